This is an optimization exercise on Yosys and OpenROAD, whose aim is small area, a short achievable clock period and few clock cycles, not a production implementation.
The RTL was checked by simulation tests, not by an equivalence proof against the original design.
The runs stand in the order in which they began. Some may have run side by side, so a run need not build on the results above it, and the first need not be the original design.
The series may have gaps, and a smaller design here may also do less where the tests do not look.

### flow/design.v
package isim_pkg;
   localparam int DEF_NUM_RULES  = 16;
   localparam int DEF_MAX_RANGES = 16;
   localparam int BAR_BITS       = 12;
   localparam int IDX_IN_W       = 4;
   localparam int WEIGHT_W       = 16;
   localparam int HAND_W         = 2;
   localparam int STATUS_W       = 3;
   localparam int COUNT_OUT_W    = 5;
   typedef enum logic [STATUS_W-1:0] {
      ST_CREATED  = 3'd0,
      ST_MERGED   = 3'd1,
      ST_ORDER    = 3'd2,
      ST_MISMATCH = 3'd3,
      ST_FULL     = 3'd4
   } status_type;
   typedef enum logic [2:0] {
      S_IDLE,
      S_META,
      S_SCAN,
      S_CHECK,
      S_MOVE,
      S_PLACE
   } state_type;
   typedef struct packed {
      logic wr_en;
      logic rd_en;
   } ram_ctl_type;
   function automatic integer addr_bits(input integer depth);
      addr_bits = (depth > 1) ? $clog2(depth) : 1;
   endfunction
endpackage
module isim_ram
#(
   parameter int DEPTH = isim_pkg::DEF_NUM_RULES,
   parameter int WIDTH = 2 * isim_pkg::BAR_BITS,
   localparam int AW = isim_pkg::addr_bits(DEPTH)
) (
   input  logic             clock,
   input  isim_pkg::ram_ctl_type      ctl,
   input  logic [AW-1:0]    wr_addr,
   input  logic [WIDTH-1:0] wr_data,
   input  logic [AW-1:0]    rd_addr,
   output logic [WIDTH-1:0] rd_data
);
   logic [WIDTH-1:0] mem_ff [DEPTH];
   logic [WIDTH-1:0] rd_data_ff;
   always_ff @(posedge clock) begin
      if (ctl.wr_en) begin
         mem_ff[wr_addr] <= wr_data;
      end
      if (ctl.rd_en) begin
         rd_data_ff <= mem_ff[rd_addr];
      end
   end
   assign rd_data = rd_data_ff;
endmodule
module isim_seq
#(
   parameter int NUM_RULES  = isim_pkg::DEF_NUM_RULES,
   parameter int MAX_RANGES = isim_pkg::DEF_MAX_RANGES,
   localparam int IDX_W   = isim_pkg::addr_bits(NUM_RULES),
   localparam int CNT_W   = $clog2(MAX_RANGES + 1),
   localparam int META_W  = isim_pkg::WEIGHT_W + isim_pkg::HAND_W + CNT_W,
   localparam int RADDR_W = isim_pkg::addr_bits(NUM_RULES * MAX_RANGES),
   localparam int RANGE_W = 2 * isim_pkg::BAR_BITS
) (
   input  logic                   clock,
   input  logic                   reset,
   input  logic                   req_valid,
   output logic                   req_ready,
   input  logic [isim_pkg::IDX_IN_W-1:0]    req_rule_index,
   input  logic [isim_pkg::BAR_BITS-1:0]    req_start_bar,
   input  logic [isim_pkg::BAR_BITS-1:0]    req_end_bar,
   input  logic [isim_pkg::WEIGHT_W-1:0]    req_rule_weight,
   input  logic [isim_pkg::HAND_W-1:0]      req_hand_kind,
   output logic                   rsp_valid,
   input  logic                   rsp_ready,
   output logic [isim_pkg::STATUS_W-1:0]    rsp_status,
   output logic [isim_pkg::COUNT_OUT_W-1:0] rsp_range_count,
   output logic [isim_pkg::BAR_BITS-1:0]    rsp_merged_start,
   output logic [isim_pkg::BAR_BITS-1:0]    rsp_merged_end,
   output isim_pkg::ram_ctl_type            meta_ctl,
   output logic [IDX_W-1:0]       meta_wr_addr,
   output logic [IDX_W-1:0]       meta_rd_addr,
   output logic [META_W-1:0]      meta_wdata,
   input  logic [META_W-1:0]      meta_rdata,
   output isim_pkg::ram_ctl_type            range_ctl,
   output logic [RADDR_W-1:0]     range_wr_addr,
   output logic [RADDR_W-1:0]     range_rd_addr,
   output logic [RANGE_W-1:0]     range_wdata,
   input  logic [RANGE_W-1:0]     range_rdata
);
   logic [IDX_W+isim_pkg::IDX_IN_W-1:0] req_idx_ext;
   logic                      req_fire;
   logic                      out_free;
   isim_pkg::state_type               state_ff, state_in;
   logic [IDX_W-1:0]        idx_ff, idx_in;
   logic                    in_range_ff, in_range_in;
   logic [isim_pkg::BAR_BITS-1:0]     s_ff, s_in, e_ff, e_in;
   logic [isim_pkg::WEIGHT_W-1:0]     w_ff, w_in;
   logic [isim_pkg::HAND_W-1:0]       h_ff, h_in;
   logic [CNT_W-1:0]        cnt_ff, cnt_in;
   logic [CNT_W-1:0]        k_ff, k_in;
   logic [CNT_W-1:0]        p_ff, p_in;
   logic [CNT_W-1:0]        ptr_ff, ptr_in;
   logic [CNT_W-1:0]        src_ff, src_in;
   logic                    rd_vld_ff, rd_vld_in;
   logic [NUM_RULES-1:0]    valid_ff, valid_in;
   logic                    rsp_valid_ff, rsp_valid_in;
   isim_pkg::status_type              rsp_status_ff, rsp_status_in;
   logic [CNT_W-1:0]        rsp_count_ff, rsp_count_in;
   logic [isim_pkg::BAR_BITS-1:0]     rsp_start_ff, rsp_start_in;
   logic [isim_pkg::BAR_BITS-1:0]     rsp_end_ff, rsp_end_in;
   logic                    rule_vld;
   logic                    param_diff;
   logic [isim_pkg::WEIGHT_W-1:0]     meta_w;
   logic [isim_pkg::HAND_W-1:0]       meta_h;
   logic [CNT_W-1:0]        meta_cnt;
   logic [CNT_W-1:0]        cur_cnt;
   logic [CNT_W-1:0]        new_cnt;
   logic [isim_pkg::BAR_BITS-1:0]     rd_s, rd_e;
   logic                    rd_ovl;
   logic                    move_dn;
   logic                    list_full;
   logic                    issue;
   logic                    emit, emit_go;
   logic                    set_valid;
   isim_pkg::status_type              emit_status;
   logic [CNT_W-1:0]        emit_cnt;
   logic [isim_pkg::BAR_BITS-1:0]     emit_s, emit_e;
   logic [CNT_W-1:0]        rd_slot, wr_slot;
   logic [RADDR_W-1:0]      rule_base;
   assign req_ready   = (state_ff == isim_pkg::S_IDLE);
   assign req_fire    = req_valid && req_ready;
   assign out_free    = !rsp_valid_ff || rsp_ready;
   assign req_idx_ext = (IDX_W + isim_pkg::IDX_IN_W)'(req_rule_index);
   assign meta_w     = meta_rdata[META_W-1 -: isim_pkg::WEIGHT_W];
   assign meta_h     = meta_rdata[CNT_W +: isim_pkg::HAND_W];
   assign meta_cnt   = meta_rdata[CNT_W-1:0];
   assign rule_vld   = valid_ff[idx_ff];
   assign cur_cnt    = rule_vld ? meta_cnt : '0;
   assign param_diff = (meta_w != w_ff) || (meta_h != h_ff);
   assign new_cnt    = cnt_ff - k_ff + CNT_W'(1);
   assign rd_s    = range_rdata[RANGE_W-1 -: isim_pkg::BAR_BITS];
   assign rd_e    = range_rdata[isim_pkg::BAR_BITS-1:0];
   assign rd_ovl  = (rd_e >= s_ff) && (rd_s <= e_ff);
   assign move_dn   = (k_ff == '0);
   assign list_full = move_dn && (cnt_ff == CNT_W'(MAX_RANGES));
   assign rule_base     = RADDR_W'(idx_ff) * RADDR_W'(MAX_RANGES);
   assign range_rd_addr = rule_base + RADDR_W'(rd_slot);
   assign range_wr_addr = rule_base + RADDR_W'(wr_slot);
   assign meta_rd_addr  = req_idx_ext[IDX_W-1:0];
   assign meta_wr_addr  = idx_ff;
   always_comb begin
      state_in = state_ff;
      case (state_ff)
         isim_pkg::S_IDLE: begin
            if (req_fire) state_in = isim_pkg::S_META;
         end
         isim_pkg::S_META: begin
            if (!emit) state_in = isim_pkg::S_SCAN;
            else if (out_free) state_in = isim_pkg::S_IDLE;
         end
         isim_pkg::S_SCAN: begin
            if (!issue) state_in = isim_pkg::S_CHECK;
         end
         isim_pkg::S_CHECK: begin
            if (!emit) state_in = isim_pkg::S_MOVE;
            else if (out_free) state_in = isim_pkg::S_IDLE;
         end
         isim_pkg::S_MOVE: begin
            if (!issue) state_in = isim_pkg::S_PLACE;
         end
         isim_pkg::S_PLACE: begin
            if (out_free) state_in = isim_pkg::S_IDLE;
         end
         default: state_in = isim_pkg::S_IDLE;
      endcase
   end
   always_comb begin
      emit        = 1'b0;
      emit_status = isim_pkg::ST_MERGED;
      emit_cnt    = '0;
      emit_s      = '0;
      emit_e      = '0;
      issue       = 1'b0;
      rd_slot     = ptr_ff;
      wr_slot     = '0;
      meta_ctl    = '0;
      range_ctl   = '0;
      meta_wdata  = {w_ff, h_ff, new_cnt};
      range_wdata = {s_ff, e_ff};
      set_valid   = 1'b0;
      case (state_ff)
         isim_pkg::S_IDLE: begin
            meta_ctl.rd_en = req_fire;
         end
         isim_pkg::S_META: begin
            if (!in_range_ff) begin
               emit        = 1'b1;
               emit_status = isim_pkg::ST_MISMATCH;
            end else if (s_ff > e_ff) begin
               emit        = 1'b1;
               emit_status = isim_pkg::ST_ORDER;
               emit_cnt    = cur_cnt;
            end else if (!rule_vld) begin
               emit            = 1'b1;
               emit_status     = isim_pkg::ST_CREATED;
               emit_cnt        = CNT_W'(1);
               emit_s          = s_ff;
               emit_e          = e_ff;
               meta_wdata      = {w_ff, h_ff, CNT_W'(1)};
               meta_ctl.wr_en  = out_free;
               range_ctl.wr_en = out_free;
               set_valid       = out_free;
            end else if (param_diff) begin
               emit        = 1'b1;
               emit_status = isim_pkg::ST_MISMATCH;
               emit_cnt    = cur_cnt;
            end
         end
         isim_pkg::S_SCAN: begin
            issue           = (ptr_ff != cnt_ff);
            range_ctl.rd_en = issue;
         end
         isim_pkg::S_CHECK: begin
            if (list_full) begin
               emit        = 1'b1;
               emit_status = isim_pkg::ST_FULL;
               emit_cnt    = cnt_ff;
            end
         end
         isim_pkg::S_MOVE: begin
            issue           = move_dn ? (ptr_ff != p_ff) : (ptr_ff != cnt_ff);
            rd_slot         = move_dn ? (ptr_ff - CNT_W'(1)) : ptr_ff;
            range_ctl.rd_en = issue;
            range_ctl.wr_en = rd_vld_ff;
            range_wdata     = range_rdata;
            wr_slot         = src_ff + CNT_W'(1) - k_ff;
         end
         isim_pkg::S_PLACE: begin
            emit            = 1'b1;
            emit_status     = isim_pkg::ST_MERGED;
            emit_cnt        = new_cnt;
            emit_s          = s_ff;
            emit_e          = e_ff;
            wr_slot         = p_ff;
            meta_ctl.wr_en  = out_free;
            range_ctl.wr_en = out_free;
         end
         default: ;
      endcase
      emit_go = emit && out_free;
   end
   always_comb begin
      idx_in      = idx_ff;
      in_range_in = in_range_ff;
      s_in        = s_ff;
      e_in        = e_ff;
      w_in        = w_ff;
      h_in        = h_ff;
      cnt_in      = cnt_ff;
      k_in        = k_ff;
      p_in        = p_ff;
      ptr_in      = ptr_ff;
      src_in      = rd_slot;
      rd_vld_in   = issue;
      valid_in    = valid_ff;
      if (set_valid) valid_in[idx_ff] = 1'b1;
      case (state_ff)
         isim_pkg::S_IDLE: begin
            if (req_fire) begin
               idx_in      = req_idx_ext[IDX_W-1:0];
               in_range_in = (int'(req_rule_index) < NUM_RULES);
               s_in        = req_start_bar;
               e_in        = req_end_bar;
               w_in        = req_rule_weight;
               h_in        = req_hand_kind;
            end
         end
         isim_pkg::S_META: begin
            cnt_in = meta_cnt;
            ptr_in = '0;
            k_in   = '0;
            p_in   = '0;
         end
         isim_pkg::S_SCAN: begin
            if (issue) ptr_in = ptr_ff + CNT_W'(1);
            if (rd_vld_ff) begin
               if (rd_ovl) begin
                  if (rd_s < s_ff) s_in = rd_s;
                  if (rd_e > e_ff) e_in = rd_e;
                  k_in = k_ff + CNT_W'(1);
               end else if (rd_e < s_ff) begin
                  p_in = p_ff + CNT_W'(1);
               end
            end
         end
         isim_pkg::S_CHECK: begin
            ptr_in = move_dn ? cnt_ff : (p_ff + k_ff);
         end
         isim_pkg::S_MOVE: begin
            if (issue) ptr_in = move_dn ? (ptr_ff - CNT_W'(1)) : (ptr_ff + CNT_W'(1));
         end
         default: ;
      endcase
   end
   always_comb begin
      rsp_valid_in  = rsp_valid_ff;
      rsp_status_in = rsp_status_ff;
      rsp_count_in  = rsp_count_ff;
      rsp_start_in  = rsp_start_ff;
      rsp_end_in    = rsp_end_ff;
      if (emit_go) begin
         rsp_valid_in  = 1'b1;
         rsp_status_in = emit_status;
         rsp_count_in  = emit_cnt;
         rsp_start_in  = emit_s;
         rsp_end_in    = emit_e;
      end else if (rsp_ready) begin
         rsp_valid_in = 1'b0;
      end
   end
   always_ff @(posedge clock) begin
      if (reset) begin
         state_ff     <= isim_pkg::S_IDLE;
         rd_vld_ff    <= 1'b0;
         valid_ff     <= '0;
         rsp_valid_ff <= 1'b0;
      end else begin
         state_ff     <= state_in;
         rd_vld_ff    <= rd_vld_in;
         valid_ff     <= valid_in;
         rsp_valid_ff <= rsp_valid_in;
      end
   end
   always_ff @(posedge clock) begin
      idx_ff        <= idx_in;
      in_range_ff   <= in_range_in;
      s_ff          <= s_in;
      e_ff          <= e_in;
      w_ff          <= w_in;
      h_ff          <= h_in;
      cnt_ff        <= cnt_in;
      k_ff          <= k_in;
      p_ff          <= p_in;
      ptr_ff        <= ptr_in;
      src_ff        <= src_in;
      rsp_status_ff <= rsp_status_in;
      rsp_count_ff  <= rsp_count_in;
      rsp_start_ff  <= rsp_start_in;
      rsp_end_ff    <= rsp_end_in;
   end
   assign rsp_valid        = rsp_valid_ff;
   assign rsp_status       = rsp_status_ff;
   assign rsp_range_count  = isim_pkg::COUNT_OUT_W'(rsp_count_ff);
   assign rsp_merged_start = rsp_start_ff;
   assign rsp_merged_end   = rsp_end_ff;
endmodule
module interval_set_insert_merge_unit
#(
   parameter int NUM_RULES  = isim_pkg::DEF_NUM_RULES,
   parameter int MAX_RANGES = isim_pkg::DEF_MAX_RANGES
) (
   input  logic                   clock,
   input  logic                   reset,
   input  logic                   req_valid,
   output logic                   req_ready,
   input  logic [isim_pkg::IDX_IN_W-1:0]    req_rule_index,
   input  logic [isim_pkg::BAR_BITS-1:0]    req_start_bar,
   input  logic [isim_pkg::BAR_BITS-1:0]    req_end_bar,
   input  logic [isim_pkg::WEIGHT_W-1:0]    req_rule_weight,
   input  logic [isim_pkg::HAND_W-1:0]      req_hand_kind,
   output logic                   rsp_valid,
   input  logic                   rsp_ready,
   output logic [isim_pkg::STATUS_W-1:0]    rsp_status,
   output logic [isim_pkg::COUNT_OUT_W-1:0] rsp_range_count,
   output logic [isim_pkg::BAR_BITS-1:0]    rsp_merged_start,
   output logic [isim_pkg::BAR_BITS-1:0]    rsp_merged_end
);
   localparam int IDX_W   = isim_pkg::addr_bits(NUM_RULES);
   localparam int CNT_W   = $clog2(MAX_RANGES + 1);
   localparam int META_W  = isim_pkg::WEIGHT_W + isim_pkg::HAND_W + CNT_W;
   localparam int RDEPTH  = NUM_RULES * MAX_RANGES;
   localparam int RADDR_W = isim_pkg::addr_bits(RDEPTH);
   localparam int RANGE_W = 2 * isim_pkg::BAR_BITS;
   isim_pkg::ram_ctl_type          meta_ctl;
   logic [IDX_W-1:0]     meta_wr_addr, meta_rd_addr;
   logic [META_W-1:0]    meta_wdata, meta_rdata;
   isim_pkg::ram_ctl_type          range_ctl;
   logic [RADDR_W-1:0]   range_wr_addr, range_rd_addr;
   logic [RANGE_W-1:0]   range_wdata, range_rdata;
   isim_seq #(
      .NUM_RULES  (NUM_RULES),
      .MAX_RANGES (MAX_RANGES)
   ) u_seq (
      .clock            (clock),
      .reset            (reset),
      .req_valid        (req_valid),
      .req_ready        (req_ready),
      .req_rule_index   (req_rule_index),
      .req_start_bar    (req_start_bar),
      .req_end_bar      (req_end_bar),
      .req_rule_weight  (req_rule_weight),
      .req_hand_kind    (req_hand_kind),
      .rsp_valid        (rsp_valid),
      .rsp_ready        (rsp_ready),
      .rsp_status       (rsp_status),
      .rsp_range_count  (rsp_range_count),
      .rsp_merged_start (rsp_merged_start),
      .rsp_merged_end   (rsp_merged_end),
      .meta_ctl         (meta_ctl),
      .meta_wr_addr     (meta_wr_addr),
      .meta_rd_addr     (meta_rd_addr),
      .meta_wdata       (meta_wdata),
      .meta_rdata       (meta_rdata),
      .range_ctl        (range_ctl),
      .range_wr_addr    (range_wr_addr),
      .range_rd_addr    (range_rd_addr),
      .range_wdata      (range_wdata),
      .range_rdata      (range_rdata)
   );
   isim_ram #(
      .DEPTH (NUM_RULES),
      .WIDTH (META_W)
   ) u_meta_ram (
      .clock   (clock),
      .ctl     (meta_ctl),
      .wr_addr (meta_wr_addr),
      .wr_data (meta_wdata),
      .rd_addr (meta_rd_addr),
      .rd_data (meta_rdata)
   );
   isim_ram #(
      .DEPTH (RDEPTH),
      .WIDTH (RANGE_W)
   ) u_range_ram (
      .clock   (clock),
      .ctl     (range_ctl),
      .wr_addr (range_wr_addr),
      .wr_data (range_wdata),
      .rd_addr (range_rd_addr),
      .rd_data (range_rdata)
   );
endmodule
### flow/run.sh
#!/bin/bash
# synth_recipe.tcl (not shown) runs the flow's synth.tcl, then flattens the netlist and writes it again
# the make line also repeats each setting of config.mk as NAME=value (left out here)
make -C /OpenROAD-flow-scripts/flow DESIGN_CONFIG=/design/flow/config.mk WORK_HOME=/design/flow/orfs CLKGATE_MAP_FILE= SYNTH_SCRIPT=/design/flow/synth_recipe.tcl finish
### flow/config.mk
export PLATFORM = sky130hd
export DESIGN_NAME = interval_set_insert_merge_unit
export DESIGN_NICKNAME = interval_set_insert_merge_unit
export VERILOG_FILES = /design/flow/design.v
export SDC_FILE = /design/flow/constraint.sdc
export NUM_CORES = 4
export LEC_CHECK = 0
export CAP_MARGIN = 20
export CORE_MARGIN = 2
export CORE_UTILIZATION = 30
export PLACE_DENSITY = 0.45
export SLEW_MARGIN = 20
export SYNTH_MEMORY_MAX_BITS = 16384
### flow/constraint.sdc
create_clock -name core_clock -period 12.0 [get_ports {clock}]
set_input_delay 2.4000 -clock core_clock [delete_from_list [all_inputs] [get_ports {clock}]]
set_output_delay 2.4000 -clock core_clock [all_outputs]
set_load 0.01 [all_outputs]
==> impl_metrics.py, run 1 <==
metrics = {
    "die": {
        "dieArea_um2": 887000,
        "pin_count": 84,
        "rows": 344,
        "initial_core_util": 0.301,
        "die_w_um": 942,
        "core_area_um2": 877000,
        "fp.dieH_um": 942,
    },
    "cts": {
        "cts_root_buf": "clkbuf_16",
        "cts_tree": "built",
        "cts_buffers": 732,
        "cts_sinks": 6683,
        "cts_setup_buffers": 0,
        "cts.clk_slew.worst_paths_ns": 0.06,
        "cts_max_path_buffers": 4,
        "clock_latency_ns": 1.18,
        "h-tree-depth": 6,
        "post_cts_resized": 0,
        "postCtsHoldBufs": 0,
    },
    "drt": {
        "dr.pass1.iters": 6,
        "wl_um": 944000,
        "viasPerCell": 5.31,
        "drc_errors": 0,
        "drtIter0Drc": 19900,
        "vias": 163000,
        "wl_per_cell_um": 30.8,
        "antenna_left": 0,
    },
    "timing": {
        "finalSetupTns_ns": 0,
        "fmaxAchievable_ghz": 0.121,
        "tightestPinTransition_ns": 1.29,
        "hold_viol": 0,
        "slew_violations": 0,
        "period_minus_slack_ns": 8.26,
        "rsz0062_at_grt": "false",
        "period_share": 0.688,
        "skew_ns": 0.0748,
        "finalSetupViolCount": 0,
        "relSlewSlack": 0.143,
    },
    "synthesis": {
        "yosys.area_share.simple": 0.0917,
        "synthAdderAreaFrac": 0.00459,
        "synth_fp_nets": 18200,
        "yosysWarnings": 3,
        "synth_seq_cells": 6683,
        "synth_xor_area_frac": 0.00176,
        "avgSynthCellArea_um2": 14.6,
        "synth_edf_count": 6657,
        "netlist_area_um2": 264000,
        "synthArstFlopShare": 0,
        "synth-compound-area-share": 0.0701,
        "ys_seq_area_frac": 0.760,
        "ys_types": 85,
        "syn_inst": 18100,
        "ys.flop_type": "edfxtp_1",
        "synthMuxAreaShare": 0.0524,
        "synth_comb_area_leader": "simple AND/OR/NAND/NOR gates",
    },
    "setup_path": {
        "worst-path-stages": 19,
        "max_stage_delay_ns": 1.20,
        "startpoint_type": "flop",
        "required_ns": 12.94,
        "cpMaxStageDelayCell": "nand4_1",
        "crit_top_cell": "buf_4",
        "cp_top_family": "simple AND/OR/NAND/NOR gates",
        "crit_start": "u_seq.k_ff[1]",
        "worstPathCellList": "inv_1 -> ha_1 -> or4b_1 -> buf_4 -> nor2_4 -> buf_4 -> nand2_1 -> xnor2_1 -> ha_4 -> buf_4 -> nand2_2 -> buf_4 -> nor3_2 -> buf_4 -> o21ai_0 -> nor4_1 -> a2111oi_2 -> nand4_1 -> nor3_1",
        "r2r_setup_slack_ns": 3.74,
        "critPathCapture": "u_range_ram.rd_data_ff[19]",
        "crit-reg2reg-capture": "u_range_ram.rd_data_ff[19]",
        "cp_data_arrival_time_ns": 9.19,
        "rr_worst_depth": 19,
        "worst-path-max-fanout": 26,
        "path_class": "flop to flop",
        "path_buf_inv": 6,
        "r2r_start": "u_seq.k_ff[1]",
        "end_kind": "flop",
    },
    "global_routing": {
        "grt_overflow": 0,
        "grt_util_all_layers": 0.204,
        "antenna_found_initial": 73,
        "grt_pass1_wl_um": 1300000,
        "grt_pass1_vias": 154000,
        "grt_start_max_net_pins": 167,
    },
    "cells_and_area": {
        "layout_common_cells": "6657 x edfxtp_1, 3860 x nand2_1, 1396 x a21oi_1",
        "drive_gt1_frac": 0.127,
        "area_growth_pct": 16.2,
        "finalNetCount": 18600,
        "final_common_cell": "edfxtp_1",
    },
    "min_path": {
        "hold_path_class": "flop to flop",
        "holdPathStages": 2,
    },
    "flow_run": {
        "max_cap_viol_count": 0,
    },
    "placement": {
        "gp_congestion": 0.861,
        "hpwl_um": 551000,
        "port_buffers": 83,
    },
    "run_status": {
        "status": "complete, no violations",
    },
}
worst min-delay path, delay by kind of cell (launching register included):
family | cells | cell delay, ns
AOI/OAI and AO/OA | 1 | 0.04
DFF | 1 | 0.33
and+or+nand+nor | 1 | 0.07
how the worst min path moves through the flow:
stage,end,start,slack (ns)
finish,u_seq.valid_ff[8],u_seq.valid_ff[8],0.47
detailed placement,u_seq.valid_ff[1],u_seq.valid_ff[1],0.46
floorplan,u_seq.cnt_ff[0],u_meta_ram.rd_data_ff[0],0.42
global route,u_seq.valid_ff[14],u_seq.valid_ff[14],0.50
global placement,u_seq.valid_ff[7],u_seq.valid_ff[7],0.45
CTS,u_seq.valid_ff[14],u_seq.valid_ff[14],0.47
Yosys cell counts (45+ instances only):
| cell | count | share of area |
|---|---|---|
| nand4_1 | 88 | 0.0021 |
| nor2_1 | 405 | 0.0058 |
| a32oi_1 | 97 | 0.0032 |
| edfxtp_1 | 6657 | 0.76 |
| and3_1 | 132 | 0.0031 |
| mux2i_1 | 1046 | 0.040 |
| a31oi_1 | 151 | 0.0036 |
| a21o_1 | 48 | 0.0014 |
| ha_1 | 92 | 0.0044 |
| buf_1 | 176 | 0.0025 |
| nand3_1 | 356 | 0.0068 |
| clkbuf_1 | 586 | 0.0083 |
| mux4_2 | 139 | 0.012 |
| o22ai_1 | 690 | 0.016 |
| a211oi_1 | 70 | 0.0020 |
| a311oi_1 | 61 | 0.0020 |
| nor4_1 | 413 | 0.0098 |
| o211ai_1 | 45 | 0.0013 |
| nand2_1 | 3867 | 0.055 |
| buf_2 | 402 | 0.0076 |
| inv_1 | 51 | 0.00073 |
| a21oi_1 | 1400 | 0.027 |
| o21ai_0 | 332 | 0.0063 |
| nor3_1 | 291 | 0.0055 |
logic make-up (layout without fill, tap and decap cells):
group                    after synthesis  after routing
XOR/XNOR                              53             53
adder cells (fa/ha/maj)               95             95
buffers and inverters               1233           2213
multiplexers                        1204           1204
flip-flops                          6683           6683
AO/OA/AOI/OAI                       3118           3118
AND/OR/NAND/NOR                     5679           5679
other                                  0             25
stage by stage:
stage	cells	utilization	setup WS (ns)	cell area, um^2	hold slack (ns)
global placement	29300	0.323	3.98	283000	0.448
finish	30700	0.350	3.74	307000	0.469
CTS	30600	0.349	3.96	306000	0.471
detailed placement	29300	0.324	4.02	284000	0.457
floorplan	18100	-	-1.37	264000	0.418
global route	30600	0.350	3.70	306000	0.498
registers in the layout, summed over array words and instances (netlist names), 4 cells and up:
register / cells
u_seq.valid_ff: 16
u_range_ram.rd_data_ff: 24
u_range_ram.mem_ff: 6144
u_seq.rsp_end_ff: 12
u_seq.cnt_ff: 5
u_seq.ptr_ff: 5
u_meta_ram.rd_data_ff: 23
u_meta_ram.mem_ff: 368
u_seq.p_ff: 5
u_seq.rsp_count_ff: 5
u_seq.idx_ff: 4
u_seq.s_ff: 12
u_seq.rsp_start_ff: 12
u_seq.k_ff: 5
u_seq.w_ff: 16
u_seq.src_ff: 5
u_seq.e_ff: 12
layout make-up:
| type | count | area [um^2] |
|---|---|---|
| diodes | 25 | 62.6 |
| clock buffers | 924 | 19200 |
| clock inverters | 405 | 3230 |
| fillers | 83600 | 570000 |
| inverters | 55 | 243 |
| multi-input cells | 10100 | 61200 |
| flip-flops and latches | 6683 | 200000 |
| well taps | 11600 | 14500 |
| repair buffers | 829 | 7660 |
layer usage:
layer	routed length (um)	global-route usage	part of all wire	up-vias
li1	-	-	-	69800
met1	416000	0.294	0.44	85400
met2	428000	0.320	0.45	6321
met3	67400	0.0327	0.071	1224
met4	31600	0.0605	0.034	26
met5	175	0	0.00019	-
Testbench counts, summed over its fixed seeds: cycles 90,766.
Power of run 1 is not shown: the default activity estimate is doubtful for this run.
==> inputs of run 2 (changes only) <==
==> flow/design.v (replaced) <==
package isim_pkg;
   localparam int DEF_NUM_RULES  = 16;
   localparam int DEF_MAX_RANGES = 16;
   localparam int BAR_BITS       = 12;
   localparam int IDX_IN_W       = 4;
   localparam int WEIGHT_W       = 16;
   localparam int HAND_W         = 2;
   localparam int STATUS_W       = 3;
   localparam int COUNT_OUT_W    = 5;
   typedef enum logic [STATUS_W-1:0] {
      ST_CREATED  = 3'd0,
      ST_MERGED   = 3'd1,
      ST_ORDER    = 3'd2,
      ST_MISMATCH = 3'd3,
      ST_FULL     = 3'd4
   } status_type;
   typedef enum logic [2:0] {
      S_IDLE,
      S_META,
      S_SCAN,
      S_CHECK,
      S_MOVE,
      S_PLACE
   } state_type;
   typedef struct packed {
      logic wr_en;
      logic rd_en;
   } ram_ctl_type;
   function automatic integer addr_bits(input integer depth);
      addr_bits = (depth > 1) ? $clog2(depth) : 1;
   endfunction
endpackage
module interval_set_insert_merge_unit
#(
   parameter int NUM_RULES  = isim_pkg::DEF_NUM_RULES,
   parameter int MAX_RANGES = isim_pkg::DEF_MAX_RANGES
) (
   input  logic                   clock,
   input  logic                   reset,
   input  logic                   req_valid,
   output logic                   req_ready,
   input  logic [isim_pkg::IDX_IN_W-1:0]    req_rule_index,
   input  logic [isim_pkg::BAR_BITS-1:0]    req_start_bar,
   input  logic [isim_pkg::BAR_BITS-1:0]    req_end_bar,
   input  logic [isim_pkg::WEIGHT_W-1:0]    req_rule_weight,
   input  logic [isim_pkg::HAND_W-1:0]      req_hand_kind,
   output logic                   rsp_valid,
   input  logic                   rsp_ready,
   output logic [isim_pkg::STATUS_W-1:0]    rsp_status,
   output logic [isim_pkg::COUNT_OUT_W-1:0] rsp_range_count,
   output logic [isim_pkg::BAR_BITS-1:0]    rsp_merged_start,
   output logic [isim_pkg::BAR_BITS-1:0]    rsp_merged_end
);
   localparam int NR = 16;
   localparam int MR = 16;
   localparam int BW = isim_pkg::BAR_BITS;
   localparam int WW = isim_pkg::WEIGHT_W;
   localparam int HW = isim_pkg::HAND_W;
   localparam int RSP_W = 3 + 5 + 2 * BW;
   logic [NR-1:0]                  created_q;
   logic [NR-1:0][WW-1:0]          w_q;
   logic [NR-1:0][HW-1:0]          h_q;
   logic [NR-1:0][MR-1:0]          v_q;
   logic [NR-1:0][MR-1:0][BW-1:0]  lo_q;
   logic [NR-1:0][MR-1:0][BW-1:0]  hi_q;
   logic          a_valid;
   logic [3:0]    a_idx;
   logic [BW-1:0] a_s, a_e;
   logic [WW-1:0] a_w;
   logic [HW-1:0] a_h;
   logic             head_valid, skid_valid;
   logic [RSP_W-1:0] head_q, skid_q;
   logic fire, pop, accept;
   assign fire      = a_valid && !skid_valid;
   assign req_ready = !a_valid || !skid_valid;
   assign accept    = req_valid && req_ready;
   assign pop       = head_valid && rsp_ready;
   logic          cr;
   logic [WW-1:0] rw;
   logic [HW-1:0] rh;
   logic [MR-1:0] vv;
   logic [MR-1:0][BW-1:0] rlo, rhi;
   assign cr  = created_q[a_idx];
   assign rw  = w_q[a_idx];
   assign rh  = h_q[a_idx];
   assign vv  = cr ? v_q[a_idx] : '0;
   assign rlo = lo_q[a_idx];
   assign rhi = hi_q[a_idx];
   logic [MR-1:0] ovl, sel_lo, sel_hi, keep, tgt, cand;
   always_comb begin
      for (int j = 0; j < MR; j++) begin
         ovl[j]    = vv[j] && (rhi[j] >= a_s) && (rlo[j] <= a_e);
         sel_lo[j] = ovl[j] && (rlo[j] < a_s);
         sel_hi[j] = ovl[j] && (rhi[j] > a_e);
      end
   end
   assign keep = vv & ~ovl;
   assign cand = ~keep;
   assign tgt  = cand & (~cand + MR'(1));
   logic [BW-1:0] m_lo, m_hi, or_lo, or_hi;
   always_comb begin
      or_lo = '0;
      or_hi = '0;
      for (int j = 0; j < MR; j++) begin
         or_lo = or_lo | (sel_lo[j] ? rlo[j] : '0);
         or_hi = or_hi | (sel_hi[j] ? rhi[j] : '0);
      end
   end
   assign m_lo = (|sel_lo) ? or_lo : a_s;
   assign m_hi = (|sel_hi) ? or_hi : a_e;
   logic [4:0] held, kept;
   always_comb begin
      held = '0;
      kept = '0;
      for (int j = 0; j < MR; j++) begin
         held = held + 5'(vv[j]);
         kept = kept + 5'(keep[j]);
      end
   end
   logic order, mism, full, do_write;
   assign order    = a_s > a_e;
   assign mism     = (rw != a_w) || (rh != a_h);
   assign full     = (&vv) && !(|ovl);
   assign do_write = fire && !order && !(cr && (mism || full));
   logic [2:0] st;
   logic [RSP_W-1:0] rsp_new;
   always_comb begin
      if (order)     st = isim_pkg::ST_ORDER;
      else if (!cr)  st = isim_pkg::ST_CREATED;
      else if (mism) st = isim_pkg::ST_MISMATCH;
      else if (full) st = isim_pkg::ST_FULL;
      else           st = isim_pkg::ST_MERGED;
      if (st == isim_pkg::ST_CREATED || st == isim_pkg::ST_MERGED)
         rsp_new = {st, kept + 5'd1, m_lo, m_hi};
      else
         rsp_new = {st, held, {BW{1'b0}}, {BW{1'b0}}};
   end
   for (genvar r = 0; r < NR; r++) begin : g_rule
      logic wr_rule;
      assign wr_rule = do_write && (a_idx == 4'(r));
      always_ff @(posedge clock) begin
         if (wr_rule) begin
            w_q[r] <= a_w;
            h_q[r] <= a_h;
            v_q[r] <= keep | tgt;
         end
      end
      for (genvar j = 0; j < MR; j++) begin : g_slot
         always_ff @(posedge clock) begin
            if (wr_rule && tgt[j]) begin
               lo_q[r][j] <= m_lo;
               hi_q[r][j] <= m_hi;
            end
         end
      end
   end
   always_ff @(posedge clock) begin
      if (reset) begin
         created_q <= '0;
      end else if (do_write) begin
         created_q[a_idx] <= 1'b1;
      end
   end
   always_ff @(posedge clock) begin
      if (reset) begin
         a_valid <= 1'b0;
      end else if (req_ready) begin
         a_valid <= req_valid;
      end
   end
   always_ff @(posedge clock) begin
      if (accept) begin
         a_idx <= req_rule_index;
         a_s   <= req_start_bar;
         a_e   <= req_end_bar;
         a_w   <= req_rule_weight;
         a_h   <= req_hand_kind;
      end
   end
   always_ff @(posedge clock) begin
      if (reset) begin
         head_valid <= 1'b0;
         skid_valid <= 1'b0;
      end else begin
         if (!head_valid || pop) begin
            head_valid <= skid_valid || fire;
            skid_valid <= 1'b0;
         end else if (fire) begin
            skid_valid <= 1'b1;
         end
      end
   end
   always_ff @(posedge clock) begin
      if (!head_valid || pop) begin
         head_q <= skid_valid ? skid_q : rsp_new;
      end
      if (head_valid && !pop && fire) begin
         skid_q <= rsp_new;
      end
   end
   assign rsp_valid = head_valid;
   assign {rsp_status, rsp_range_count, rsp_merged_start, rsp_merged_end} = head_q;
endmodule
==> run 2 against run 1 <==
Compared with the run above: still clean; die area grew 5.8%; global-route usage shrank 0.42 points; sequential share of layout area shrank 2.4 points; count of clock-buffer cells in the layout grew 3; critical path depth shrank 2; utilization is essentially flat; register-to-register slack lost 2.2 ns; via count shrank 12%; critical endpoint is now hi_q[1405]; highest routed layer unchanged.
==> impl_metrics.py, run 2 <==
metrics = {
    "die": {
        "dieArea_um2": 938000,
        "initial_core_util": 0.301,
        "pin_count": 84,
        "die_w_um": 968,
        "fp.dieH_um": 968,
        "rows": 354,
        "core_area_um2": 928000,
    },
    "min_path": {
        "hold_path_class": "flop to flop",
        "holdPathStages": 2,
        "min-delay-start": "created_q[6]",
        "whs_endpoint": "created_q[6]",
    },
    "drt": {
        "vias": 143000,
        "drc_errors": 0,
        "drtIter0Drc": 18000,
        "wl_per_cell_um": 36.0,
        "wl_um": 958000,
        "viasPerCell": 5.37,
        "antenna_left": 0,
        "dr.pass1.iters": 6,
    },
    "synthesis": {
        "yosys.area_share.simple": 0.0230,
        "netlist_area_um2": 279000,
        "synthAdderAreaFrac": 0.0364,
        "synth-compound-area-share": 0.0262,
        "ys_seq_area_frac": 0.731,
        "yosysWarnings": 1,
        "ys.flop_type": "edfxtp_1",
        "synth_xor_area_frac": 0.000942,
        "ys_types": 99,
        "synth_area_leaders": "edfxtp_1 73%, mux4_2 15%, ha_1 3.5%",
        "synth_top_cell_by_area": "edfxtp_1",
        "synth_edf_count": 6782,
        "post-synth-top-count-cell": "edfxtp_1",
        "synthArstFlopShare": 0,
        "synth_fp_nets": 13700,
        "synth_seq_cells": 6801,
        "ys_top_cells_by_count": "6782 x edfxtp_1, 1864 x mux4_2, 780 x ha_1",
        "synthMuxAreaShare": 0.167,
        "syn_inst": 12800,
        "synth_comb_area_leader": "multiplexers",
        "yosys.area.top_type_share": 0.730,
        "avgSynthCellArea_um2": 21.8,
    },
    "placement": {
        "postPlaceCellArea_um2": 301000,
        "dp.cells": 25200,
        "dp_slack_ns": 2.03,
        "hpwl_um": 597000,
        "gp_congestion": 0.913,
        "port_buffers": 83,
    },
    "cells_and_area": {
        "final_cells": 26600,
        "final_common_cell": "edfxtp_1",
        "finalNetCount": 14600,
        "drive_gt1_frac": 0.276,
        "reg_top3": "hi_q: 3072 flops, lo_q: 3072 flops, w_q: 256 flops",
        "layout_common_cells": "6782 x edfxtp_1, 1864 x mux4_2, 776 x ha_1",
        "final_area_um2": 324000,
        "area_growth_pct": 16.2,
    },
    "global_routing": {
        "grt_pass1_wl_um": 1290000,
        "grt_overflow": 0,
        "grt_start_max_net_pins": 178,
        "antenna_found_initial": 98,
        "grt_pass1_vias": 143000,
        "grt_util_all_layers": 0.200,
    },
    "setup_path": {
        "crit-reg2reg-capture": "hi_q[1405]",
        "max_stage_delay_ns": 1.00,
        "startpoint_type": "flop",
        "crit_top_cell": "buf_4",
        "rr_worst_depth": 17,
        "r2r_start": "a_idx[0]",
        "path_class": "flop to flop",
        "end_kind": "flop",
        "required_ns": 12.83,
        "worstPathCellList": "buf_4 -> buf_4 -> nand2_1 -> o211ai_1 -> nor2_1 -> nor2_1 -> ha_1 -> nand4_1 -> o31ai_1 -> o211ai_1 -> o311ai_2 -> nor4_1 -> nand4_1 -> or4b_4 -> buf_4 -> nor2_4 -> buf_4",
        "worst-path-max-fanout": 28,
        "cp_data_arrival_time_ns": 11.27,
        "r2r_setup_slack_ns": 1.56,
        "cpMaxStageDelayCell": "edfxtp_1",
    },
    "flow_run": {
        "max_cap_viol_count": 0,
    },
    "timing": {
        "period_share": 0.870,
        "hold_viol": 0,
        "finalSetupTns_ns": 0,
        "rsz0062_at_grt": "false",
        "skew_ns": 0.154,
        "tightestPinTransition_ns": 1.22,
        "relSlewSlack": 0.181,
        "finalSetupViolCount": 0,
        "layout_setup_ws_ns": 1.56,
        "fmaxAchievable_ghz": 0.0958,
        "slew_violations": 0,
        "period_minus_slack_ns": 10.44,
    },
    "cts": {
        "cts.clk_slew.worst_paths_ns": 0.06,
        "cts_buffers": 765,
        "postCtsHoldBufs": 0,
        "cts_tree": "built",
        "clock_latency_ns": 1.22,
        "cts_root_buf": "clkbuf_16",
        "h-tree-depth": 6,
        "cts_setup_buffers": 0,
        "post_cts_resized": 0,
        "cts_max_path_buffers": 5,
        "cts_sinks": 6801,
    },
    "run_status": {
        "status": "complete, no violations",
    },
}
-- run 2: cell types whose count changed after synthesis, sizes merged, moves of 672 or more --
cell,delta
mux2i,-921
o22ai,-672
nand2,-3595
ha,+688
mux4,+1842
a21oi,-1158
-- run 2: final cells by class --
class,count,area [um^2]
well taps,12300,15400
fillers,85600,604000
flip-flops and latches,6801,204000
multi-input cells,5278,73100
repair buffers,756,7650
clock buffers,927,19900
diodes,50,125
inverters,131,533
clock inverters,397,3400
-- run 2: layer usage --
layer | track usage | vias to the layer above | wire length (um)
met5 | 0 | - | 114
met1 | 0.277 | 78700 | 408000
met3 | 0.0391 | 1467 | 67600
met4 | 0.0712 | 16 | 36700
li1 | - | 57000 | -
met2 | 0.317 | 5812 | 446000
-- run 2: metrics by stage --
| stage | util | hold slack, ns |
|---|---|---|
| 6_report | 0.349 | 0.450 |
| 2_1_floorplan | - | 0.421 |
| 5_1_grt | 0.349 | 0.467 |
| 3_3_place_gp | 0.323 | 0.433 |
| 4_1_cts | 0.349 | 0.446 |
| 3_5_place_dp | 0.324 | 0.437 |
-- run 2: critical path, delay by kind of cell, from the launching register on --
family	cells	cell delay, ns
AND/OR/NAND/NOR	8	4.38
buffers and inverters	4	2.22
AO/OA/AOI/OAI	4	1.97
flip-flops	1	1.00
adder cells (fa/ha/maj)	1	0.29
-- run 2: how the worst max path moves through the flow --
| stage | from | end | depth (start not counted) |
|---|---|---|---|
| 2_1_floorplan | a_idx[1] | hi_q[1000] | 22 |
| 3_3_place_gp | a_idx[0] | lo_q[2337] | 17 |
| 3_5_place_dp | a_idx[0] | lo_q[2337] | 17 |
| 4_1_cts | a_idx[0] | hi_q[1405] | 17 |
| 5_1_grt | a_idx[0] | lo_q[2495] | 18 |
| 6_report | a_idx[0] | hi_q[1405] | 17 |
-- run 2: kinds of logic (layout without fill, tap and decap cells) --
family | Yosys count | in the layout
buf+inv | 728 | 2211
flops | 6801 | 6801
fa+ha+maj | 800 | 800
xor+xnor | 30 | 30
simple gates | 1252 | 1252
mux | 2138 | 2138
compound gates | 1058 | 1058
other cells | 0 | 50
Testbench counts for the RTL of run 2, summed over its fixed seeds: cycles 9,616.
Power of run 2 is not shown: the default activity estimate is doubtful for this run.
==> inputs of run 3 (changes only) <==
==> flow/design.v (replaced) <==
package isim_pkg;
   localparam int DEF_NUM_RULES  = 16;
   localparam int DEF_MAX_RANGES = 16;
   localparam int BAR_BITS       = 12;
   localparam int IDX_IN_W       = 4;
   localparam int WEIGHT_W       = 16;
   localparam int HAND_W         = 2;
   localparam int STATUS_W       = 3;
   localparam int COUNT_OUT_W    = 5;
   typedef enum logic [STATUS_W-1:0] {
      ST_CREATED  = 3'd0,
      ST_MERGED   = 3'd1,
      ST_ORDER    = 3'd2,
      ST_MISMATCH = 3'd3,
      ST_FULL     = 3'd4
   } status_type;
   typedef enum logic [2:0] {
      S_IDLE,
      S_META,
      S_SCAN,
      S_CHECK,
      S_MOVE,
      S_PLACE
   } state_type;
   typedef struct packed {
      logic wr_en;
      logic rd_en;
   } ram_ctl_type;
   function automatic integer addr_bits(input integer depth);
      addr_bits = (depth > 1) ? $clog2(depth) : 1;
   endfunction
endpackage
module interval_set_insert_merge_unit
#(
   parameter int NUM_RULES  = isim_pkg::DEF_NUM_RULES,
   parameter int MAX_RANGES = isim_pkg::DEF_MAX_RANGES
) (
   input  logic                   clock,
   input  logic                   reset,
   input  logic                   req_valid,
   output logic                   req_ready,
   input  logic [isim_pkg::IDX_IN_W-1:0]    req_rule_index,
   input  logic [isim_pkg::BAR_BITS-1:0]    req_start_bar,
   input  logic [isim_pkg::BAR_BITS-1:0]    req_end_bar,
   input  logic [isim_pkg::WEIGHT_W-1:0]    req_rule_weight,
   input  logic [isim_pkg::HAND_W-1:0]      req_hand_kind,
   output logic                   rsp_valid,
   input  logic                   rsp_ready,
   output logic [isim_pkg::STATUS_W-1:0]    rsp_status,
   output logic [isim_pkg::COUNT_OUT_W-1:0] rsp_range_count,
   output logic [isim_pkg::BAR_BITS-1:0]    rsp_merged_start,
   output logic [isim_pkg::BAR_BITS-1:0]    rsp_merged_end
);
   localparam int NR = 16;
   localparam int MR = 16;
   localparam int BW = isim_pkg::BAR_BITS;
   localparam int WW = isim_pkg::WEIGHT_W;
   localparam int HW = isim_pkg::HAND_W;
   localparam int RSP_W = 3 + 5 + 2 * BW;
   localparam int QD = 4;               
   logic [NR-1:0]                  created_q;
   logic [NR-1:0][WW-1:0]          w_q;
   logic [NR-1:0][HW-1:0]          h_q;
   logic [NR-1:0][MR-1:0]          v_q;
   logic [NR-1:0][MR-1:0][BW-1:0]  lo_q;
   logic [NR-1:0][MR-1:0][BW-1:0]  hi_q;
   logic          a_v;
   logic [3:0]    a_idx;
   logic [NR-1:0] a_oh;
   logic [BW-1:0] a_s, a_e;
   logic [WW-1:0] a_w;
   logic [HW-1:0] a_h;
   logic          b_v;
   logic [3:0]    b_idx;
   logic [BW-1:0] b_s, b_e;
   logic [WW-1:0] b_w;
   logic [HW-1:0] b_h;
   logic          b_order;
   logic          b_cr;
   logic [WW-1:0] b_rw;
   logic [HW-1:0] b_rh;
   logic [MR-1:0] b_rv;
   logic [MR-1:0][BW-1:0] b_lo, b_hi;
   logic          b_same_c, b_same_d;
   logic          c_v;
   logic [3:0]    c_idx;
   logic [WW-1:0] c_w;
   logic [HW-1:0] c_h;
   logic          c_order, c_cr, c_mism;
   logic [MR-1:0] c_vv, c_ovl;
   logic [BW-1:0] c_m_lo, c_m_hi;
   logic          d_wr;
   logic [3:0]    d_idx;
   logic [WW-1:0] d_w;
   logic [HW-1:0] d_h;
   logic [MR-1:0] d_nv, d_tgt;
   logic [BW-1:0] d_m_lo, d_m_hi;
   logic [4:0] occ;
   logic       accept, pop;
   assign req_ready = !occ[4];
   assign accept    = req_valid && !occ[4];
   always_ff @(posedge clock) begin
      if (reset) begin
         occ <= '0;
      end else if (accept && !pop) begin
         occ <= {occ[3:0], 1'b1};
      end else if (pop && !accept) begin
         occ <= {1'b0, occ[4:1]};
      end
   end
   always_ff @(posedge clock) begin
      if (reset) a_v <= 1'b0;
      else       a_v <= accept;
   end
   always_ff @(posedge clock) begin
      a_idx <= req_rule_index;
      for (int r = 0; r < NR; r++) a_oh[r] <= (req_rule_index == 4'(r));
      a_s   <= req_start_bar;
      a_e   <= req_end_bar;
      a_w   <= req_rule_weight;
      a_h   <= req_hand_kind;
   end
   logic          t_cr;
   logic [WW-1:0] t_w;
   logic [HW-1:0] t_h;
   logic [MR-1:0] t_v;
   logic [MR-1:0][BW-1:0] t_lo, t_hi;
   always_comb begin
      t_cr = 1'b0;
      t_w  = '0;
      t_h  = '0;
      t_v  = '0;
      t_lo = '0;
      t_hi = '0;
      for (int r = 0; r < NR; r++) begin
         t_cr = t_cr | (a_oh[r] & created_q[r]);
         t_w  = t_w  | ({WW{a_oh[r]}} & w_q[r]);
         t_h  = t_h  | ({HW{a_oh[r]}} & h_q[r]);
         t_v  = t_v  | ({MR{a_oh[r]}} & v_q[r]);
         t_lo = t_lo | ({MR*BW{a_oh[r]}} & lo_q[r]);
         t_hi = t_hi | ({MR*BW{a_oh[r]}} & hi_q[r]);
      end
   end
   always_ff @(posedge clock) begin
      if (reset) b_v <= 1'b0;
      else       b_v <= a_v;
   end
   always_ff @(posedge clock) begin
      b_idx    <= a_idx;
      b_s      <= a_s;
      b_e      <= a_e;
      b_w      <= a_w;
      b_h      <= a_h;
      b_order  <= a_s > a_e;
      b_cr     <= t_cr;
      b_rw     <= t_w;
      b_rh     <= t_h;
      b_rv     <= t_v;
      b_lo     <= t_lo;
      b_hi     <= t_hi;
      b_same_c <= b_v && (b_idx == a_idx);
      b_same_d <= c_v && (c_idx == a_idx);
   end
   logic [MR-1:0] c_keep, c_cand, c_tgt;
   logic          c_full, c_wr;
   assign c_keep = c_vv & ~c_ovl;
   assign c_cand = ~c_keep;
   assign c_tgt  = c_cand & (~c_cand + MR'(1));
   assign c_full = (&c_vv) && !(|c_ovl);
   assign c_wr   = c_v && !c_order && !(c_cr && (c_mism || c_full));
   logic          fc, fd;
   assign fc = c_wr && b_same_c;
   assign fd = d_wr && b_same_d;
   logic          e_cr;
   logic [WW-1:0] e_w;
   logic [HW-1:0] e_h;
   logic [MR-1:0] e_vv, use_c, use_d;
   always_comb begin
      e_cr  = b_cr || fc || fd;
      e_w   = fc ? c_w : fd ? d_w : b_rw;
      e_h   = fc ? c_h : fd ? d_h : b_rh;
      e_vv  = fc ? (c_keep | c_tgt) : fd ? d_nv : (b_cr ? b_rv : '0);
      use_c = fc ? c_tgt : '0;
      use_d = fd ? (d_tgt & ~use_c) : '0;
   end
   logic cm_ge, cm_le, cm_lt, cm_gt, dm_ge, dm_le, dm_lt, dm_gt;
   assign cm_ge = c_m_hi >= b_s;
   assign cm_le = c_m_lo <= b_e;
   assign cm_lt = c_m_lo <  b_s;
   assign cm_gt = c_m_hi >  b_e;
   assign dm_ge = d_m_hi >= b_s;
   assign dm_le = d_m_lo <= b_e;
   assign dm_lt = d_m_lo <  b_s;
   assign dm_gt = d_m_hi >  b_e;
   logic [MR-1:0] ovl, sl_t, sh_t, sl_c, sh_c, sl_d, sh_d;
   always_comb begin
      for (int j = 0; j < MR; j++) begin
         logic ge, le, lt, gt;
         ge = b_hi[j] >= b_s;
         le = b_lo[j] <= b_e;
         lt = b_lo[j] <  b_s;
         gt = b_hi[j] >  b_e;
         if (use_c[j])      ovl[j] = e_vv[j] && cm_ge && cm_le;
         else if (use_d[j]) ovl[j] = e_vv[j] && dm_ge && dm_le;
         else               ovl[j] = e_vv[j] && ge && le;
         sl_t[j] = ovl[j] && !use_c[j] && !use_d[j] && lt;
         sh_t[j] = ovl[j] && !use_c[j] && !use_d[j] && gt;
         sl_c[j] = ovl[j] && use_c[j] && cm_lt;
         sh_c[j] = ovl[j] && use_c[j] && cm_gt;
         sl_d[j] = ovl[j] && use_d[j] && dm_lt;
         sh_d[j] = ovl[j] && use_d[j] && dm_gt;
      end
   end
   logic [BW-1:0] or_lo, or_hi, m_lo, m_hi;
   always_comb begin
      or_lo = ({BW{|sl_c}} & c_m_lo) | ({BW{|sl_d}} & d_m_lo);
      or_hi = ({BW{|sh_c}} & c_m_hi) | ({BW{|sh_d}} & d_m_hi);
      for (int j = 0; j < MR; j++) begin
         or_lo = or_lo | ({BW{sl_t[j]}} & b_lo[j]);
         or_hi = or_hi | ({BW{sh_t[j]}} & b_hi[j]);
      end
      m_lo = (|{sl_t, sl_c, sl_d}) ? or_lo : b_s;
      m_hi = (|{sh_t, sh_c, sh_d}) ? or_hi : b_e;
   end
   always_ff @(posedge clock) begin
      if (reset) c_v <= 1'b0;
      else       c_v <= b_v;
   end
   always_ff @(posedge clock) begin
      c_idx   <= b_idx;
      c_w     <= b_w;
      c_h     <= b_h;
      c_order <= b_order;
      c_cr    <= e_cr;
      c_mism  <= (e_w != b_w) || (e_h != b_h);
      c_vv    <= e_cr ? e_vv : '0;
      c_ovl   <= ovl;
      c_m_lo  <= m_lo;
      c_m_hi  <= m_hi;
   end
   logic [NR-1:0] c_oh;
   always_comb begin
      for (int r = 0; r < NR; r++) c_oh[r] = (c_idx == 4'(r));
   end
   for (genvar r = 0; r < NR; r++) begin : g_rule
      logic wr_rule;
      assign wr_rule = c_wr && c_oh[r];
      always_ff @(posedge clock) begin
         if (wr_rule) begin
            w_q[r] <= c_w;
            h_q[r] <= c_h;
            v_q[r] <= c_keep | c_tgt;
         end
      end
      for (genvar j = 0; j < MR; j++) begin : g_slot
         always_ff @(posedge clock) begin
            if (wr_rule && c_tgt[j]) begin
               lo_q[r][j] <= c_m_lo;
               hi_q[r][j] <= c_m_hi;
            end
         end
      end
   end
   always_ff @(posedge clock) begin
      if (reset) begin
         created_q <= '0;
      end else if (c_wr) begin
         created_q <= created_q | c_oh;
      end
   end
   always_ff @(posedge clock) begin
      if (reset) d_wr <= 1'b0;
      else       d_wr <= c_wr;
   end
   always_ff @(posedge clock) begin
      d_idx  <= c_idx;
      d_w    <= c_w;
      d_h    <= c_h;
      d_nv   <= c_keep | c_tgt;
      d_tgt  <= c_tgt;
      d_m_lo <= c_m_lo;
      d_m_hi <= c_m_hi;
   end
   logic [4:0] held, kept;
   always_comb begin
      held = '0;
      kept = '0;
      for (int j = 0; j < MR; j++) begin
         held = held + 5'(c_vv[j]);
         kept = kept + 5'(c_keep[j]);
      end
   end
   logic [2:0]       st;
   logic [RSP_W-1:0] rsp_new;
   always_comb begin
      if (c_order)     st = isim_pkg::ST_ORDER;
      else if (!c_cr)  st = isim_pkg::ST_CREATED;
      else if (c_mism) st = isim_pkg::ST_MISMATCH;
      else if (c_full) st = isim_pkg::ST_FULL;
      else             st = isim_pkg::ST_MERGED;
      if (st == isim_pkg::ST_CREATED || st == isim_pkg::ST_MERGED)
         rsp_new = {st, kept + 5'd1, c_m_lo, c_m_hi};
      else
         rsp_new = {st, held, {BW{1'b0}}, {BW{1'b0}}};
   end
   logic                      hv;
   logic [RSP_W-1:0]          head_q;
   logic [QD-1:0][RSP_W-1:0]  fifo_q;
   logic [1:0]                rd_p, wr_p;
   logic [2:0]                f_cnt;
   logic                      f_empty, hload, f_pop, f_push;
   assign pop     = hv && rsp_ready;
   assign hload   = !hv || pop;
   assign f_empty = (f_cnt == 3'd0);
   assign f_pop   = hload && !f_empty;
   assign f_push  = c_v && !(hload && f_empty);
   always_ff @(posedge clock) begin
      if (reset) begin
         hv    <= 1'b0;
         rd_p  <= '0;
         wr_p  <= '0;
         f_cnt <= '0;
      end else begin
         if (hload) hv <= !f_empty || c_v;
         if (f_pop)  rd_p <= rd_p + 2'd1;
         if (f_push) wr_p <= wr_p + 2'd1;
         f_cnt <= f_cnt + 3'(f_push) - 3'(f_pop);
      end
   end
   always_ff @(posedge clock) begin
      if (hload) head_q <= f_empty ? rsp_new : fifo_q[rd_p];
      for (int i = 0; i < QD; i++) begin
         if (f_push && wr_p == 2'(i)) fifo_q[i] <= rsp_new;
      end
   end
   assign rsp_valid = hv;
   assign {rsp_status, rsp_range_count, rsp_merged_start, rsp_merged_end} = head_q;
endmodule
==> run 3 against run 2 <==
Compared with the run above: worst hold slack got worse by 0.12 ns; critical endpoint is now c_m_lo[8]; critical path depth fell by 2; sequential share of layout area is 3.8 points higher; first-iteration DRC count grew 9.7%.
==> impl_metrics.py, run 3 <==
metrics = {
    "synthesis": {
        "ys_seq_area_frac": 0.777,
        "synthArstFlopShare": 0,
        "synth_edf_count": 6832,
        "ys.flop_type": "edfxtp_1",
        "synth_area_leaders": "edfxtp_1 73%, a22o_1 5.3%, a221oi_1 5.3%",
        "yosysWarnings": 1,
        "synth_seq_cells": 7549,
        "yosys.area.top_type_share": 0.726,
        "synth_fp_nets": 16800,
        "post-synth-top-count-cell": "edfxtp_1",
        "syn_inst": 15800,
        "synth_top_cell_by_area": "edfxtp_1",
        "ys_types": 91,
        "netlist_area_um2": 283000,
        "ys_top_cells_by_count": "6832 x edfxtp_1, 1711 x a22o_1, 1709 x a221oi_1",
        "avgSynthCellArea_um2": 17.8,
    },
    "die": {
        "pin_count": 84,
        "dieArea_um2": 950000,
        "rows": 356,
        "die_w_um": 974,
        "fp.dieH_um": 974,
        "initial_core_util": 0.301,
        "core_area_um2": 939000,
    },
    "drt": {
        "drtIter0Drc": 19700,
        "wl_um": 1080000,
        "vias": 169000,
        "dr.pass1.iters": 7,
        "drc_errors": 0,
        "antenna_left": 0,
        "wl_per_cell_um": 36.6,
        "viasPerCell": 5.69,
    },
    "cts": {
        "cts_max_path_buffers": 4,
        "post_cts_resized": 0,
        "postCtsHoldBufs": 0,
        "cts_root_buf": "clkbuf_16",
        "cts_sinks": 7549,
        "clock_latency_ns": 1.20,
        "cts_tree": "built",
        "cts_setup_buffers": 0,
        "h-tree-depth": 6,
        "cts_buffers": 782,
        "cts.clk_slew.worst_paths_ns": 0.06,
    },
    "setup_path": {
        "max_stage_delay_ns": 0.95,
        "cpMaxStageDelayCell": "mux2i_1",
        "startpoint_type": "flop",
        "crit_start": "c_vv[0]",
        "cp_data_arrival_time_ns": 6.64,
        "path_buf_inv": 4,
        "r2r_start": "c_vv[0]",
        "required_ns": 13.07,
        "cp_top_family": "simple AND/OR/NAND/NOR gates",
        "end_kind": "flop",
        "path_class": "flop to flop",
        "worstPathCellList": "ha_1 -> or3b_4 -> nor4_4 -> nand3_1 -> buf_4 -> nand2_4 -> buf_4 -> mux2i_1 -> nor4_2 -> buf_4 -> nor4_1 -> nand4b_1 -> buf_4 -> a211o_1 -> a41oi_1",
        "r2r_setup_slack_ns": 6.43,
        "worst-path-max-fanout": 29,
        "crit_top_cell": "buf_4",
    },
    "timing": {
        "finalSetupViolCount": 0,
        "tightestPinTransition_ns": 1.33,
        "fmaxAchievable_ghz": 0.180,
        "hold_viol": 0,
        "period_share": 0.464,
        "finalSetupTns_ns": 0,
        "period_minus_slack_ns": 5.57,
        "slew_violations": 0,
        "relSlewSlack": 0.115,
        "rsz0062_at_grt": "false",
        "skew_ns": 0.0699,
    },
    "global_routing": {
        "grt_util_all_layers": 0.219,
        "grt-busiest-layer": "met2",
        "grt_overflow": 0,
        "antenna_found_initial": 85,
        "grt_pass1_wl_um": 1460000,
        "met3_usage": 0.0312,
        "grt_start_max_net_pins": 179,
        "use_met2": 0.354,
        "use_met1": 0.310,
        "grt_pass1_vias": 162000,
    },
    "cells_and_area": {
        "layout_common_cells": "6832 x edfxtp_1, 1711 x a22o_1, 1709 x a221oi_1",
        "reg_top3": "hi_q: 3072 flops, lo_q: 3072 flops, w_q: 256 flops",
        "final_cells": 29600,
        "finalNetCount": 17400,
        "area_growth_pct": 16.4,
        "fill_cells": 88200,
        "drive_gt1_frac": 0.126,
        "final_common_cell": "edfxtp_1",
    },
    "placement": {
        "hpwl_um": 628000,
        "gp_congestion": 0.955,
        "port_buffers": 83,
        "dp.cells": 28100,
    },
    "run_status": {
        "status": "complete, no violations",
    },
    "flow_run": {
        "max_cap_viol_count": 0,
    },
    "min_path": {
        "min-delay-start": "a_w[14]",
        "hold_path_class": "flop to flop",
    },
}
-- run 3: cell types whose count changed after synthesis, sizes merged, moves of 413 or more --
cell    delta
clkbuf   +668
mux4    -1949
nand4    +413
a221oi  +1676
a22o    +1679
dfxtp    +698
-- run 3: cells by family after synthesis --
kind of cell	Yosys count	share of synthesized area
XOR/XNOR	35	0.00108
multiplexers	66	0.00388
AO/OA/AOI/OAI	4463	0.131
flip-flops	7549	0.777
buffers and inverters	1116	0.0149
adder cells (fa/ha/maj)	897	0.0403
AND/OR/NAND/NOR	1720	0.0324
-- run 3: layout make-up --
| class | count | area, um^2 | share of cell area |
|---|---|---|---|
| Clock buffer | 1100 | 21700 | 0.0659 |
| Multi-Input combinational cell | 7181 | 61100 | 0.186 |
| Antenna cell | 48 | 120 | 0.000365 |
| Timing Repair Buffer | 671 | 6540 | 0.0199 |
| Inverter | 219 | 850 | 0.00258 |
| Clock inverter | 334 | 3260 | 0.00992 |
| Sequential cell | 7549 | 220000 | 0.668 |
| Tap cell | 12500 | 15700 | 0.0477 |
-- run 3: path summary, 6_finish.rpt --
kind / endpoint / depth (start not counted)
max: c_m_lo[8] / 15
min: b_w[14] / 0
max reg2reg: c_m_lo[8] / 15
min reg2reg: b_w[14] / 0
-- run 3: per-stage QoR --
stage	area [um^2]	setup slack [ns]	hold slack, ns	util
6_report	329000	6.43	0.325	0.350
5_1_grt	329000	6.28	0.332	0.350
4_1_cts	329000	6.56	0.326	0.350
3_5_place_dp	304000	6.53	0.317	0.323
3_3_place_gp	303000	6.49	0.318	0.322
2_1_floorplan	283000	5.64	0.310	-
-- run 3: metal layers --
layer | vias up | routed length (um) | part of all wire
li1 | 68500 | - | -
met1 | 92000 | 475000 | 0.44
met2 | 6732 | 504000 | 0.47
met3 | 1449 | 70200 | 0.065
met4 | 14 | 33600 | 0.031
met5 | - | 92 | 0.000085
Testbench counts for the RTL of run 3, summed over its fixed seeds: cycles 9,632.
Power of run 3 is not shown: the default activity estimate is doubtful for this run.
==> inputs of run 4 (changes only) <==
--- a/flow/config.mk
+++ b/flow/config.mk
@@ -9,5 +9,6 @@
 export CORE_MARGIN = 2
 export CORE_UTILIZATION = 30
 export PLACE_DENSITY = 0.45
+export SETUP_SLACK_MARGIN = 5
 export SLEW_MARGIN = 20
 export SYNTH_MEMORY_MAX_BITS = 16384
==> run 4 against run 3 <==
Compared with the run above: wire length unchanged; final area unchanged; highest routed layer unchanged; die area unchanged; register-to-register slack about the same; still clean on timing, DRC and antenna; largest cell class unchanged; cell count unchanged.
==> impl_metrics.py, run 4 <==
metrics = {
    "setup_path": {
        "path_buf_inv": 4,
        "end_kind": "flop",
        "startpoint_type": "flop",
        "worst-path-max-fanout": 29,
        "worstPathCellList": "ha_1 -> or3b_4 -> nor4_4 -> nand3_1 -> buf_4 -> nand2_4 -> buf_4 -> mux2i_1 -> nor4_2 -> buf_4 -> nor4_1 -> nand4b_1 -> buf_4 -> a211o_1 -> a41oi_1",
        "path_class": "flop to flop",
        "crit_top_cell": "buf_4",
        "cpMaxStageDelayCell": "mux2i_1",
        "max_stage_delay_ns": 0.95,
        "required_ns": 13.07,
        "cp_data_arrival_time_ns": 6.64,
        "cp_top_family": "simple AND/OR/NAND/NOR gates",
    },
    "cts": {
        "cts_max_path_buffers": 4,
        "cts_tree": "built",
        "clock_latency_ns": 1.20,
        "cts_setup_buffers": 0,
        "cts_root_buf": "clkbuf_16",
        "post_cts_resized": 0,
        "cts.clk_slew.worst_paths_ns": 0.06,
        "h-tree-depth": 6,
        "cts_sinks": 7549,
        "cts_buffers": 782,
        "postCtsHoldBufs": 0,
    },
    "synthesis": {
        "synth_fp_nets": 16800,
        "synth_xor_area_frac": 0.00108,
        "post-synth-top-count-cell": "edfxtp_1",
        "synth_edf_count": 6832,
        "synth_comb_area_leader": "compound AO/OA/AOI/OAI gates",
        "synthMuxAreaShare": 0.00388,
        "synth-compound-area-share": 0.131,
        "avgSynthCellArea_um2": 17.8,
        "synth_seq_cells": 7549,
        "ys_types": 91,
        "ys_seq_area_frac": 0.777,
        "yosys.area.top_type_share": 0.726,
        "ys.flop_type": "edfxtp_1",
        "netlist_area_um2": 283000,
        "synth_top_cell_by_area": "edfxtp_1",
        "syn_inst": 15800,
        "yosys.area_share.simple": 0.0324,
        "synth_area_leaders": "edfxtp_1 73%, a22o_1 5.3%, a221oi_1 5.3%",
        "synthAdderAreaFrac": 0.0403,
        "yosysWarnings": 1,
        "synthArstFlopShare": 0,
        "ys_top_cells_by_count": "6832 x edfxtp_1, 1711 x a22o_1, 1709 x a221oi_1",
    },
    "global_routing": {
        "grt_pass1_wl_um": 1460000,
        "antenna_found_initial": 85,
        "grt_pass1_vias": 162000,
        "grt_start_max_net_pins": 179,
        "grt_overflow": 0,
        "grt_util_all_layers": 0.219,
    },
    "cells_and_area": {
        "area_growth_pct": 16.4,
        "drive_gt1_frac": 0.126,
        "layout_common_cells": "6832 x edfxtp_1, 1711 x a22o_1, 1709 x a221oi_1",
        "finalNetCount": 17400,
        "reg_top3": "hi_q: 3072 flops, lo_q: 3072 flops, w_q: 256 flops",
        "final_common_cell": "edfxtp_1",
        "final_area_um2": 329000,
    },
    "timing": {
        "finalSetupViolCount": 0,
        "period_minus_slack_ns": 5.57,
        "hold_viol": 0,
        "skew_ns": 0.0699,
        "fmaxAchievable_ghz": 0.180,
        "relSlewSlack": 0.115,
        "holdWs_ns": 0.325,
        "rsz0062_at_grt": "false",
        "layout_setup_ws_ns": 6.43,
        "tightestPinTransition_ns": 1.33,
        "slew_violations": 0,
        "finalSetupTns_ns": 0,
        "period_share": 0.464,
    },
    "drt": {
        "dr.pass1.iters": 7,
        "antenna_left": 0,
        "viasPerCell": 5.69,
        "drtIter0Drc": 19700,
        "vias": 169000,
        "drc_errors": 0,
        "wl_um": 1080000,
        "wl_per_cell_um": 36.6,
    },
    "die": {
        "rows": 356,
        "core_area_um2": 939000,
        "fp.dieH_um": 974,
        "die_w_um": 974,
        "pin_count": 84,
        "dieArea_um2": 950000,
        "initial_core_util": 0.301,
    },
    "placement": {
        "hpwl_um": 628000,
        "postPlaceCellArea_um2": 304000,
        "port_buffers": 83,
        "gp_congestion": 0.955,
        "dp_slack_ns": 6.53,
    },
    "run_status": {
        "status": "complete, no violations",
    },
    "flow_run": {
        "max_cap_viol_count": 0,
    },
    "min_path": {
        "hold_path_class": "flop to flop",
    },
}
==> run 4: cell counts in the layout (fill, tap and decap cells not counted) <==
No cell type changed its count.
==> run 4: cell families (layout without fill, tap and decap cells) <==
group,Yosys count,count (layout)
flip-flops,7549,7549
AND/OR/NAND/NOR,1720,1720
AO/OA/AOI/OAI,4463,4463
buffers and inverters,1116,2324
XOR/XNOR,35,35
multiplexers,66,66
other,0,48
adder cells (fa/ha/maj),897,897
==> run 4: routing by layer <==
layer  vias to the layer above  GRT usage  routed length (um)
met3                      1449     0.0312               70200
met4                        14     0.0602               33600
met1                     92000      0.310              475000
met5                         -          0                  92
li1                      68500          -                   -
met2                      6732      0.354              504000
==> run 4: area by class of cell <==
type / count / area, um^2
Timing Repair Buffer: 671 / 6540
Inverter: 219 / 850
Antenna cell: 48 / 120
Clock buffer: 1100 / 21700
Multi-Input combinational cell: 7181 / 61100
Clock inverter: 334 / 3260
Fill cell: 88200 / 610000
Sequential cell: 7549 / 220000
Tap cell: 12500 / 15700
==> run 4: path summary, 6_finish.rpt <==
kind,startpoint,endpoint,slack [ns],depth (start not counted)
worst max-delay path,c_vv[0],c_m_lo[8],6.43,15
worst min-delay path,a_w[14],b_w[14],0.32,0
worst max register to register,c_vv[0],c_m_lo[8],6.43,15
worst min register to register,a_w[14],b_w[14],0.32,0
==> run 4: through the flow <==
| step | std cells | util |
|---|---|---|
| 4_1_cts | 29600 | 0.350 |
| 3_3_place_gp | 28100 | 0.322 |
| 3_5_place_dp | 28100 | 0.323 |
| 5_1_grt | 29600 | 0.350 |
| 6_report | 29600 | 0.350 |
| 2_1_floorplan | 15800 | - |
Power of run 4 is not shown: the default activity estimate is doubtful for this run.
==> inputs of run 5 (changes only) <==
--- a/flow/design.v
+++ b/flow/design.v
@@ -57,7 +57,8 @@
    localparam int WW = isim_pkg::WEIGHT_W;
    localparam int HW = isim_pkg::HAND_W;
    localparam int RSP_W = 3 + 5 + 2 * BW;
-   localparam int QD = 4;               
+   localparam int QD = 5;               
+   localparam int CAP = QD + 1;         
    logic [NR-1:0]                  created_q;
    logic [NR-1:0][WW-1:0]          w_q;
    logic [NR-1:0][HW-1:0]          h_q;
@@ -77,8 +78,7 @@
    logic [HW-1:0] b_h;
    logic          b_order;
    logic          b_cr;
-   logic [WW-1:0] b_rw;
-   logic [HW-1:0] b_rh;
+   logic          b_mism_t;             
    logic [MR-1:0] b_rv;
    logic [MR-1:0][BW-1:0] b_lo, b_hi;
    logic          b_same_c, b_same_d;
@@ -87,25 +87,26 @@
    logic [WW-1:0] c_w;
    logic [HW-1:0] c_h;
    logic          c_order, c_cr, c_mism;
-   logic [MR-1:0] c_vv, c_ovl;
+   logic [NR-1:0] c_oh;
+   logic [MR-1:0] c_vvp, c_ovlp;        
+   logic          c_virt, c_ovlv;       
    logic [BW-1:0] c_m_lo, c_m_hi;
    logic          d_wr;
-   logic [3:0]    d_idx;
    logic [WW-1:0] d_w;
    logic [HW-1:0] d_h;
    logic [MR-1:0] d_nv, d_tgt;
    logic [BW-1:0] d_m_lo, d_m_hi;
-   logic [4:0] occ;
-   logic       accept, pop;
-   assign req_ready = !occ[4];
-   assign accept    = req_valid && !occ[4];
+   logic [CAP-1:0] occ;
+   logic           accept, pop;
+   assign req_ready = !occ[CAP-1];
+   assign accept    = req_valid && !occ[CAP-1];
    always_ff @(posedge clock) begin
       if (reset) begin
          occ <= '0;
       end else if (accept && !pop) begin
-         occ <= {occ[3:0], 1'b1};
+         occ <= {occ[CAP-2:0], 1'b1};
       end else if (pop && !accept) begin
-         occ <= {1'b0, occ[4:1]};
+         occ <= {1'b0, occ[CAP-1:1]};
       end
    end
    always_ff @(posedge clock) begin
@@ -153,35 +154,34 @@
       b_h      <= a_h;
       b_order  <= a_s > a_e;
       b_cr     <= t_cr;
-      b_rw     <= t_w;
-      b_rh     <= t_h;
+      b_mism_t <= (t_w != a_w) || (t_h != a_h);
       b_rv     <= t_v;
       b_lo     <= t_lo;
       b_hi     <= t_hi;
       b_same_c <= b_v && (b_idx == a_idx);
       b_same_d <= c_v && (c_idx == a_idx);
    end
-   logic [MR-1:0] c_keep, c_cand, c_tgt;
+   logic [MR-1:0] c_vv, c_ovl, c_keep, c_cand, c_tgt;
    logic          c_full, c_wr;
+   assign c_vv   = c_vvp  | (c_virt ? d_tgt : '0);
+   assign c_ovl  = c_ovlp | ((c_virt && c_ovlv) ? d_tgt : '0);
    assign c_keep = c_vv & ~c_ovl;
    assign c_cand = ~c_keep;
    assign c_tgt  = c_cand & (~c_cand + MR'(1));
    assign c_full = (&c_vv) && !(|c_ovl);
-   assign c_wr   = c_v && !c_order && !(c_cr && (c_mism || c_full));
+   assign c_wr   = c_v && !c_order && !(c_cr && c_mism);
    logic          fc, fd;
    assign fc = c_wr && b_same_c;
    assign fd = d_wr && b_same_d;
-   logic          e_cr;
-   logic [WW-1:0] e_w;
-   logic [HW-1:0] e_h;
-   logic [MR-1:0] e_vv, use_c, use_d;
+   logic          e_cr, e_mism, virt;
+   logic [MR-1:0] e_vv, use_d;
    always_comb begin
-      e_cr  = b_cr || fc || fd;
-      e_w   = fc ? c_w : fd ? d_w : b_rw;
-      e_h   = fc ? c_h : fd ? d_h : b_rh;
-      e_vv  = fc ? (c_keep | c_tgt) : fd ? d_nv : (b_cr ? b_rv : '0);
-      use_c = fc ? c_tgt : '0;
-      use_d = fd ? (d_tgt & ~use_c) : '0;
+      e_cr   = b_cr || fc || fd;
+      e_mism = fc ? ((c_w != b_w) || (c_h != b_h)) :
+               fd ? ((d_w != b_w) || (d_h != b_h)) : b_mism_t;
+      virt   = fc && !c_full;
+      e_vv  = fc ? c_keep : fd ? d_nv : (b_cr ? b_rv : '0);
+      use_d = fd ? d_tgt : '0;
    end
    logic cm_ge, cm_le, cm_lt, cm_gt, dm_ge, dm_le, dm_lt, dm_gt;
    assign cm_ge = c_m_hi >= b_s;
@@ -192,7 +192,8 @@
    assign dm_le = d_m_lo <= b_e;
    assign dm_lt = d_m_lo <  b_s;
    assign dm_gt = d_m_hi >  b_e;
-   logic [MR-1:0] ovl, sl_t, sh_t, sl_c, sh_c, sl_d, sh_d;
+   logic [MR-1:0] ovl, sl_t, sh_t, sl_d, sh_d;
+   logic          ovl_v, sl_v, sh_v;
    always_comb begin
       for (int j = 0; j < MR; j++) begin
          logic ge, le, lt, gt;
@@ -200,27 +201,27 @@
          le = b_lo[j] <= b_e;
          lt = b_lo[j] <  b_s;
          gt = b_hi[j] >  b_e;
-         if (use_c[j])      ovl[j] = e_vv[j] && cm_ge && cm_le;
-         else if (use_d[j]) ovl[j] = e_vv[j] && dm_ge && dm_le;
-         else               ovl[j] = e_vv[j] && ge && le;
-         sl_t[j] = ovl[j] && !use_c[j] && !use_d[j] && lt;
-         sh_t[j] = ovl[j] && !use_c[j] && !use_d[j] && gt;
-         sl_c[j] = ovl[j] && use_c[j] && cm_lt;
-         sh_c[j] = ovl[j] && use_c[j] && cm_gt;
+         if (use_d[j]) ovl[j] = e_vv[j] && dm_ge && dm_le;
+         else          ovl[j] = e_vv[j] && ge && le;
+         sl_t[j] = ovl[j] && !use_d[j] && lt;
+         sh_t[j] = ovl[j] && !use_d[j] && gt;
          sl_d[j] = ovl[j] && use_d[j] && dm_lt;
          sh_d[j] = ovl[j] && use_d[j] && dm_gt;
       end
+      ovl_v = virt && cm_ge && cm_le;
+      sl_v  = ovl_v && cm_lt;
+      sh_v  = ovl_v && cm_gt;
    end
    logic [BW-1:0] or_lo, or_hi, m_lo, m_hi;
    always_comb begin
-      or_lo = ({BW{|sl_c}} & c_m_lo) | ({BW{|sl_d}} & d_m_lo);
-      or_hi = ({BW{|sh_c}} & c_m_hi) | ({BW{|sh_d}} & d_m_hi);
+      or_lo = ({BW{sl_v}} & c_m_lo) | ({BW{|sl_d}} & d_m_lo);
+      or_hi = ({BW{sh_v}} & c_m_hi) | ({BW{|sh_d}} & d_m_hi);
       for (int j = 0; j < MR; j++) begin
          or_lo = or_lo | ({BW{sl_t[j]}} & b_lo[j]);
          or_hi = or_hi | ({BW{sh_t[j]}} & b_hi[j]);
       end
-      m_lo = (|{sl_t, sl_c, sl_d}) ? or_lo : b_s;
-      m_hi = (|{sh_t, sh_c, sh_d}) ? or_hi : b_e;
+      m_lo = (|{sl_t, sl_d, sl_v}) ? or_lo : b_s;
+      m_hi = (|{sh_t, sh_d, sh_v}) ? or_hi : b_e;
    end
    always_ff @(posedge clock) begin
       if (reset) c_v <= 1'b0;
@@ -232,16 +233,15 @@
       c_h     <= b_h;
       c_order <= b_order;
       c_cr    <= e_cr;
-      c_mism  <= (e_w != b_w) || (e_h != b_h);
-      c_vv    <= e_cr ? e_vv : '0;
-      c_ovl   <= ovl;
+      c_mism  <= e_mism;
+      for (int r = 0; r < NR; r++) c_oh[r] <= (b_idx == 4'(r));
+      c_vvp   <= e_cr ? e_vv : '0;
+      c_ovlp  <= ovl;
+      c_virt  <= virt;
+      c_ovlv  <= ovl_v;
       c_m_lo  <= m_lo;
       c_m_hi  <= m_hi;
    end
-   logic [NR-1:0] c_oh;
-   always_comb begin
-      for (int r = 0; r < NR; r++) c_oh[r] = (c_idx == 4'(r));
-   end
    for (genvar r = 0; r < NR; r++) begin : g_rule
       logic wr_rule;
       assign wr_rule = c_wr && c_oh[r];
@@ -273,7 +273,6 @@
       else       d_wr <= c_wr;
    end
    always_ff @(posedge clock) begin
-      d_idx  <= c_idx;
       d_w    <= c_w;
       d_h    <= c_h;
       d_nv   <= c_keep | c_tgt;
@@ -281,39 +280,50 @@
       d_m_lo <= c_m_lo;
       d_m_hi <= c_m_hi;
    end
-   logic [4:0] held, kept;
-   always_comb begin
-      held = '0;
-      kept = '0;
-      for (int j = 0; j < MR; j++) begin
-         held = held + 5'(c_vv[j]);
-         kept = kept + 5'(c_keep[j]);
-      end
-   end
-   logic [2:0]       st;
-   logic [RSP_W-1:0] rsp_new;
+   logic          r_v;
+   logic [2:0]    r_st;
+   logic [MR-1:0] r_cset;               
+   logic          r_inc;                
+   logic [BW-1:0] r_lo, r_hi;
+   logic [2:0] st;
+   logic       ok;
    always_comb begin
       if (c_order)     st = isim_pkg::ST_ORDER;
       else if (!c_cr)  st = isim_pkg::ST_CREATED;
       else if (c_mism) st = isim_pkg::ST_MISMATCH;
       else if (c_full) st = isim_pkg::ST_FULL;
       else             st = isim_pkg::ST_MERGED;
-      if (st == isim_pkg::ST_CREATED || st == isim_pkg::ST_MERGED)
-         rsp_new = {st, kept + 5'd1, c_m_lo, c_m_hi};
-      else
-         rsp_new = {st, held, {BW{1'b0}}, {BW{1'b0}}};
+      ok = (st == isim_pkg::ST_CREATED) || (st == isim_pkg::ST_MERGED);
+   end
+   always_ff @(posedge clock) begin
+      if (reset) r_v <= 1'b0;
+      else       r_v <= c_v;
+   end
+   always_ff @(posedge clock) begin
+      r_st   <= st;
+      r_cset <= ok ? c_keep : c_vv;
+      r_inc  <= ok;
+      r_lo   <= ok ? c_m_lo : '0;
+      r_hi   <= ok ? c_m_hi : '0;
+   end
+   logic [4:0] r_cnt;
+   always_comb begin
+      r_cnt = 5'(r_inc);
+      for (int j = 0; j < MR; j++) r_cnt = r_cnt + 5'(r_cset[j]);
    end
+   logic [RSP_W-1:0] rsp_new;
+   assign rsp_new = {r_st, r_cnt, r_lo, r_hi};
    logic                      hv;
    logic [RSP_W-1:0]          head_q;
    logic [QD-1:0][RSP_W-1:0]  fifo_q;
-   logic [1:0]                rd_p, wr_p;
+   logic [2:0]                rd_p, wr_p;
    logic [2:0]                f_cnt;
    logic                      f_empty, hload, f_pop, f_push;
    assign pop     = hv && rsp_ready;
    assign hload   = !hv || pop;
    assign f_empty = (f_cnt == 3'd0);
    assign f_pop   = hload && !f_empty;
-   assign f_push  = c_v && !(hload && f_empty);
+   assign f_push  = r_v && !(hload && f_empty);
    always_ff @(posedge clock) begin
       if (reset) begin
          hv    <= 1'b0;
@@ -321,16 +331,16 @@
          wr_p  <= '0;
          f_cnt <= '0;
       end else begin
-         if (hload) hv <= !f_empty || c_v;
-         if (f_pop)  rd_p <= rd_p + 2'd1;
-         if (f_push) wr_p <= wr_p + 2'd1;
+         if (hload) hv <= !f_empty || r_v;
+         if (f_pop)  rd_p <= (rd_p == 3'(QD - 1)) ? 3'd0 : rd_p + 3'd1;
+         if (f_push) wr_p <= (wr_p == 3'(QD - 1)) ? 3'd0 : wr_p + 3'd1;
          f_cnt <= f_cnt + 3'(f_push) - 3'(f_pop);
       end
    end
    always_ff @(posedge clock) begin
       if (hload) head_q <= f_empty ? rsp_new : fifo_q[rd_p];
       for (int i = 0; i < QD; i++) begin
-         if (f_push && wr_p == 2'(i)) fifo_q[i] <= rsp_new;
+         if (r_v && wr_p == 3'(i)) fifo_q[i] <= rsp_new;
       end
    end
    assign rsp_valid = hv;
==> flow/flow/run.sh (new file) <==
#!/bin/bash
# The standard layout, with timing repair aiming below the clock period:
# the repair steps treat any setup slack under SETUP_SLACK_MARGIN as a
# violation. The SDC (clock period, I/O delays) is left as it is.
set -euo pipefail
export SETUP_SLACK_MARGIN=7.8
bash standard.sh > standard.log 2>&1
==> flow/standard.sh (new file) <==
#!/bin/bash
# synth_recipe.tcl (not shown) runs the flow's synth.tcl, then flattens the netlist and writes it again
# the make line also repeats each setting of config.mk as NAME=value (left out here)
make -C /OpenROAD-flow-scripts/flow DESIGN_CONFIG=/design/flow/config.mk WORK_HOME=/design/flow/orfs CLKGATE_MAP_FILE= SYNTH_SCRIPT=/design/flow/synth_recipe.tcl "${@:-finish}"
--- a/flow/config.mk
+++ b/flow/config.mk
@@ -8,7 +8,8 @@
 export CAP_MARGIN = 20
 export CORE_MARGIN = 2
 export CORE_UTILIZATION = 30
+export CTS_CLUSTER_DIAMETER = 80
+export CTS_CLUSTER_SIZE = 30
 export PLACE_DENSITY = 0.45
-export SETUP_SLACK_MARGIN = 5
 export SLEW_MARGIN = 20
 export SYNTH_MEMORY_MAX_BITS = 16384
removed: flow/run.sh
==> run 5 against run 4 <==
Compared with the run above: global-route usage increased by 0.18 points; wire length increased by 1.7%; first-iteration DRC count increased by 11%; worst hold slack improved by 0.056 ns; setup slack improved by 1.3 ns; highest routed layer unchanged; count of clock-buffer cells in the layout decreased by 646.
==> impl_metrics.py, run 5 <==
metrics = {
    "run_status": {
        "status": "complete, no violations",
    },
    "cells_and_area": {
        "regArea_um2": 222000,
        "area_growth_pct": 14.7,
        "drive_gt1_frac": 0.128,
        "final_common_cell": "edfxtp_1",
        "finalNetCount": 17200,
        "reg_top3": "hi_q: 3072 flops, lo_q: 3072 flops, w_q: 256 flops",
        "final_area_um2": 325000,
        "fill_cells": 88900,
        "multiInputGateArea_um2": 61500,
        "layout_common_cells": "6864 x edfxtp_1, 1703 x a221oi_1, 1692 x a22o_1",
    },
    "cts": {
        "cts_root_buf": "clkbuf_16",
        "cts_tree": "built",
        "cts_buffers": 408,
        "clock_latency_ns": 1.18,
        "h-tree-depth": 5,
        "cts_max_path_buffers": 4,
        "postCtsHoldBufs": 0,
        "cts.clk_slew.worst_paths_ns": 0.11,
        "cts_sinks": 7630,
    },
    "drt": {
        "dr.pass1.iters": 10,
        "wl_per_cell_um": 37.6,
        "drtIter0Drc": 21900,
        "drc_errors": 0,
        "wl_um": 1100000,
        "viasPerCell": 5.74,
        "antenna_left": 0,
        "vias": 168000,
    },
    "die": {
        "pin_count": 84,
        "dieArea_um2": 953000,
        "rows": 357,
        "die_w_um": 976,
        "initial_core_util": 0.301,
        "fp.dieH_um": 976,
        "core_area_um2": 943000,
    },
    "setup_path": {
        "worstPathCellList": "buf_2",
        "worst-path-max-fanout": 1,
        "required_ns": 9.60,
        "end_kind": "primary output",
        "cp_top_family": "flip-flops",
        "cp_data_arrival_time_ns": 1.91,
        "max_stage_delay_ns": 0.54,
        "startpoint_type": "flop",
        "cpMaxStageDelayCell": "edfxtp_1",
        "path_class": "flop to primary output",
        "path_buf_inv": 1,
    },
    "flow_run": {
        "max_cap_viol_count": 0,
    },
    "timing": {
        "rsz0062_at_grt": "true",
        "holdWs_ns": 0.381,
        "finalSetupTns_ns": 0,
        "finalSetupViolCount": 0,
        "skew_ns": 0.0981,
        "period_minus_slack_ns": 4.31,
        "period_share": 0.359,
        "relSlewSlack": 0.115,
        "hold_viol": 0,
        "tightestPinTransition_ns": 1.33,
        "slew_violations": 0,
        "fmaxAchievable_ghz": 0.232,
    },
    "synthesis": {
        "ys_seq_area_frac": 0.781,
        "synth_edf_count": 6864,
        "synthArstFlopShare": 0,
        "yosys.area.top_type_share": 0.727,
        "netlist_area_um2": 284000,
        "ys_top_cells_by_count": "6864 x edfxtp_1, 1708 x a221oi_1, 1692 x a22o_1",
        "synth_area_leaders": "edfxtp_1 73%, dfxtp_1 5.4%, a221oi_1 5.3%",
        "yosysWarnings": 1,
        "synth_seq_cells": 7630,
        "avgSynthCellArea_um2": 17.9,
        "post-synth-top-count-cell": "edfxtp_1",
        "ys_types": 84,
        "ys.flop_type": "edfxtp_1",
        "syn_inst": 15800,
        "synth_top_cell_by_area": "edfxtp_1",
        "synth_fp_nets": 16700,
    },
    "min_path": {
        "hold_path_class": "flop to flop",
    },
    "global_routing": {
        "grt_start_max_net_pins": 180,
        "grt_pass1_vias": 158000,
        "antenna_found_initial": 122,
        "grt_overflow": 0,
        "met3_usage": 0.0286,
        "grt_util_all_layers": 0.221,
        "grt_pass1_wl_um": 1470000,
        "use_met2": 0.362,
        "grt-busiest-layer": "met2",
        "use_met1": 0.314,
    },
    "placement": {
        "gp_congestion": 0.964,
        "hpwl_um": 644000,
        "port_buffers": 83,
        "postPlaceCellArea_um2": 305000,
    },
}
run 5: cell types whose count changed in the layout (fill, tap and decap cells not counted), sizes merged, moves of 35 or more:
cell,delta
buf,+225
clkdlybuf4s50,-35
o21ai,-38
dfxtp,+49
and3,-36
a22oi,+76
inv,+40
clkinv,-149
clkbuf,-643
nor2,+101
run 5: cell families (layout without fill, tap and decap cells):
| logic type | after synthesis | count (layout) | synth area share |
|---|---|---|---|
| XOR/XNOR | 66 | 66 | 0.00204 |
| flip-flops | 7630 | 7630 | 0.781 |
| multiplexers | 38 | 38 | 0.00276 |
| buffers and inverters | 1024 | 1791 | 0.0137 |
| adder cells (fa/ha/maj) | 884 | 884 | 0.0393 |
| other | 0 | 80 | 0 |
| AO/OA/AOI/OAI | 4468 | 4468 | 0.130 |
| AND/OR/NAND/NOR | 1691 | 1757 | 0.0313 |
run 5: what timing repair did:
action / CTS / global route
setup buffers: 151 / 68
gates cloned: 55 / 14
pin swaps: 105 / 52
hold endpoints to repair: 0 / 0
resized for setup: 310 / 80
endpoints found under the setup margin: 1882 / 1614
run 5: path summary, 6_finish.rpt:
kind                    from                 end  slack (ns)  depth (start not counted)
setup / recovery  head_q[26]  rsp_range_count[2]        7.69                          1
hold / removal        a_w[1]              b_w[1]        0.38                          0
setup reg to reg      b_e[9]           c_m_hi[0]        7.69                         14
hold reg to reg       a_w[1]              b_w[1]        0.38                          0
run 5: layout make-up:
type                    instances  share of cell area
clock buffers                 454              0.0330
clock inverters               318              0.0145
inverters                     154             0.00231
repair buffers                865              0.0303
flip-flops and latches       7630               0.682
multi-input cells            7213               0.189
diodes                         80            0.000616
well taps                   12600              0.0484
run 5: metrics by stage:
stage | cells | setup WS (ns) | utilization
6_report | 29300 | 7.69 | 0.345
5_1_grt | 29200 | 7.62 | 0.344
4_1_cts | 29100 | 7.34 | 0.343
3_5_place_dp | 28100 | 6.75 | 0.323
3_3_place_gp | 28100 | 6.11 | 0.322
2_1_floorplan | 15800 | 7.76 | -
run 5: routing by layer:
metal	wire length [um]	vias to the layer above
met5	150	-
met4	31300	22
met3	74800	1223
met2	518000	7033
met1	478000	91800
li1	-	68000
Testbench counts for the RTL of run 5, summed over its fixed seeds: cycles 9,640.
Power of run 5 is not shown: the default activity estimate is doubtful for this run.
==> inputs of run 6 (changes only) <==
--- a/flow/design.v
+++ b/flow/design.v
@@ -88,8 +88,10 @@
    logic [HW-1:0] c_h;
    logic          c_order, c_cr, c_mism;
    logic [NR-1:0] c_oh;
-   logic [MR-1:0] c_vvp, c_ovlp;        
-   logic          c_virt, c_ovlv;       
+   logic [MR-1:0] c_vv;                 
+   logic [MR-1:0] c_keep;               
+   logic [MR-1:0] c_fa, c_ff;           
+   logic          c_any;                
    logic [BW-1:0] c_m_lo, c_m_hi;
    logic          d_wr;
    logic [WW-1:0] d_w;
@@ -161,14 +163,10 @@
       b_same_c <= b_v && (b_idx == a_idx);
       b_same_d <= c_v && (c_idx == a_idx);
    end
-   logic [MR-1:0] c_vv, c_ovl, c_keep, c_cand, c_tgt;
+   logic [MR-1:0] c_tgt;
    logic          c_full, c_wr;
-   assign c_vv   = c_vvp  | (c_virt ? d_tgt : '0);
-   assign c_ovl  = c_ovlp | ((c_virt && c_ovlv) ? d_tgt : '0);
-   assign c_keep = c_vv & ~c_ovl;
-   assign c_cand = ~c_keep;
-   assign c_tgt  = c_cand & (~c_cand + MR'(1));
-   assign c_full = (&c_vv) && !(|c_ovl);
+   assign c_tgt  = c_any ? c_fa : c_ff;
+   assign c_full = !c_any && !(|c_ff);
    assign c_wr   = c_v && !c_order && !(c_cr && c_mism);
    logic          fc, fd;
    assign fc = c_wr && b_same_c;
@@ -223,6 +221,9 @@
       m_lo = (|{sl_t, sl_d, sl_v}) ? or_lo : b_s;
       m_hi = (|{sh_t, sh_d, sh_v}) ? or_hi : b_e;
    end
+   logic [MR-1:0] vfull, absorbed;
+   assign vfull    = e_vv | (virt ? c_tgt : '0);
+   assign absorbed = ovl | (ovl_v ? c_tgt : '0);
    always_ff @(posedge clock) begin
       if (reset) c_v <= 1'b0;
       else       c_v <= b_v;
@@ -235,10 +236,11 @@
       c_cr    <= e_cr;
       c_mism  <= e_mism;
       for (int r = 0; r < NR; r++) c_oh[r] <= (b_idx == 4'(r));
-      c_vvp   <= e_cr ? e_vv : '0;
-      c_ovlp  <= ovl;
-      c_virt  <= virt;
-      c_ovlv  <= ovl_v;
+      c_vv    <= vfull;
+      c_keep  <= vfull & ~absorbed;
+      c_fa    <= absorbed & (~absorbed + MR'(1));
+      c_ff    <= ~vfull & (vfull + MR'(1));
+      c_any   <= |absorbed;
       c_m_lo  <= m_lo;
       c_m_hi  <= m_hi;
    end
==> run 6 against run 5 <==
Compared with the run above: critical path type is now flop to flop; setup slack better by 0.022 ns; first-iteration DRC count is 4.7% lower; critical path depth is 11 higher; count of clock-buffer cells in the layout is 3 lower; sequential share of layout area is 0.73 points higher; final area is 0.56% lower; utilization is 0.42 points lower; clock skew is 0.016 ns lower.
==> impl_metrics.py, run 6 <==
metrics = {
    "synthesis": {
        "post-synth-top-count-cell": "edfxtp_1",
        "synthArstFlopShare": 0,
        "yosysWarnings": 1,
        "synth_fp_nets": 16900,
        "synth_edf_count": 6880,
        "synth_top_cell_by_area": "edfxtp_1",
        "synth_area_leaders": "edfxtp_1 72%, dfxtp_1 5.6%, a221oi_1 5.3%",
        "synth_seq_cells": 7678,
        "ys_types": 90,
        "yosys.area.top_type_share": 0.724,
        "avgSynthCellArea_um2": 17.9,
        "ys_top_cells_by_count": "6880 x edfxtp_1, 1723 x a221oi_1, 1720 x a22o_1",
        "ys_seq_area_frac": 0.779,
        "netlist_area_um2": 286000,
        "ys.flop_type": "edfxtp_1",
        "syn_inst": 15900,
    },
    "die": {
        "pin_count": 84,
        "rows": 358,
        "core_area_um2": 950000,
        "die_w_um": 980,
        "fp.dieH_um": 980,
        "initial_core_util": 0.301,
        "dieArea_um2": 960000,
    },
    "setup_path": {
        "path_class": "flop to flop",
        "required_ns": 13.00,
        "startpoint_type": "flop",
        "end_kind": "flop",
        "worst-path-max-fanout": 29,
        "cp_data_arrival_time_ns": 5.30,
    },
    "cts": {
        "cts.clk_slew.worst_paths_ns": 0.11,
        "clock_latency_ns": 1.14,
        "h-tree-depth": 5,
        "cts_tree": "built",
        "cts_sinks": 7678,
        "cts_root_buf": "clkbuf_16",
        "cts_buffers": 409,
        "cts_max_path_buffers": 4,
    },
    "drt": {
        "antenna_left": 0,
        "wl_per_cell_um": 37.6,
        "drtIter0Drc": 20900,
        "drc_errors": 0,
        "vias": 167000,
        "wl_um": 1100000,
        "viasPerCell": 5.73,
        "dr.pass1.iters": 8,
    },
    "global_routing": {
        "grt_start_max_net_pins": 194,
        "grt_overflow": 0,
        "grt_pass1_vias": 160000,
        "antenna_found_initial": 88,
        "grt_pass1_wl_um": 1460000,
        "grt_util_all_layers": 0.220,
    },
    "cells_and_area": {
        "final_cells": 29200,
        "fill_cells": 89900,
        "final_common_cell": "edfxtp_1",
        "reg_top3": "hi_q: 3072 flops, lo_q: 3072 flops",
        "finalNetCount": 17100,
        "area_growth_pct": 13.2,
        "final_area_um2": 323000,
        "multiInputGateArea_um2": 61700,
        "drive_gt1_frac": 0.119,
        "layout_common_cells": "6880 x edfxtp_1, 1720 x a22o_1, 1717 x a221oi_1",
        "regArea_um2": 223000,
    },
    "timing": {
        "period_share": 0.358,
        "layout_setup_ws_ns": 7.71,
        "hold_viol": 0,
        "skew_ns": 0.0821,
        "finalSetupViolCount": 0,
        "slew_violations": 0,
        "relSlewSlack": 0.203,
        "tightestPinTransition_ns": 1.19,
        "finalSetupTns_ns": 0,
        "period_minus_slack_ns": 4.29,
        "rsz0062_at_grt": "true",
        "fmaxAchievable_ghz": 0.233,
    },
    "placement": {
        "dp.cells": 28300,
        "hpwl_um": 635000,
        "port_buffers": 83,
        "postPlaceCellArea_um2": 307000,
        "gp_congestion": 0.917,
        "dp_slack_ns": 6.73,
    },
    "min_path": {
        "hold_path_class": "flop to flop",
    },
    "run_status": {
        "status": "complete, no violations",
    },
    "flow_run": {
        "max_cap_viol_count": 0,
    },
}
[run 6: worst max-delay path: stages, from the launching register on]
cell,delay [ns]
dfxtp_2,0.38
clkinv_4,0.13
buf_8,0.42
ha_1,0.34
and4_1,0.22
or3_1,0.37
a21oi_1,0.12
a2111o_1,0.23
a211oi_1,0.17
and2_2,0.38
a222oi_1,0.72
nand3_1,0.30
a211o_1,0.34
[run 6: final timing paths]
path	end	cells after the start	slack, ns	start
worst max-delay path	c_m_lo[6]	12	7.71	b_e[3]
worst min-delay path	c_w[6]	0	0.38	b_w[6]
worst max register to register	c_m_lo[6]	12	7.71	b_e[3]
worst min register to register	c_w[6]	0	0.38	b_w[6]
[run 6: repair_timing]
item | in CTS | in global routing
hold endpoints to repair | 0 | 0
pin swaps | 10 | 12
cloned | 1 | 0
hold buffers | 0 | 0
gates resized for setup | 242 | 60
setup buffers | 9 | 13
setup endpoints to repair | 89 | 45
[run 6: stage by stage]
stage               hold WS [ns]  utilization
finish                     0.379        0.340
global route               0.386        0.340
CTS                        0.374        0.340
detailed placement         0.384        0.323
global placement           0.382        0.323
floorplan                  0.310            -
[run 6: layout make-up]
class	count	area share
diodes	62	0.000480
clock inverters	323	0.0139
well taps	12600	0.0488
multi-input cells	7203	0.191
flip-flops and latches	7678	0.689
inverters	166	0.00247
repair buffers	726	0.0215
clock buffers	451	0.0331
[run 6: routing by layer]
layer	track usage	routed length, um	vias up
met1	0.313	483000	91700
li1	-	-	68000
met4	0.0549	34000	14
met5	0	92	-
met2	0.358	511000	6476
met3	0.0272	69300	1250
[run 6: kinds of logic after synthesis]
group,count (synthesis),share of synthesized area
xor gates and xnor gates,66,0.00202
adders and majority gates,884,0.0391
DFF,7678,0.779
and+or+nand+nor,1733,0.0321
AOI/OAI and AO/OA,4446,0.129
buffers and inverters,1044,0.0139
muxes,73,0.00404
Testbench counts for the RTL of run 6, summed over its fixed seeds: cycles 9,640.
Power of run 6 is not shown: the default activity estimate is doubtful for this run.
==> inputs of run 7 (changes only) <==
--- a/flow/design.v
+++ b/flow/design.v
@@ -57,7 +57,7 @@
    localparam int WW = isim_pkg::WEIGHT_W;
    localparam int HW = isim_pkg::HAND_W;
    localparam int RSP_W = 3 + 5 + 2 * BW;
-   localparam int QD = 5;               
+   localparam int QD = 4;               
    localparam int CAP = QD + 1;         
    logic [NR-1:0]                  created_q;
    logic [NR-1:0][WW-1:0]          w_q;
@@ -65,12 +65,6 @@
    logic [NR-1:0][MR-1:0]          v_q;
    logic [NR-1:0][MR-1:0][BW-1:0]  lo_q;
    logic [NR-1:0][MR-1:0][BW-1:0]  hi_q;
-   logic          a_v;
-   logic [3:0]    a_idx;
-   logic [NR-1:0] a_oh;
-   logic [BW-1:0] a_s, a_e;
-   logic [WW-1:0] a_w;
-   logic [HW-1:0] a_h;
    logic          b_v;
    logic [3:0]    b_idx;
    logic [BW-1:0] b_s, b_e;
@@ -111,17 +105,9 @@
          occ <= {1'b0, occ[CAP-1:1]};
       end
    end
-   always_ff @(posedge clock) begin
-      if (reset) a_v <= 1'b0;
-      else       a_v <= accept;
-   end
-   always_ff @(posedge clock) begin
-      a_idx <= req_rule_index;
-      for (int r = 0; r < NR; r++) a_oh[r] <= (req_rule_index == 4'(r));
-      a_s   <= req_start_bar;
-      a_e   <= req_end_bar;
-      a_w   <= req_rule_weight;
-      a_h   <= req_hand_kind;
+   logic [NR-1:0] a_oh;
+   always_comb begin
+      for (int r = 0; r < NR; r++) a_oh[r] = (req_rule_index == 4'(r));
    end
    logic          t_cr;
    logic [WW-1:0] t_w;
@@ -146,22 +132,22 @@
    end
    always_ff @(posedge clock) begin
       if (reset) b_v <= 1'b0;
-      else       b_v <= a_v;
+      else       b_v <= accept;
    end
    always_ff @(posedge clock) begin
-      b_idx    <= a_idx;
-      b_s      <= a_s;
-      b_e      <= a_e;
-      b_w      <= a_w;
-      b_h      <= a_h;
-      b_order  <= a_s > a_e;
+      b_idx    <= req_rule_index;
+      b_s      <= req_start_bar;
+      b_e      <= req_end_bar;
+      b_w      <= req_rule_weight;
+      b_h      <= req_hand_kind;
+      b_order  <= req_start_bar > req_end_bar;
       b_cr     <= t_cr;
-      b_mism_t <= (t_w != a_w) || (t_h != a_h);
+      b_mism_t <= (t_w != req_rule_weight) || (t_h != req_hand_kind);
       b_rv     <= t_v;
       b_lo     <= t_lo;
       b_hi     <= t_hi;
-      b_same_c <= b_v && (b_idx == a_idx);
-      b_same_d <= c_v && (c_idx == a_idx);
+      b_same_c <= b_v && (b_idx == req_rule_index);
+      b_same_d <= c_v && (c_idx == req_rule_index);
    end
    logic [MR-1:0] c_tgt;
    logic          c_full, c_wr;
==> run 7 against run 6 <==
Compared with the run above: still clean; sequential share of layout area down 0.53 points; register-to-register slack improved by 0.03 ns; synthesized cell count decreased by 0.57%; maximum frequency shrank 1.4%; count of clock-buffer cells in the layout shrank 34; area after synthesis fell by 0.81%; final area decreased by 0.23%; highest routed layer unchanged.
==> impl_metrics.py, run 7 <==
metrics = {
    "setup_path": {
        "cp_top_family": "buffers and inverters",
        "path_buf_inv": 4,
        "cpMaxStageDelayCell": "buf_16",
        "path_class": "input port to flop",
        "worst-path-max-fanout": 75,
        "r2r_setup_slack_ns": 7.74,
        "required_ns": 12.92,
        "crit_top_cell": "buf_16",
        "end_kind": "flop",
        "crit-reg2reg-capture": "c_m_hi[11]",
        "startpoint_type": "input port",
        "max_stage_delay_ns": 0.44,
        "cp_data_arrival_time_ns": 5.27,
        "rr_worst_depth": 13,
        "r2r_start": "b_e[11]",
        "worstPathCellList": "buf_4 -> nand2b_4 -> nor3_4 -> buf_16 -> buf_16 -> buf_12 -> a22o_1 -> a221oi_1 -> nand4_1",
    },
    "global_routing": {
        "grt_overflow": 0,
        "grt_start_max_net_pins": 196,
        "grt_pass1_vias": 161000,
        "antenna_found_initial": 77,
        "grt_pass1_wl_um": 1480000,
        "grt_util_all_layers": 0.225,
    },
    "cells_and_area": {
        "layout_common_cells": "6848 x edfxtp_1, 1737 x a22o_1, 1704 x a221oi_1",
        "final_area_um2": 323000,
        "area_growth_pct": 13.9,
        "final_common_cell": "edfxtp_1",
        "drive_gt1_frac": 0.124,
        "reg_top3": "hi_q: 3072 flops, lo_q: 3072 flops",
        "finalNetCount": 17100,
        "final_cells": 29100,
    },
    "synthesis": {
        "synth_area_leaders": "edfxtp_1 73%, a22o_1 5.4%, a221oi_1 5.3%",
        "ys_types": 85,
        "ys.flop_type": "edfxtp_1",
        "synth_fp_nets": 16800,
        "synth_top_cell_by_area": "edfxtp_1",
        "syn_inst": 15800,
        "synthArstFlopShare": 0,
        "ys_top_cells_by_count": "6848 x edfxtp_1, 1738 x a22o_1, 1717 x a221oi_1",
        "avgSynthCellArea_um2": 17.9,
        "post-synth-top-count-cell": "edfxtp_1",
        "yosys.area.top_type_share": 0.726,
        "netlist_area_um2": 283000,
        "synth_edf_count": 6848,
        "synth_seq_cells": 7582,
        "yosysWarnings": 1,
        "ys_seq_area_frac": 0.778,
    },
    "drt": {
        "vias": 168000,
        "wl_per_cell_um": 38.4,
        "dr.pass1.iters": 9,
        "wl_um": 1120000,
        "viasPerCell": 5.77,
        "antenna_left": 0,
        "drtIter0Drc": 21300,
        "drc_errors": 0,
    },
    "cts": {
        "h-tree-depth": 5,
        "cts_tree": "built",
        "cts_max_path_buffers": 4,
        "cts.clk_slew.worst_paths_ns": 0.10,
        "cts_sinks": 7582,
        "clock_latency_ns": 1.08,
        "cts_root_buf": "clkbuf_16",
        "cts_buffers": 393,
    },
    "placement": {
        "port_buffers": 83,
        "hpwl_um": 610000,
        "gp_congestion": 0.907,
        "dp.cells": 28200,
        "postPlaceCellArea_um2": 305000,
    },
    "die": {
        "die_w_um": 976,
        "fp.dieH_um": 976,
        "core_area_um2": 940000,
        "initial_core_util": 0.301,
        "dieArea_um2": 952000,
        "pin_count": 84,
        "rows": 356,
    },
    "timing": {
        "fmaxAchievable_ghz": 0.230,
        "finalSetupTns_ns": 0,
        "skew_ns": 0.0756,
        "slew_violations": 0,
        "relSlewSlack": 0.204,
        "tightestPinTransition_ns": 1.19,
        "hold_viol": 0,
        "finalSetupViolCount": 0,
        "period_minus_slack_ns": 4.35,
        "rsz0062_at_grt": "true",
        "period_share": 0.363,
    },
    "run_status": {
        "status": "complete, no violations",
    },
    "min_path": {
        "hold_path_class": "flop to flop",
        "min-delay-start": "b_order",
        "holdPathStages": 0,
        "whs_endpoint": "c_order",
    },
    "flow_run": {
        "max_cap_viol_count": 0,
    },
}
run 7: cells by family after synthesis:
group	Yosys count	share of synthesized area
adders and majority gates	882	0.0393
AOI/OAI and AO/OA	4426	0.130
xor gates and xnor gates	66	0.00204
and+or+nand+nor	1761	0.0329
buffers and inverters	1046	0.0139
muxes	71	0.00399
DFF	7582	0.778
run 7: metal layers:
layer  track usage  share of wire  wire [um]
met5             0       0.000074         83
met2         0.370           0.47     522000
met3        0.0296          0.067      75200
met4        0.0732          0.040      44700
met1         0.309           0.42     473000
run 7: worst max-delay path by stage:
stage	startpoint	to	slack [ns]	depth (start not counted)
floorplan	req_rule_index[3]	b_mism_t	7.81	10
global placement	req_rule_index[3]	b_lo[48]	4.98	9
detailed placement	req_rule_index[3]	b_lo[15]	4.98	9
CTS	head_q[30]	rsp_status[1]	7.67	1
global route	r_cset[13]	head_q[26]	7.73	12
finish	req_rule_index[2]	b_lo[143]	7.65	9
run 7: what timing repair did:
item                       in CTS  in global routing
setup endpoints to repair    3677                 35
hold endpoints to repair        0                  0
gates cloned                   32                  3
setup buffers                  41                 33
pin swaps                      21                 26
gates resized for setup       422                 98
hold buffers                    0                  0
run 7: layout make-up:
class,count,area [um^2]
fill,88500,618000
sequential,7582,221000
multi-input combinational,7209,62100
tap,12500,15700
clock buffer,417,10000
timing repair buffer,790,9030
clock inverter,321,4240
inverter,172,870
antenna,27,67.6
timing repair inverter,2,17.5
run 7: metrics by stage:
| step | hold slack [ns] | setup slack [ns] | utilization |
|---|---|---|---|
| 3_3_place_gp | 0.331 | 4.98 | 0.324 |
| 5_1_grt | 0.349 | 7.73 | 0.343 |
| 6_report | 0.337 | 7.65 | 0.343 |
| 4_1_cts | 0.339 | 7.67 | 0.342 |
| 3_5_place_dp | 0.320 | 4.98 | 0.324 |
| 2_1_floorplan | 0.310 | 7.81 | - |
Testbench counts for the RTL of run 7, summed over its fixed seeds: cycles 9,632.
Power of run 7 is not shown: the default activity estimate is doubtful for this run.
==> inputs of run 8 (changes only) <==
--- a/flow/config.mk
+++ b/flow/config.mk
@@ -7,9 +7,9 @@
 export LEC_CHECK = 0
 export CAP_MARGIN = 20
 export CORE_MARGIN = 2
-export CORE_UTILIZATION = 30
-export CTS_CLUSTER_DIAMETER = 80
-export CTS_CLUSTER_SIZE = 30
-export PLACE_DENSITY = 0.45
+export CORE_UTILIZATION = 60
+export CTS_CLUSTER_DIAMETER = 70
+export CTS_CLUSTER_SIZE = 27
+export PLACE_DENSITY = 0.7
 export SLEW_MARGIN = 20
 export SYNTH_MEMORY_MAX_BITS = 16384
==> run 8 against run 7 <==
Compared with the run above: utilization rose by 32 points; worst hold slack better by 0.0089 ns; sequential share of layout area is 2.4 points higher; still clean on timing, DRC and antenna; clock skew is 0.0083 ns lower; largest cell class unchanged; setup slack worse by 0.10 ns; maximum frequency decreased by 2.3%; critical endpoint is now c_m_hi[4]; die area fell by 50%; register-to-register slack worse by 0.20 ns; via count rose by 1.4%; critical path depth unchanged; global-route usage up 16 points; area after synthesis is the same.
==> impl_metrics.py, run 8 <==
metrics = {
    "setup_path": {
        "path_class": "flop to flop",
        "required_ns": 12.95,
        "worst-path-max-fanout": 13,
        "startpoint_type": "flop",
        "end_kind": "flop",
        "cp_data_arrival_time_ns": 5.41,
    },
    "synthesis": {
        "ys.flop_type": "edfxtp_1",
        "yosys.area.top_type_share": 0.726,
        "yosysWarnings": 1,
        "netlist_area_um2": 283000,
        "synth_fp_nets": 16800,
        "ys_types": 85,
        "ys_top_cells_by_count": "6848 x edfxtp_1, 1738 x a22o_1, 1717 x a221oi_1",
        "synth_edf_count": 6848,
        "synthArstFlopShare": 0,
        "post-synth-top-count-cell": "edfxtp_1",
        "synth_seq_cells": 7582,
        "synth_top_cell_by_area": "edfxtp_1",
        "avgSynthCellArea_um2": 17.9,
        "syn_inst": 15800,
        "synth_area_leaders": "edfxtp_1 73%, a22o_1 5.4%, a221oi_1 5.3%",
        "ys_seq_area_frac": 0.778,
    },
    "die": {
        "rows": 252,
        "pin_count": 84,
        "die_w_um": 691,
        "core_area_um2": 470000,
        "dieArea_um2": 478000,
        "fp.dieH_um": 691,
        "initial_core_util": 0.602,
    },
    "timing": {
        "period_minus_slack_ns": 4.46,
        "fmaxAchievable_ghz": 0.224,
        "finalSetupTns_ns": 0,
        "hold_viol": 0,
        "finalSetupViolCount": 0,
        "tightestPinTransition_ns": 1.35,
        "relSlewSlack": 0.102,
        "period_share": 0.371,
        "skew_ns": 0.0673,
        "rsz0062_at_grt": "true",
        "slew_violations": 0,
    },
    "drt": {
        "drc_errors": 0,
        "drtIter0Drc": 30600,
        "vias": 170000,
        "antenna_left": 0,
        "wl_per_cell_um": 41.4,
        "dr.pass1.iters": 6,
        "wl_um": 932000,
        "viasPerCell": 7.55,
    },
    "global_routing": {
        "grt_pass1_vias": 158000,
        "antenna_found_initial": 59,
        "grt_pass1_wl_um": 1270000,
        "grt_start_max_net_pins": 211,
        "grt_util_all_layers": 0.382,
        "grt_overflow": 0,
    },
    "cells_and_area": {
        "area_growth_pct": 10.0,
        "final_common_cell": "edfxtp_1",
        "reg_top3": "hi_q: 3072 flops, lo_q: 3072 flops",
        "layout_common_cells": "6848 x edfxtp_1, 1738 x a22o_1, 1711 x a221oi_1",
        "drive_gt1_frac": 0.105,
        "finalNetCount": 16900,
    },
    "cts": {
        "clock_latency_ns": 1.11,
        "cts_root_buf": "clkbuf_16",
        "cts.clk_slew.worst_paths_ns": 0.11,
        "cts_buffers": 384,
        "cts_sinks": 7582,
        "cts_tree": "built",
        "cts_max_path_buffers": 4,
        "h-tree-depth": 5,
    },
    "placement": {
        "port_buffers": 83,
        "gp_congestion": 1.02,
        "hpwl_um": 499000,
    },
    "min_path": {
        "hold_path_class": "flop to flop",
    },
    "flow_run": {
        "max_cap_viol_count": 0,
    },
    "run_status": {
        "status": "complete, no violations",
    },
}
==> run 8: cell count changes in the layout (fill, tap and decap cells not counted), sizes merged, moves of 6 or more <==
cell | before | now
clkinv | 134 | 80
clkinvlp | 24 | 18
buf | 703 | 481
inv | 327 | 289
clkdlybuf4s15 | 13 | 26
clkbuf | 419 | 494
==> run 8: logic make-up after synthesis <==
kind of cell | Yosys count | synth area share
flops | 7582 | 0.778
fa+ha+maj | 882 | 0.0393
xor+xnor | 66 | 0.00204
mux | 71 | 0.00399
buf+inv | 1046 | 0.0139
compound gates | 4426 | 0.130
simple gates | 1761 | 0.0329
==> run 8: area by class of cell <==
type / count / area (um^2)
Sequential cell: 7582 / 221000
Fill cell: 30700 / 159000
Multi-Input combinational cell: 7209 / 61800
Clock buffer: 486 / 10200
Tap cell: 6223 / 7790
Timing Repair Buffer: 586 / 7640
Clock inverter: 223 / 3000
Inverter: 172 / 746
Antenna cell: 26 / 65.1
Timing Repair inverter: 1 / 8.76
==> run 8: final timing paths <==
kind | slack, ns | from | cells past startpoint | endpoint
max | 7.54 | b_same_c | 9 | c_m_hi[4]
max reg2reg | 7.54 | b_same_c | 9 | c_m_hi[4]
min reg2reg | 0.35 | b_order | 0 | c_order
min | 0.35 | b_order | 0 | c_order
==> run 8: per-stage QoR <==
stage / hold WS, ns / cells / utilization / worst slack, ns / cell area, um^2
after global routing: 0.350 / 22500 / 0.662 / 7.70 / 312000
after CTS: 0.347 / 22400 / 0.659 / 7.80 / 310000
after detailed placement: 0.319 / 21700 / 0.627 / 5.14 / 295000
after floorplan: 0.310 / 15800 / - / 7.81 / 284000
final: 0.346 / 22500 / 0.663 / 7.54 / 312000
after global placement: 0.316 / 21600 / 0.626 / 5.19 / 294000
==> run 8: routing by layer <==
layer / GRT usage / vias up / share of wire
li1: - / 67200 / -
met2: 0.574 / 14000 / 0.44
met3: 0.104 / 2347 / 0.15
met1: 0.528 / 86400 / 0.35
met5: 0 / - / 0.00012
met4: 0.175 / 16 / 0.059
==> run 8: worst max-delay path, cell delays in order, from the launching register on <==
cell and delay [ns]:
dfxtp_1 0.52, and2_4 0.34, nand2_2 0.20, buf_4 0.27
o211ai_1 0.92, a211oi_1 0.23, and3_2 0.42, a222oi_1 0.89
and4_1 0.39, a41oi_2 0.13
==> run 8: timing repair <==
item                       in CTS  in global routing
gates resized for setup       365                 81
cloned                         23                  8
hold buffers                    0                  0
pin swaps                      24                 14
setup endpoints to repair    2250                238
setup buffers                  44                 16
Power of run 8 is not shown: the default activity estimate is doubtful for this run.
==> inputs of run 9 (changes only) <==
==> flow/flow/run.sh (replaced) <==
#!/bin/bash
# The standard layout, with timing repair aiming below the clock period:
# the repair steps treat any setup slack under SETUP_SLACK_MARGIN as a
# violation. The SDC (clock period, I/O delays) is left as it is.
set -euo pipefail
export SETUP_SLACK_MARGIN=8.1
bash standard.sh > standard.log 2>&1
==> run 9 against run 8 <==
Compared with the run above: the layout now fails its checks (slew limit); global-route usage grew 0.58 points; die area is the same; first-iteration DRC count grew 1.1%; non-clock buffer count grew 98; wire length grew 2.8%; sequential share of layout area shrank 0.65 points; utilization grew 0.62 points; cell count grew 0.43%; synthesized cell count is the same; flip-flop and latch count is the same; maximum frequency grew 0.93%; highest routed layer unchanged.
==> impl_metrics.py, run 9 <==
metrics = {
    "synthesis": {
        "ys.flop_type": "edfxtp_1",
        "post-synth-top-count-cell": "edfxtp_1",
        "yosys.area.top_type_share": 0.726,
        "synth_top_cell_by_area": "edfxtp_1",
        "synth_seq_cells": 7582,
        "ys_seq_area_frac": 0.778,
        "synth_fp_nets": 16800,
        "synth_edf_count": 6848,
        "netlist_area_um2": 283000,
        "ys_types": 85,
        "synthArstFlopShare": 0,
        "syn_inst": 15800,
        "synth_area_leaders": "edfxtp_1 73%, a22o_1 5.4%, a221oi_1 5.3%",
        "avgSynthCellArea_um2": 17.9,
        "ys_top_cells_by_count": "6848 x edfxtp_1, 1738 x a22o_1, 1717 x a221oi_1",
        "yosysWarnings": 1,
    },
    "die": {
        "initial_core_util": 0.602,
        "core_area_um2": 470000,
        "fp.dieH_um": 691,
        "pin_count": 84,
        "dieArea_um2": 478000,
        "die_w_um": 691,
        "rows": 252,
    },
    "min_path": {
        "min-delay-start": "b_w[4]",
        "hold_path_class": "flop to flop",
    },
    "placement": {
        "port_buffers": 83,
        "gp_congestion": 0.992,
        "hpwl_um": 496000,
        "postPlaceCellArea_um2": 296000,
    },
    "cts": {
        "clock_latency_ns": 1.11,
        "postCtsHoldBufs": 0,
        "h-tree-depth": 5,
        "cts_root_buf": "clkbuf_16",
        "cts_buffers": 384,
        "cts.clk_slew.worst_paths_ns": 0.10,
        "cts_tree": "built",
        "cts_max_path_buffers": 4,
        "cts_sinks": 7582,
    },
    "timing": {
        "tightestPinTransition_ns": 1.55,
        "finalSetupTns_ns": 0,
        "rsz0062_at_grt": "true",
        "skew_ns": 0.0726,
        "period_minus_slack_ns": 4.42,
        "fmaxAchievable_ghz": 0.226,
        "hold_viol": 0,
        "period_share": 0.368,
        "holdWs_ns": 0.395,
        "slew_violations": 1,
        "relSlewSlack": -0.0366,
        "finalSetupViolCount": 0,
    },
    "drt": {
        "drtIter0Drc": 31000,
        "antenna_left": 0,
        "wl_met2_um": 415000,
        "drc_errors": 0,
        "viasPerCell": 7.62,
        "wl_met3_um": 152000,
        "met1Wirelength_um": 331000,
        "dr.pass1.iters": 8,
        "wl_per_cell_um": 42.4,
        "vias": 172000,
        "wl_um": 958000,
        "dr.max_layer_used": "met5",
    },
    "cells_and_area": {
        "reg_top3": "hi_q: 3072 flops, lo_q: 3072 flops",
        "area_growth_pct": 11.1,
        "final_area_um2": 315000,
        "layout_common_cells": "6848 x edfxtp_1, 1738 x a22o_1, 1552 x a221oi_1",
        "finalNetCount": 17000,
        "fill_cells": 30500,
        "final_common_cell": "edfxtp_1",
        "multiInputGateArea_um2": 63300,
        "regArea_um2": 221000,
        "drive_gt1_frac": 0.127,
    },
    "run_status": {
        "status": "failed layout checks",
        "so_faults": "slew limit",
    },
    "setup_path": {
        "worst-path-max-fanout": 12,
        "cp_data_arrival_time_ns": 5.38,
        "crit_start": "b_hi[152]",
        "startpoint_type": "flop",
        "path_class": "flop to flop",
        "required_ns": 12.96,
        "r2r_start": "b_hi[152]",
        "end_kind": "flop",
    },
    "global_routing": {
        "grt_util_all_layers": 0.388,
        "grt_pass1_vias": 159000,
        "antenna_found_initial": 50,
        "grt_overflow": 0,
        "grt_start_max_net_pins": 226,
        "grt_pass1_wl_um": 1290000,
    },
    "flow_run": {
        "max_cap_viol_count": 0,
    },
}
[run 9: per-stage QoR]
stage | instances | setup WS [ns] | utilization
finish | 22600 | 7.58 | 0.669
global route | 22600 | 7.72 | 0.669
CTS | 22400 | 7.89 | 0.663
detailed placement | 21600 | 5.16 | 0.629
global placement | 21600 | 5.25 | 0.628
floorplan | 15800 | 7.87 | -
[run 9: final timing paths]
path	to	slack [ns]	depth (start not counted)
min	c_w[4]	0.40	0
min reg2reg	c_w[4]	0.40	0
max reg2reg	c_m_hi[9]	7.58	9
max	c_m_hi[9]	7.58	9
[run 9: kinds of logic (layout without fill, tap and decap cells)]
logic type | count (synthesis) | count (layout) | synth area share
buffers and inverters | 1046 | 1562 | 0.0139
adder cells (fa/ha/maj) | 882 | 882 | 0.0393
AO/OA/AOI/OAI | 4426 | 4426 | 0.130
AND/OR/NAND/NOR | 1761 | 1774 | 0.0329
multiplexers | 71 | 71 | 0.00399
flip-flops | 7582 | 7582 | 0.778
other | 0 | 19 | 0
XOR/XNOR | 66 | 66 | 0.00204
[run 9: layout make-up]
class,instances,area share
Inverter,172,0.00262
Antenna cell,19,0.000151
Timing Repair Buffer,684,0.0288
Tap cell,6223,0.0247
Clock inverter,236,0.00968
Multi-Input combinational cell,7219,0.201
Clock buffer,469,0.0319
Sequential cell,7582,0.701
Timing Repair inverter,1,0.0000358
[run 9: metal layers]
layer  vias up  GRT usage
met5         -    0.00160
met2     14700      0.574
met4        24      0.180
met3      2610      0.113
met1     87300      0.537
li1      67500          -
[run 9: what timing repair did]
action	CTS	global route
gates resized for setup	514	244
hold endpoints to repair	0	0
pin swaps	33	54
setup buffers	58	87
setup endpoints to repair	3487	432
cloned	38	28
[run 9: worst max-delay path, cell delays in order, from the launching register on]
cell and delay [ns]:
dfxtp_1 0.84, ha_1 0.40, a2111o_1 0.41, a31oi_1 0.14, o21ai_0 0.27, and3_4 0.33
a22o_1 0.19, a221oi_1 1.18, and3_1 0.43, a31oi_1 0.10
Power of run 9 is not shown: the default activity estimate is doubtful for this run.
==> inputs of run 10 (changes only) <==
--- a/flow/design.v
+++ b/flow/design.v
@@ -57,7 +57,7 @@
    localparam int WW = isim_pkg::WEIGHT_W;
    localparam int HW = isim_pkg::HAND_W;
    localparam int RSP_W = 3 + 5 + 2 * BW;
-   localparam int QD = 4;               
+   localparam int QD = 5;               
    localparam int CAP = QD + 1;         
    logic [NR-1:0]                  created_q;
    logic [NR-1:0][WW-1:0]          w_q;
@@ -65,6 +65,12 @@
    logic [NR-1:0][MR-1:0]          v_q;
    logic [NR-1:0][MR-1:0][BW-1:0]  lo_q;
    logic [NR-1:0][MR-1:0][BW-1:0]  hi_q;
+   logic          a_v;
+   logic [3:0]    a_idx;
+   logic [NR-1:0] a_oh;
+   logic [BW-1:0] a_s, a_e;
+   logic [WW-1:0] a_w;
+   logic [HW-1:0] a_h;
    logic          b_v;
    logic [3:0]    b_idx;
    logic [BW-1:0] b_s, b_e;
@@ -75,6 +81,7 @@
    logic          b_mism_t;             
    logic [MR-1:0] b_rv;
    logic [MR-1:0][BW-1:0] b_lo, b_hi;
+   logic [MR-1:0] b_ge, b_le, b_lt, b_gt;
    logic          b_same_c, b_same_d;
    logic          c_v;
    logic [3:0]    c_idx;
@@ -105,9 +112,17 @@
          occ <= {1'b0, occ[CAP-1:1]};
       end
    end
-   logic [NR-1:0] a_oh;
-   always_comb begin
-      for (int r = 0; r < NR; r++) a_oh[r] = (req_rule_index == 4'(r));
+   always_ff @(posedge clock) begin
+      if (reset) a_v <= 1'b0;
+      else       a_v <= accept;
+   end
+   always_ff @(posedge clock) begin
+      a_idx <= req_rule_index;
+      for (int r = 0; r < NR; r++) a_oh[r] <= (req_rule_index == 4'(r));
+      a_s   <= req_start_bar;
+      a_e   <= req_end_bar;
+      a_w   <= req_rule_weight;
+      a_h   <= req_hand_kind;
    end
    logic          t_cr;
    logic [WW-1:0] t_w;
@@ -132,22 +147,28 @@
    end
    always_ff @(posedge clock) begin
       if (reset) b_v <= 1'b0;
-      else       b_v <= accept;
+      else       b_v <= a_v;
    end
    always_ff @(posedge clock) begin
-      b_idx    <= req_rule_index;
-      b_s      <= req_start_bar;
-      b_e      <= req_end_bar;
-      b_w      <= req_rule_weight;
-      b_h      <= req_hand_kind;
-      b_order  <= req_start_bar > req_end_bar;
+      b_idx    <= a_idx;
+      b_s      <= a_s;
+      b_e      <= a_e;
+      b_w      <= a_w;
+      b_h      <= a_h;
+      b_order  <= a_s > a_e;
       b_cr     <= t_cr;
-      b_mism_t <= (t_w != req_rule_weight) || (t_h != req_hand_kind);
+      b_mism_t <= (t_w != a_w) || (t_h != a_h);
       b_rv     <= t_v;
       b_lo     <= t_lo;
       b_hi     <= t_hi;
-      b_same_c <= b_v && (b_idx == req_rule_index);
-      b_same_d <= c_v && (c_idx == req_rule_index);
+      for (int j = 0; j < MR; j++) begin
+         b_ge[j] <= t_hi[j] >= a_s;
+         b_le[j] <= t_lo[j] <= a_e;
+         b_lt[j] <= t_lo[j] <  a_s;
+         b_gt[j] <= t_hi[j] >  a_e;
+      end
+      b_same_c <= b_v && (b_idx == a_idx);
+      b_same_d <= c_v && (c_idx == a_idx);
    end
    logic [MR-1:0] c_tgt;
    logic          c_full, c_wr;
@@ -180,15 +201,10 @@
    logic          ovl_v, sl_v, sh_v;
    always_comb begin
       for (int j = 0; j < MR; j++) begin
-         logic ge, le, lt, gt;
-         ge = b_hi[j] >= b_s;
-         le = b_lo[j] <= b_e;
-         lt = b_lo[j] <  b_s;
-         gt = b_hi[j] >  b_e;
          if (use_d[j]) ovl[j] = e_vv[j] && dm_ge && dm_le;
-         else          ovl[j] = e_vv[j] && ge && le;
-         sl_t[j] = ovl[j] && !use_d[j] && lt;
-         sh_t[j] = ovl[j] && !use_d[j] && gt;
+         else          ovl[j] = e_vv[j] && b_ge[j] && b_le[j];
+         sl_t[j] = ovl[j] && !use_d[j] && b_lt[j];
+         sh_t[j] = ovl[j] && !use_d[j] && b_gt[j];
          sl_d[j] = ovl[j] && use_d[j] && dm_lt;
          sh_d[j] = ovl[j] && use_d[j] && dm_gt;
       end
==> flow/flow/run.sh (replaced) <==
#!/bin/bash
# The standard layout, with timing repair aiming below the clock period:
# the repair steps treat any setup slack under SETUP_SLACK_MARGIN as a
# violation. The SDC (clock period, I/O delays) is left as it is.
set -euo pipefail
export SETUP_SLACK_MARGIN=7.8
bash standard.sh > standard.log 2>&1
==> run 10 against run 9 <==
Compared with the run above: the run now finishes clean; sequential share of layout area rose by 1.1 points; die area rose by 1.1%; first-iteration DRC count down 2.2%; clock skew fell by 0.018 ns; highest routed layer unchanged.
==> impl_metrics.py, run 10 <==
metrics = {
    "cells_and_area": {
        "final_common_cell": "edfxtp_1",
        "layout_common_cells": "6880 x edfxtp_1, 1696 x a221oi_1, 1668 x a22o_1",
        "area_growth_pct": 9.77,
        "finalNetCount": 17100,
        "drive_gt1_frac": 0.104,
        "reg_top3": "hi_q: 3072 flops, lo_q: 3072 flops",
    },
    "setup_path": {
        "worst-path-max-fanout": 82,
        "cp_data_arrival_time_ns": 5.22,
        "crit_top_cell": "nand4_1",
        "worstPathCellList": "buf_16 -> buf_8 -> a221oi_1 -> nand4_1 -> ha_1 -> nand4_1 -> or2_2 -> o221ai_1 -> o21ai_0",
        "crit_start": "a_oh[6]",
        "rr_worst_depth": 9,
        "end_kind": "flop",
        "r2r_start": "a_oh[6]",
        "cpMaxStageDelayCell": "nand4_1",
        "max_stage_delay_ns": 0.81,
        "r2r_setup_slack_ns": 7.73,
        "required_ns": 12.95,
        "path_class": "flop to flop",
        "crit-reg2reg-capture": "b_le[11]",
        "path_buf_inv": 2,
        "startpoint_type": "flop",
        "cp_top_family": "simple AND/OR/NAND/NOR gates",
    },
    "synthesis": {
        "synthArstFlopShare": 0,
        "synth_seq_cells": 7742,
        "avgSynthCellArea_um2": 17.9,
        "syn_inst": 16000,
        "synth_top_cell_by_area": "edfxtp_1",
        "post-synth-top-count-cell": "edfxtp_1",
        "netlist_area_um2": 286000,
        "ys.flop_type": "edfxtp_1",
        "ys_seq_area_frac": 0.781,
        "yosysWarnings": 1,
        "synth_area_leaders": "edfxtp_1 72%, dfxtp_1 6.0%, a221oi_1 5.2%",
        "ys_top_cells_by_count": "6880 x edfxtp_1, 1700 x a221oi_1, 1668 x a22o_1",
        "ys_types": 70,
        "synth_edf_count": 6880,
        "yosys.area.top_type_share": 0.721,
        "synth_fp_nets": 16900,
    },
    "timing": {
        "rsz0062_at_grt": "true",
        "slew_violations": 0,
        "finalSetupViolCount": 0,
        "tightestPinTransition_ns": 1.23,
        "fmaxAchievable_ghz": 0.234,
        "period_minus_slack_ns": 4.27,
        "relSlewSlack": 0.177,
        "finalSetupTns_ns": 0,
        "hold_viol": 0,
        "skew_ns": 0.0550,
        "period_share": 0.356,
    },
    "die": {
        "rows": 253,
        "fp.dieH_um": 695,
        "pin_count": 84,
        "initial_core_util": 0.603,
        "core_area_um2": 475000,
        "die_w_um": 695,
        "dieArea_um2": 483000,
    },
    "drt": {
        "drtIter0Drc": 30300,
        "wl_per_cell_um": 42.6,
        "viasPerCell": 7.51,
        "dr.pass1.iters": 8,
        "drc_errors": 0,
        "wl_um": 978000,
        "antenna_left": 0,
        "vias": 172000,
    },
    "placement": {
        "hpwl_um": 563000,
        "gp_congestion": 1.07,
        "port_buffers": 83,
    },
    "cts": {
        "cts_root_buf": "clkbuf_16",
        "cts.clk_slew.worst_paths_ns": 0.10,
        "clock_latency_ns": 1.10,
        "h-tree-depth": 5,
        "cts_sinks": 7742,
        "cts_tree": "built",
        "cts_max_path_buffers": 4,
        "cts_buffers": 397,
    },
    "min_path": {
        "holdPathStages": 0,
        "min-delay-start": "a_w[6]",
        "hold_path_class": "flop to flop",
        "whs_endpoint": "b_w[6]",
    },
    "global_routing": {
        "grt_start_max_net_pins": 196,
        "grt_util_all_layers": 0.397,
        "grt_pass1_vias": 159000,
        "grt_overflow": 0,
        "antenna_found_initial": 85,
        "grt_pass1_wl_um": 1320000,
    },
    "flow_run": {
        "max_cap_viol_count": 0,
    },
    "run_status": {
        "status": "complete, no violations",
    },
}
-- run 10: worst max path at each step --
stage / end / depth (start not counted)
6_report: b_le[11] / 9
5_1_grt: head_q[28] / 12
4_1_cts: b_le[6] / 16
3_5_place_dp: f_cnt[2] / 12
3_3_place_gp: f_cnt[2] / 12
2_1_floorplan: c_any / 12
-- run 10: worst reg2reg max path: cells and delay by family (launching register included) --
family | cells | cell delay, ns
buffers and inverters | 2 | 0.81
AO/OA/AOI/OAI | 3 | 0.92
flip-flops | 1 | 0.50
AND/OR/NAND/NOR | 3 | 1.27
adder cells (fa/ha/maj) | 1 | 0.63
-- run 10: metrics by stage --
step           area (um^2)  hold WS [ns]  setup WS, ns   util  std cells
2_1_floorplan       287000         0.310          7.83      -      16000
3_3_place_gp        298000         0.375          7.02  0.627      22000
3_5_place_dp        298000         0.376          7.03  0.628      22000
4_1_cts             313000         0.371          7.75  0.658      22800
5_1_grt             314000         0.364          7.72  0.661      22900
6_report            314000         0.363          7.73  0.662      22900
-- run 10: timing repair --
item                                    4_1_cts  5_1_grt
hold buffers                                  0        0
setup buffers                                40       56
gates cloned                                  1        4
endpoints found under the setup margin      711       69
pin swaps                                     8       16
resized for setup                           134       62
-- run 10: metal layers --
layer,GRT usage,part of all wire
met1,0.546,0.35
met5,0,0.00031
met4,0.204,0.062
met3,0.125,0.15
met2,0.574,0.43
-- run 10: layout make-up --
cell class	count	area [um^2]
Multi-Input combinational cell	7220	60800
Fill cell	31200	161000
Antenna cell	63	158
Clock buffer	495	10700
Clock inverter	239	2960
Tap cell	6375	7980
Sequential cell	7742	224000
Timing Repair Buffer	652	7150
Inverter	161	607
-- run 10: logic make-up after synthesis --
logic type	share of synthesized area
XOR/XNOR	0.00202
AND/OR/NAND/NOR	0.0320
flip-flops	0.781
buffers and inverters	0.0138
AO/OA/AOI/OAI	0.127
adder cells (fa/ha/maj)	0.0389
multiplexers	0.00437
Testbench counts for the RTL of run 10, summed over its fixed seeds: cycles 9,640.
Power of run 10 is not shown: the default activity estimate is doubtful for this run.
==> inputs of run 11 (changes only) <==
==> flow/run.sh (new file) <==
#!/bin/bash
# synth_recipe.tcl (not shown) runs the flow's synth.tcl, then flattens the netlist and writes it again
# the make line also repeats each setting of config.mk as NAME=value (left out here)
make -C /OpenROAD-flow-scripts/flow DESIGN_CONFIG=/design/flow/config.mk WORK_HOME=/design/flow/orfs CLKGATE_MAP_FILE= SYNTH_SCRIPT=/design/flow/synth_recipe.tcl finish
--- a/flow/config.mk
+++ b/flow/config.mk
@@ -11,5 +11,6 @@
 export CTS_CLUSTER_DIAMETER = 70
 export CTS_CLUSTER_SIZE = 27
 export PLACE_DENSITY = 0.7
+export SETUP_SLACK_MARGIN = 5
 export SLEW_MARGIN = 20
 export SYNTH_MEMORY_MAX_BITS = 16384
removed: flow/flow/run.sh
removed: flow/standard.sh
==> run 11 against run 10 <==
Compared with the run above: still clean; via count is 1.5% lower; wire length is 4.2% lower; synthesized cell count stayed put; final area is 0.57% lower; utilization is 0.38 points lower; sequential share of layout area is 0.41 points higher; non-clock buffer count is 139 lower; clock skew is 0.020 ns higher; critical path depth is 3 higher; global-route usage is 1.5 points lower; worst hold slack better by 0.027 ns; critical endpoint is now c_m_lo[0].
==> impl_metrics.py, run 11 <==
metrics = {
    "cts": {
        "h-tree-depth": 5,
        "cts_setup_buffers": 0,
        "cts_sinks": 7742,
        "cts.clk_slew.worst_paths_ns": 0.10,
        "cts_tree": "built",
        "postCtsHoldBufs": 0,
        "post_cts_resized": 0,
        "cts_max_path_buffers": 4,
        "clock_latency_ns": 1.10,
        "cts_root_buf": "clkbuf_16",
        "cts_buffers": 407,
    },
    "drt": {
        "wl_um": 936000,
        "vias": 170000,
        "wl_per_cell_um": 41.1,
        "dr.pass1.iters": 8,
        "drtIter0Drc": 29000,
        "drc_errors": 0,
        "antenna_left": 0,
        "viasPerCell": 7.46,
    },
    "cells_and_area": {
        "reg_top3": "hi_q: 3072 flops, lo_q: 3072 flops",
        "final_area_um2": 313000,
        "drive_gt1_frac": 0.0960,
        "final_common_cell": "edfxtp_1",
        "finalNetCount": 17000,
        "layout_common_cells": "6880 x edfxtp_1, 1700 x a221oi_1, 1668 x a22o_1",
        "final_cells": 22800,
        "area_growth_pct": 9.14,
    },
    "timing": {
        "period_share": 0.417,
        "layout_setup_ws_ns": 7.00,
        "finalSetupTns_ns": 0,
        "relSlewSlack": 0.131,
        "skew_ns": 0.0745,
        "fmaxAchievable_ghz": 0.200,
        "rsz0062_at_grt": "false",
        "tightestPinTransition_ns": 1.30,
        "hold_viol": 0,
        "slew_violations": 0,
        "finalSetupViolCount": 0,
        "period_minus_slack_ns": 5.00,
    },
    "placement": {
        "dp_slack_ns": 6.76,
        "hpwl_um": 541000,
        "gp_congestion": 1.03,
        "postPlaceCellArea_um2": 298000,
        "port_buffers": 83,
        "dp.cells": 22000,
    },
    "synthesis": {
        "ys_top_cells_by_count": "6880 x edfxtp_1, 1700 x a221oi_1, 1668 x a22o_1",
        "ys_seq_area_frac": 0.781,
        "synth_seq_cells": 7742,
        "ys.flop_type": "edfxtp_1",
        "syn_inst": 16000,
        "netlist_area_um2": 286000,
        "yosys.area.top_type_share": 0.721,
        "synth_top_cell_by_area": "edfxtp_1",
        "synthArstFlopShare": 0,
        "synth_edf_count": 6880,
        "post-synth-top-count-cell": "edfxtp_1",
        "avgSynthCellArea_um2": 17.9,
        "synth_fp_nets": 16900,
        "ys_types": 70,
        "synth_area_leaders": "edfxtp_1 72%, dfxtp_1 6.0%, a221oi_1 5.2%",
        "yosysWarnings": 1,
    },
    "setup_path": {
        "r2r_setup_slack_ns": 7.00,
        "startpoint_type": "flop",
        "end_kind": "flop",
        "cp_data_arrival_time_ns": 5.99,
        "worst-path-max-fanout": 68,
        "crit-reg2reg-capture": "c_m_lo[0]",
        "path_class": "flop to flop",
        "required_ns": 12.99,
        "rr_worst_depth": 12,
        "r2r_start": "c_m_lo[1]",
    },
    "min_path": {
        "min-delay-start": "a_w[13]",
        "whs_endpoint": "b_w[13]",
        "hold_path_class": "flop to flop",
        "holdPathStages": 0,
    },
    "global_routing": {
        "grt_util_all_layers": 0.382,
        "grt-busiest-layer": "met2",
        "use_met2": 0.571,
        "grt_pass1_vias": 158000,
        "use_met1": 0.532,
        "met3_usage": 0.0930,
        "grt_start_max_net_pins": 227,
        "grt_pass1_wl_um": 1280000,
        "grt_overflow": 0,
        "antenna_found_initial": 66,
    },
    "die": {
        "die_w_um": 695,
        "fp.dieH_um": 695,
        "initial_core_util": 0.603,
        "core_area_um2": 475000,
        "dieArea_um2": 483000,
        "rows": 253,
        "pin_count": 84,
    },
    "run_status": {
        "status": "complete, no violations",
    },
    "flow_run": {
        "max_cap_viol_count": 0,
    },
}
run 11: area by class of cell:
cell class | count | area [um^2]
antenna | 30 | 75.1
clock inverter | 274 | 3430
sequential | 7742 | 224000
multi-input combinational | 7220 | 60700
tap | 6375 | 7980
clock buffer | 461 | 10600
fill | 31400 | 163000
inverter | 161 | 607
timing repair buffer | 513 | 5190
run 11: how the worst max path moves through the flow:
| stage | from | end | slack [ns] | cells past startpoint |
|---|---|---|---|---|
| final | c_m_lo[1] | c_m_lo[0] | 7.00 | 12 |
| after CTS | c_m_hi[5] | c_m_lo[0] | 7.11 | 12 |
| after detailed placement | rsp_ready | f_cnt[2] | 6.76 | 13 |
| after global placement | rsp_ready | f_cnt[2] | 6.74 | 13 |
| after global routing | a_oh[4] | b_ge[9] | 6.89 | 17 |
| after floorplan | c_m_hi[0] | c_any | 5.40 | 12 |
run 11: critical path: stages, from the launching register on:
cell and delay [ns]:
dfxtp_4 0.93, ha_1 0.39, nor2b_1 0.14, o211ai_1 0.16
a211oi_1 0.10, o41ai_1 0.46, and3_1 0.35, buf_4 0.39
inv_1 0.29, a211oi_1 0.34, buf_4 0.27, or3_1 0.63
mux2_2 0.41
run 11: logic make-up after synthesis:
family | Yosys count | synth area share
XOR/XNOR | 66 | 0.00202
AND/OR/NAND/NOR | 1733 | 0.0320
buffers and inverters | 1043 | 0.0138
flip-flops | 7742 | 0.781
multiplexers | 83 | 0.00437
adder cells (fa/ha/maj) | 884 | 0.0389
AO/OA/AOI/OAI | 4454 | 0.127
run 11: per-stage QoR:
| step | hold WS, ns | utilization |
|---|---|---|
| 3_5_place_dp | 0.375 | 0.627 |
| 3_3_place_gp | 0.379 | 0.626 |
| 2_1_floorplan | 0.310 | - |
| 5_1_grt | 0.402 | 0.658 |
| 4_1_cts | 0.394 | 0.657 |
| 6_report | 0.390 | 0.658 |
run 11: layer usage:
| metal | share of wire | wire length, um |
|---|---|---|
| met5 | 0.00031 | 288 |
| met4 | 0.061 | 57300 |
| met3 | 0.14 | 130000 |
| met2 | 0.44 | 414000 |
| met1 | 0.36 | 335000 |
Power of run 11 is not shown: the default activity estimate is doubtful for this run.

[port drivers added, routing unchanged]
In the flow no input, the clock included, has a driving cell. The finished layouts below were timed again as built, in two steps. Step 1 sets driving cells, clkbuf_16 on the clock port and buf_2 on the other inputs (assumed; they add their load-dependent delay and slew). Step 2 adds t to the input delays and takes it off the output delays; t is the mean of the earliest and latest rising clock arrival at the registers after step 1. Input paths then give back, and output paths get back, about the clock's delay inside the block. a / b / c = ideal ports / drivers / drivers and shift; a / b = the first two.
run | t (ns) | slack for setup (ns) | hold slack, ns | cell pins on the clock port's net
run 1 | 1.292 | 3.745 / 3.745 / 3.745 | 0.469 / 0.469 / 0.469 | 1
run 2 | 1.250 | 1.560 / 1.560 / 1.560 | 0.450 / 0.450 / 0.450 | 1
run 3 | 1.329 | 6.434 / 6.434 / 6.434 | 0.325 / 0.325 / 0.325 | 1
run 4 | 1.329 | 6.434 / 6.434 / 6.434 | 0.325 / 0.325 / 0.325 | 1
run 5 | 1.290 | 7.687 / 7.512 / 7.017 | 0.381 / 0.381 / 0.381 | 1
run 6 | 1.261 | 7.709 / 7.633 / 6.887 | 0.379 / 0.379 / 0.379 | 1
run 7 | 1.200 | 7.647 / 7.648 / 6.577 | 0.337 / 0.337 / 0.337 | 1
run 8 | 1.213 | 7.544 / 7.544 / 6.538 | 0.346 / 0.346 / 0.346 | 1
run 9 | 1.208 | 7.585 / 7.585 / 6.831 | 0.395 / 0.395 / 0.395 | 1
run 10 | 1.193 | 7.734 / 7.734 / 7.035 | 0.363 / 0.363 / 0.363 | 1
run 11 | 1.196 | 7.001 / 7.001 / 6.719 | 0.390 / 0.390 / 0.390 | 1
For run 7, which loses most, drivers alone change the setup slack by +0.001 ns; drivers and shift together by -1.070 ns.
